Source: an optimization exercise on an open RTL-to-GDS flow (aim: small area). Production flows keep margins and buffers that such runs may drop.
Function was checked by simulation only, so behaviour that the tests miss may differ from the original.
Order is by start time. A run may have started before the one above it ended, and the first run may already hold edits.
Not every run is shown, and edits may drop behaviour that the tests do not exercise. The flow treats the clock pin as an ideal source, which a real chip does not have.

$ cat flow/constraint.sdc
create_clock -name core_clock -period 10.0 [get_ports {CLK}]
set_input_delay 2.0000 -clock core_clock [delete_from_list [all_inputs] [get_ports {CLK}]]
set_output_delay 2.0000 -clock core_clock [all_outputs]
set_load 0.01 [all_outputs]
$ cat flow/design.v
`default_nettype none
package isaPkg;
	typedef logic [4:0] regAddrT;  
	typedef logic [31:0] wordT;  
endpackage
`default_nettype wire
`default_nettype none
package uarchPkg;
	localparam int addrWidth = 9;  
	typedef enum logic [2:0] {
		clsAlu,  
		clsLui,  
		clsShift,  
		clsLw,  
		clsSw  
	} clsT;
endpackage
`default_nettype wire
`default_nettype none
module alu (
	input logic [2:0] fn,  
	input logic a,
	input logic b,
	input logic cin,
	output logic sum,  
	output logic cout,
	output logic lt,  
	output logic res  
);
	logic isSub;
	logic bx;
	assign isSub = fn == 3'd1 || fn[2:1] == 2'b11;
	assign bx = b ^ isSub;
	assign sum = a ^ bx ^ cin;
	assign cout = (a & bx) | (a & cin) | (bx & cin);
	assign lt = fn[0] ? ~cout : ((a ^ b) ? a : sum);
	always_comb begin
		case (fn)
			3'd0, 3'd1: res = sum;
			3'd2: res = a & b;
			3'd3: res = a | b;
			3'd4: res = a ^ b;
			3'd5: res = ~(a | b);
			default: res = 1'b0;
		endcase
	end
endmodule
`default_nettype wire
`default_nettype none
module registerFile (
	input logic CLK,
	input logic [4:0] rdAddrA,
	input logic [4:0] rdAddrB,
	input logic [4:0] wrAddr,
	input logic wrEn,
	input logic clear,  
	input logic wrBit,
	output logic rdBitA,
	output logic rdBitB
);
	logic [31:0] head;  
	assign head[0] = 1'b0;
	for (genvar k = 1; k < 32; k++) begin : g_reg
		logic [31:0] q;
		logic we;
		assign we = clear || (wrEn && wrAddr == 5'(k));
		assign head[k] = q[0];
		always_ff @(posedge CLK) begin
			q <= {we ? (wrBit && !clear) : q[0], q[31:1]};
		end
	end
	assign rdBitA = head[rdAddrA];
	assign rdBitB = head[rdAddrB];
endmodule
`default_nettype wire
`default_nettype none
module mipsCore (
	input logic CLK,
	input logic reset,
	output logic stb,
	output logic we,
	output logic [6:0] adrWord,  
	output logic [31:0] datW,
	input logic ack,
	input logic [31:0] datR
);
	typedef enum logic [2:0] {
		sClear,  
		sFetch,
		sWait1,  
		sLap1,
		sMem,  
		sWait2,  
		sLap2,
		sFix  
	} stateT;
	stateT state;
	stateT nextState;
	logic [4:0] phase;
	logic ph0;
	logic ph31;
	logic [6:0] pc;
	logic [31:0] w;  
	logic [6:0] t;  
	logic c;  
	uarchPkg::clsT cls;
	logic [2:0] fn;  
	logic immB;  
	logic zext;
	logic [4:0] rs;
	logic [4:0] rt;
	logic [4:0] dst;
	uarchPkg::clsT dCls;
	logic [2:0] dFn;
	logic dImmB;
	logic dZext;
	logic dNop;
	always_comb begin
		dCls = uarchPkg::clsAlu;
		dFn = 3'd0;
		dImmB = 1'b1;
		dZext = 1'b0;
		dNop = 1'b0;
		case (datR[31:26])
			6'b000000: begin
				dImmB = 1'b0;
				case (datR[5:0])
					6'b100000, 6'b100001: dFn = 3'd0;
					6'b100010, 6'b100011: dFn = 3'd1;
					6'b100100: dFn = 3'd2;
					6'b100101: dFn = 3'd3;
					6'b100110: dFn = 3'd4;
					6'b100111: dFn = 3'd5;
					6'b101010: dFn = 3'd6;
					6'b101011: dFn = 3'd7;
					6'b000100: begin
						dCls = uarchPkg::clsShift;
						dFn = 3'd0;
					end
					6'b000110: begin
						dCls = uarchPkg::clsShift;
						dFn = 3'd1;
					end
					6'b000111: begin
						dCls = uarchPkg::clsShift;
						dFn = 3'd2;
					end
					default: dNop = 1'b1;
				endcase
			end
			6'b001000, 6'b001001: dFn = 3'd0;
			6'b001010: dFn = 3'd6;
			6'b001011: dFn = 3'd7;
			6'b001100: begin
				dFn = 3'd2;
				dZext = 1'b1;
			end
			6'b001101: begin
				dFn = 3'd3;
				dZext = 1'b1;
			end
			6'b001110: begin
				dFn = 3'd4;
				dZext = 1'b1;
			end
			6'b001111: dCls = uarchPkg::clsLui;
			6'b100011: dCls = uarchPkg::clsLw;
			6'b101011: dCls = uarchPkg::clsSw;
			default: dNop = 1'b1;
		endcase
	end
	assign ph0 = phase == 5'd0;
	assign ph31 = phase == 5'd31;
	always_ff @(posedge CLK) begin
		if (reset) begin
			phase <= '0;
			state <= sClear;
			pc <= '0;
		end else begin
			phase <= phase + 5'd1;
			state <= nextState;
			if (state == sFetch && ack) pc <= pc + 7'd1;
		end
	end
	always_ff @(posedge CLK) begin
		if (state == sFetch && ack) begin
			cls <= dCls;
			fn <= dFn;
			immB <= dImmB;
			zext <= dZext;
			rs <= datR[25:21];
			rt <= datR[20:16];
			dst <= (datR[31:26] == 6'b000000) ? datR[15:11] : datR[20:16];
		end
	end
	logic rdA;
	logic rdB;
	logic bSrc;
	logic cin;
	logic sum;
	logic cout;
	logic lt;
	logic aluRes;
	logic wrEn;
	logic wrBit;
	logic isShift;
	logic isMem;
	logic isSlt;
	logic sll;
	logic cmp;
	logic [4:0] sAmt;
	logic [4:0] tapIdx;
	logic wShift;
	logic wIn;
	logic tShift;
	assign isShift = cls == uarchPkg::clsShift;
	assign isMem = cls == uarchPkg::clsLw || cls == uarchPkg::clsSw;
	assign isSlt = cls == uarchPkg::clsAlu && fn[2:1] == 2'b11;
	assign sll = isShift && fn[1:0] == 2'd0;
	assign bSrc = immB ? (w[0] && !(zext && phase[4])) : rdB;
	assign cin = ph0 ? (fn == 3'd1 || fn[2:1] == 2'b11) : c;
	alu i_alu (
		.fn(isMem ? 3'd0 : fn),
		.a(rdA),
		.b(bSrc),
		.cin(cin),
		.sum(sum),
		.cout(cout),
		.lt(lt),
		.res(aluRes)
	);
	assign sAmt = t[6:2];
	assign cmp = (sll ? phase : ~phase) >= sAmt;
	assign tapIdx = (isShift && !sll) ? sAmt : 5'd0;
	always_comb begin
		wrEn = 1'b0;
		wrBit = 1'b0;
		wShift = 1'b0;
		wIn = w[0];
		tShift = 1'b0;
		case (state)
			sLap1: begin
				case (cls)
					uarchPkg::clsAlu: begin
						wrEn = 1'b1;
						wrBit = aluRes;
						wShift = !(phase[4] || phase[3:0] == 4'hF);
					end
					uarchPkg::clsLui: begin
						wrEn = 1'b1;
						wrBit = phase[4] && w[0];
						wShift = phase[4];
					end
					uarchPkg::clsShift: begin
						wShift = 1'b1;
						wIn = rdB;
						tShift = phase < 5'd5;
					end
					uarchPkg::clsLw: begin
						wShift = 1'b1;
						tShift = phase >= 5'd2;
					end
					default: begin  
						wShift = 1'b1;
						wIn = rdB;
						tShift = phase >= 5'd2 && phase <= 5'd8;
					end
				endcase
			end
			sLap2: begin
				wrEn = 1'b1;
				if (cls == uarchPkg::clsLw) begin
					wShift = 1'b1;
					wrBit = w[0];
				end else begin
					wShift = !sll || cmp;
					wrBit = cmp ? w[tapIdx] : (fn[1] && c);
				end
			end
			sFix: begin
				wrEn = 1'b1;
				wrBit = c;
			end
			default: ;
		endcase
	end
	always_ff @(posedge CLK) begin
		if (stb && ack) begin
			w <= datR;
		end else if (wShift) begin
			w <= {wIn, w[31:1]};
		end
		if (tShift) t <= {isShift ? rdA : sum, t[6:1]};
		if (state == sLap1) begin
			if (isShift) c <= rdB;  
			else if (ph31 && isSlt) c <= lt;
			else c <= cout;
		end
	end
	registerFile i_registerFile (
		.CLK(CLK),
		.rdAddrA(rs),
		.rdAddrB(rt),
		.wrAddr(dst),
		.wrEn(wrEn),
		.clear(state == sClear),
		.wrBit(wrBit),
		.rdBitA(rdA),
		.rdBitB(rdB)
	);
	always_comb begin
		nextState = state;
		case (state)
			sClear: if (ph31) nextState = sFetch;
			sFetch: if (ack && !dNop) nextState = sWait1;
			sWait1: if (ph31) nextState = sLap1;
			sLap1: begin
				if (cls == uarchPkg::clsLw) begin
					if (phase == 5'd8) nextState = sMem;
				end else if (ph31) begin
					if (cls == uarchPkg::clsSw) nextState = sMem;
					else if (isShift) nextState = sLap2;
					else if (isSlt) nextState = sFix;
					else nextState = sFetch;
				end
			end
			sMem: if (ack) nextState = (cls == uarchPkg::clsLw) ? sWait2 : sFetch;
			sWait2: if (ph31) nextState = sLap2;
			sLap2: if (ph31) nextState = sFetch;
			default: nextState = sFetch;  
		endcase
	end
	assign stb = state == sFetch || state == sMem;
	assign we = state == sMem && cls == uarchPkg::clsSw;
	assign adrWord = (state == sMem) ? t : pc;
	assign datW = w;
endmodule
`default_nettype wire
`timescale 1ns/1ns
`default_nettype none
module mipsCoreTop (
	input logic CLK,
	input logic reset,
	output logic wb_cyc_o,
	output logic wb_stb_o,
	output logic wb_we_o,
	output logic [8:0] wb_adr_o,
	output logic [31:0] wb_dat_o,
	input logic wb_ack_i,
	input logic [31:0] wb_dat_i
);
	logic stb;
	logic [6:0] adrWord;
	assign wb_cyc_o = stb;
	assign wb_stb_o = stb;
	assign wb_adr_o = {adrWord, 2'b00};
	mipsCore i_mipsCore (
		.CLK(CLK),
		.reset(reset),
		.stb(stb),
		.we(wb_we_o),
		.adrWord(adrWord),
		.datW(wb_dat_o),
		.ack(wb_ack_i),
		.datR(wb_dat_i)
	);
endmodule
`default_nettype wire
$ cat flow/run.sh
#!/bin/bash
# synth_recipe.tcl (not shown) runs the flow's synth.tcl, then flattens the netlist and writes it again
# the make line also repeats each setting of config.mk as NAME=value (left out here)
make -C /OpenROAD-flow-scripts/flow DESIGN_CONFIG=/design/flow/config.mk WORK_HOME=/design/flow/orfs CLKGATE_MAP_FILE= SYNTH_SCRIPT=/design/flow/synth_recipe.tcl finish
$ cat flow/config.mk
export PLATFORM = sky130hd
export DESIGN_NAME = mipsCoreTop
export DESIGN_NICKNAME = mipsCoreTop
export VERILOG_FILES = /design/flow/design.v
export SDC_FILE = /design/flow/constraint.sdc
export NUM_CORES = 4
export LEC_CHECK = 0
export CAP_MARGIN = 20
export CORE_MARGIN = 2
export CORE_UTILIZATION = 40
export SLEW_MARGIN = 20
==> results of run 1 <==
-- synthesized netlist by cell type (9+ instances only) --
cell type  number
edfxtp_1       63
nor2b_1        10
o31ai_2        20
ha_1           13
nand2b_1       11
nor2_1         35
nand2_1        63
xor2_1         10
mux2i_1        27
dfxtp_1      1007
nor3_1          9
inv_1          17
o21ai_0        17
mux4_2         16
nand3_1        16
a21oi_1        45
clkbuf_1       20
o31ai_1        11
mux2_2         43
-- worst min path at each step --
stage	startpoint	to	slack, ns	cells past startpoint
5_1_grt	i_mipsCore.i_registerFile.g_reg[30].q[15]	i_mipsCore.i_registerFile.g_reg[30].q[14]	0.29	0
4_1_cts	i_mipsCore.i_registerFile.g_reg[30].q[15]	i_mipsCore.i_registerFile.g_reg[30].q[14]	0.30	0
3_3_place_gp	i_mipsCore.i_registerFile.g_reg[5].q[31]	i_mipsCore.i_registerFile.g_reg[5].q[30]	0.31	0
2_1_floorplan	i_mipsCore.i_registerFile.g_reg[10].q[1]	i_mipsCore.i_registerFile.g_reg[10].q[0]	0.31	0
6_report	i_mipsCore.i_registerFile.g_reg[30].q[15]	i_mipsCore.i_registerFile.g_reg[30].q[14]	0.30	0
3_5_place_dp	i_mipsCore.i_registerFile.g_reg[12].q[2]	i_mipsCore.i_registerFile.g_reg[12].q[1]	0.31	0
-- flip-flops by register name (all words and copies together), names as in the netlist --
signal and count:
i_mipsCore.state 3, i_mipsCore.w 32, i_mipsCore.i_registerFile.g.q 992, i_mipsCore.dst 5
i_mipsCore.immB 1, i_mipsCore.c 1, i_mipsCore.rs 5, i_mipsCore.cls 3
i_mipsCore.pc 7, i_mipsCore.fn 3, i_mipsCore.rt 5, i_mipsCore.t 7
i_mipsCore.zext 1, i_mipsCore.phase 5
-- per-layer routing --
metal  GRT usage  up-vias
li1            -     5549
met1       0.182     5501
met2       0.178      242
met3      0.0319       93
met4      0.0559        0
met5           0        -
-- metrics by stage --
step,worst slack (ns),std cells
after global routing,5.04,2647
after floorplan,6.17,1571
after detailed placement,5.53,2475
after global placement,5.50,2475
final,5.22,2648
after CTS,5.21,2647
-- cells by family (layout without fill, tap and decap cells) --
kind of cell,Yosys count,after routing,synth area share
compound gates,145,145,0.0419
xor+xnor,17,17,0.00578
fa+ha+maj,14,14,0.00709
buf+inv,55,276,0.00986
flops,1070,1070,0.856
mux,86,86,0.0433
other cells,1,3,0.000146
simple gates,182,182,0.0358
-- layout make-up --
class | count | area [um^2] | area share
Inverter | 18 | 67.6 | 0.00220
Clock inverter | 31 | 403 | 0.0131
Antenna cell | 1 | 2.50 | 0.0000815
Tap cell | 855 | 1070 | 0.0348
Multi-Input combinational cell | 446 | 3460 | 0.113
Timing Repair Buffer | 86 | 836 | 0.0272
Clock buffer | 141 | 2810 | 0.0914
Sequential cell | 1070 | 22100 | 0.718
==> results.txt, run 1 <==
Status -> complete, no violations
RSZ-0062 raised after global routing -> false
Crit path buf inv count -> 1
Synth warnings -> 3
Final Util -> 0.480
Normalized max-slew margin -> 0.433
Leading cell type in the layout, fill and taps excluded -> dfxtp_1
Crit path to -> wb_adr_o[2]
Post-CTS Repair Setup Buffers -> 0
CP startpoint -> i_mipsCore.state[2]
Yosys cell types -> 68
CP delay by family, top -> simple AND/OR/NAND/NOR gates
Die height -> 258 um
Share of flip-flops with an asynchronous set or reset -> 0
Flop-to-flop setup slack -> 5.89 ns
Synth Instances -> 1570
Fin. Hold Viols -> 0
Met2 routed WL -> 17.0 mm
Finished layout cell area -> 30700 um^2
CTS buffer count -> 93
Fraction of final layout cells sized beyond drive strength 1 -> 0.140
Kind of end point of the critical path -> output port
CTS tree -> done
Final Critical Period -> 4.78 ns
Nets@finish -> 1764
Core area -> 64000 um^2
Initial core utilization -> 0.402
Post-Route Setup TNS -> 0 ns
I/O pin total -> 79
Cell Chain, Critical Path -> nand2b_1, nor2_1, mux2_2, clkdlybuf4s50_1
CTS resizes -> 0
Vias per inst -> 4.30
Max Clk Rate -> 209 MHz
Total congestion overflow -> 0
Top_reg_cell synth -> dfxtp_1
Worst setup SP type -> register
Worst path required time -> 8.00 ns
First-pass GRT wire length -> 64.8 mm
Post-DP HPWL -> 26.1 mm
Worst-path maximum fanout -> 16
CTS root buf -> clkbuf_16
PortBufs -> 76
Vias -> 11385
Total wire length after detailed routing -> 41.2 mm
Synth Cell Area -> 25800 um^2
Top layer in use -> met4
Reg2Reg Depth -> 13
M1 WL -> 20.8 mm
Largest net degree at the start of global routing -> 36
CTS max path bufs -> 3
Fill cell total of the finished layout -> 5481
Latest clock arrival within the worst-skew pair -> 0.62 ns
Worst path arrival time -> 2.78 ns
Reg2reg start -> i_mipsCore.rt[1]
Crit path kind -> register to output port
Setup violators final -> 0
Hold_buf cts -> 0
Clock skew -> 0.0249 ns
Top cells by area, synth -> dfxtp_1 (78%), edfxtp_1 (7.3%), mux2_2 (1.9%), mux4_2 (1.4%), mux2i_1 (1.0%)
Avg Cell Area, Syn -> 16.4 um^2
Max Slew Vio Count -> 0
Reg clk slew, reported paths -> 0.06 ns
Placer Congestion -> 0.824
Iter 0 DRT Violations -> 594
Worst hold path class -> register to register
Cell taking the most area after synthesis -> dfxtp_1
1st-pass router iterations -> 5
Max-cap violations -> 0
Initial antenna violation count -> 1
Slowest library cell on the worst path -> dfxtp_1
Synth Register Bits -> 1070
Post-synth EDFFs -> 63
Site Rows -> 93
H-tree depth -> 3
Antenna-violating nets left -> 0
Worst Hold Margin -> 0.305 ns
Post-DP Area -> 27500 um^2
Die footprint -> 66400 um^2
Worst r2r dst -> i_mipsCore.i_registerFile.g_reg[26].q[31]
Drt wl/cell -> 15.6 um
Max incr delay on CP -> 0.60 ns
Met3 Routed Length -> 1.99 mm
Worst slew pin tran -> 0.837 ns
CP Depth -> 4
DRC viols -> 0
Final Cycle Share -> 0.478
Share of the synthesized area in the top cell type -> 0.783
GRT Util Overall -> 0.126
Register area share after synthesis -> 0.856
Layout area overhead -> 19.2%
Vias in the first global route -> 11432
Most frequent cells in the layout -> dfxtp_1 (1007), clkbuf_16 (100), clkdlybuf4s50_1 (76)
Die X -> 258 um
Clock Sink Count -> 1070
Power of run 1 is not shown: the default activity estimate is doubtful for this run.
==> inputs of run 2 (changes only) <==
==> flow/flow/run.sh (new file) <==
#!/bin/bash
# Standard layout with two changes: clock tree sinks clustered into larger
# groups without dummy loads, and port buffers of the smallest buffer cell.
set -euo pipefail
bash standard.sh \
	CTS_ARGS="-sink_clustering_enable -repair_clock_nets -dont_use_dummy_load -sink_clustering_size 35 -sink_clustering_max_diameter 70" \
	BUFFER_PORTS_ARGS="-buffer_cell sky130_fd_sc_hd__buf_1" \
	finish > flow_make.log 2>&1
==> flow/standard.sh (new file) <==
#!/bin/bash
# synth_recipe.tcl (not shown) runs the flow's synth.tcl, then flattens the netlist and writes it again
# the make line also repeats each setting of config.mk as NAME=value (left out here)
make -C /OpenROAD-flow-scripts/flow DESIGN_CONFIG=/design/flow/config.mk WORK_HOME=/design/flow/orfs CLKGATE_MAP_FILE= SYNTH_SCRIPT=/design/flow/synth_recipe.tcl "${@:-finish}"
removed: flow/run.sh
==> results.txt, run 2 <==
Max-cap violations -> 0 (unchanged)
CTS max path bufs -> 3 (unchanged)
Core area -> 64000 um^2 (unchanged)
CTS tree -> done (unchanged)
M1 WL -> 20.2 mm (was 20.8 mm)
RSZ-0062 raised after global routing -> false (unchanged)
Reg clk slew, reported paths -> 0.11 ns (was 0.06 ns)
Top layer in use -> met5 (was met4)
Share of flip-flops with an asynchronous set or reset -> 0 (unchanged)
Normalized max-slew margin -> 0.294 (was 0.433)
Share of the synthesized area in the top cell type -> 0.783 (unchanged)
Cell taking the most area after synthesis -> dfxtp_1 (unchanged)
Initial core utilization -> 0.402 (unchanged)
Site Rows -> 93 (unchanged)
Worst path arrival time -> 2.46 ns (was 2.78 ns)
Setup violators final -> 0 (unchanged)
Worst-path maximum fanout -> 16 (unchanged)
Post-CTS Repair Setup Buffers -> 0 (unchanged)
Synth warnings -> 3 (unchanged)
Post-Route Setup TNS -> 0 ns (unchanged)
Die X -> 258 um (unchanged)
Yosys cell types -> 68 (unchanged)
Crit path kind -> register to output port (unchanged)
Ant. Diodes -> 0 (was 1)
Initial antenna violation count -> 1 (unchanged)
Final Cycle Share -> 0.446 (was 0.478)
Latest clock arrival within the worst-skew pair -> 0.58 ns (was 0.62 ns)
Most frequent cells after synthesis -> dfxtp_1 (1007), edfxtp_1 (63), nand2_1 (63) (unchanged)
Slowest library cell on the worst path -> dfxtp_1 (unchanged)
Avg Cell Area, Syn -> 16.4 um^2 (unchanged)
Most frequent cell after synthesis -> dfxtp_1 (unchanged)
Total congestion overflow -> 0 (unchanged)
1st-pass router iterations -> 7 (was 5)
Worst hold path class -> register to register (unchanged)
Cell Chain, Critical Path -> nand2b_1, nor2_1, mux2_2, buf_1 (was nand2b_1, nor2_1, mux2_2, clkdlybuf4s50_1)
Hold_buf cts -> 0 (unchanged)
Placer Congestion -> 0.866 (was 0.824)
Max Slew Vio Count -> 0 (unchanged)
Synth Cell Area -> 25800 um^2 (unchanged)
Register area share after synthesis -> 0.856 (unchanged)
Vias per inst -> 4.34 (was 4.30)
Max incr delay on CP -> 0.63 ns (was 0.60 ns)
Antenna-violating nets left -> 0 (unchanged)
Vias in the first global route -> 10799 (was 11432)
Max reg flops -> 992 (unchanged)
Clock Sink Count -> 1070 (unchanged)
Fraction of final layout cells sized beyond drive strength 1 -> 0.0867 (was 0.140)
GRT Util Overall -> 0.118 (was 0.126)
CTS root buf -> clkbuf_16 (unchanged)
Post-synth EDFFs -> 63 (unchanged)
Status -> complete, no violations (unchanged)
Leading cell type in the layout, fill and taps excluded -> dfxtp_1 (unchanged)
Kind of end point of the critical path -> output port (unchanged)
Fin. Hold Viols -> 0 (unchanged)
Vias -> 10907 (was 11385)
Die height -> 258 um (unchanged)
Largest net degree at the start of global routing -> 37 (was 36)
Worst setup SP type -> register (unchanged)
Top_reg_cell synth -> dfxtp_1 (unchanged)
Largest regs -> i_mipsCore.i_registerFile.g.q (992), i_mipsCore.w (32) (unchanged)
Synth Instances -> 1570 (unchanged)
Layout area overhead -> 8.83% (was 19.2%)
Worst path required time -> 8.00 ns (about the same)
Total wire length after detailed routing -> 39.0 mm (was 41.2 mm)
DRC viols -> 0 (unchanged)
Synth Register Bits -> 1070 (unchanged)
I/O pin total -> 79 (unchanged)
Most frequent cells in the layout -> dfxtp_1 (1007), buf_1 (76), nand2_1 (63), edfxtp_1 (63), a21oi_1 (45) (was dfxtp_1 (1007), clkbuf_16 (100), clkdlybuf4s50_1 (76))
Die footprint -> 66400 um^2 (unchanged)
H-tree depth -> 2 (was 3)
Met3 Routed Length -> 1.61 mm (was 1.99 mm)
CTS buffer count -> 41 (was 93)
First-pass GRT wire length -> 61.3 mm (was 64.8 mm)
Nets@finish -> 1711 (was 1764)
Post-DP HPWL -> 25.3 mm (was 26.1 mm)
CTS resizes -> 0 (unchanged)
Drt wl/cell -> 15.5 um (was 15.6 um)
Iter 0 DRT Violations -> 646 (was 594)
Final Critical Period -> 4.46 ns (was 4.78 ns)
Top cells by area, synth -> dfxtp_1 (78%), edfxtp_1 (7.3%), mux2_2 (1.9%), mux4_2 (1.4%), mux2i_1 (1.0%) (unchanged)
Met2 routed WL -> 16.1 mm (was 17.0 mm)
Largest Register -> i_mipsCore.i_registerFile.g.q (unchanged)
Clock skew -> 0.0461 ns (was 0.0249 ns)
Worst slew pin tran -> 1.06 ns (was 0.837 ns)
PortBufs -> 76 (unchanged)
Max Clk Rate -> 224 MHz (was 209 MHz)
-- run 2: final timing paths --
| path | from | cells after the start | end | slack (ns) |
|---|---|---|---|---|
| hold reg to reg | i_mipsCore.i_registerFile.g_reg[20].q[24] | 0 | i_mipsCore.i_registerFile.g_reg[20].q[23] | 0.29 |
| setup reg to reg | i_mipsCore.rs[0] | 11 | i_mipsCore.i_registerFile.g_reg[27].q[31] | 5.94 |
| setup / recovery | i_mipsCore.state[2] | 4 | wb_adr_o[8] | 5.54 |
| hold / removal | i_mipsCore.i_registerFile.g_reg[20].q[24] | 0 | i_mipsCore.i_registerFile.g_reg[20].q[23] | 0.29 |
-- run 2: kinds of logic after synthesis --
group	after synthesis	synth area share
DFF	1070	0.856
AOI/OAI and AO/OA	145	0.0419
buffers and inverters	55	0.00986
other	1	0.000146
xor gates and xnor gates	17	0.00578
muxes	86	0.0433
and+or+nand+nor	182	0.0358
adders and majority gates	14	0.00709
-- run 2: routing by layer --
layer / vias to the layer above / GRT usage
li1: 5373 / -
met1: 5290 / 0.175
met2: 175 / 0.172
met3: 67 / 0.0242
met4: 2 / 0.0416
met5: - / 0
-- run 2: area by class of cell --
type                    count  area, um^2
repair buffers             85         353
multi-input cells         446        3460
flip-flops and latches   1070       22100
well taps                 855        1070
inverters                  18        67.6
clock buffers              41        1030
fillers                  5710       36000
-- run 2: critical path, delay by kind of cell, from the launching register on --
family                 cells  cell delay, ns
buffers and inverters      1            0.15
AND/OR/NAND/NOR            2            0.69
flip-flops                 1            0.63
multiplexers               1            0.44
-- run 2: through the flow --
step	util	cells	hold slack, ns	setup slack, ns	area, um^2
finish	0.438	2515	0.288	5.54	28000
global route	0.438	2515	0.281	5.44	28000
CTS	0.438	2515	0.283	5.56	28000
detailed placement	0.422	2474	0.312	5.88	27000
global placement	0.422	2474	0.310	5.96	27000
floorplan	-	1571	0.310	6.17	25800
Power of run 2 is not shown: the default activity estimate is doubtful for this run.
==> inputs of run 3 (changes only) <==
--- a/flow/design.v
+++ b/flow/design.v
@@ -59,14 +59,24 @@
 	output logic rdBitB
 );
 	logic [31:0] head;  
+	logic [3:0] selHi;  
+	logic [7:0] selLo;  
+	logic bitIn;
 	assign head[0] = 1'b0;
+	assign bitIn = wrBit && !clear;
+	for (genvar i = 0; i < 4; i++) begin : g_hi
+		assign selHi[i] = clear || (wrEn && wrAddr[4:3] == 2'(i));
+	end
+	for (genvar i = 0; i < 8; i++) begin : g_lo
+		assign selLo[i] = clear || wrAddr[2:0] == 3'(i);
+	end
 	for (genvar k = 1; k < 32; k++) begin : g_reg
 		logic [31:0] q;
 		logic we;
-		assign we = clear || (wrEn && wrAddr == 5'(k));
+		assign we = selHi[k / 8] && selLo[k % 8];
 		assign head[k] = q[0];
 		always_ff @(posedge CLK) begin
-			q <= {we ? (wrBit && !clear) : q[0], q[31:1]};
+			q <= {we ? bitIn : q[0], q[31:1]};
 		end
 	end
 	assign rdBitA = head[rdAddrA];
@@ -103,6 +113,7 @@
 	logic [31:0] w;  
 	logic [6:0] t;  
 	logic c;  
+	logic [4:0] k;
 	uarchPkg::clsT cls;
 	logic [2:0] fn;  
 	logic immB;  
@@ -184,10 +195,13 @@
 	end
 	always_ff @(posedge CLK) begin
 		if (state == sFetch && ack) begin
-			cls <= dCls;
-			fn <= dFn;
-			immB <= dImmB;
-			zext <= dZext;
+			case (dCls)
+				uarchPkg::clsAlu: k <= {1'b0, dImmB, dFn};
+				uarchPkg::clsLui: k <= 5'b01101;
+				uarchPkg::clsShift: k <= {2'b10, dFn};
+				uarchPkg::clsLw: k <= 5'b11000;
+				default: k <= 5'b11001;
+			endcase
 			rs <= datR[25:21];
 			rt <= datR[20:16];
 			dst <= (datR[31:26] == 6'b000000) ? datR[15:11] : datR[20:16];
@@ -197,6 +211,7 @@
 	logic rdB;
 	logic bSrc;
 	logic cin;
+	logic [2:0] aluFn;
 	logic sum;
 	logic cout;
 	logic lt;
@@ -213,14 +228,26 @@
 	logic wShift;
 	logic wIn;
 	logic tShift;
+	assign fn = k[2:0];
+	assign immB = k[4] || k[3];
+	assign zext = k[3] && (k[2:0] == 3'd2 || k[2:0] == 3'd3 || k[2:0] == 3'd4);
+	always_comb begin
+		case (k[4:3])
+			2'd0: cls = uarchPkg::clsAlu;
+			2'd1: cls = (k[2:0] == 3'd5) ? uarchPkg::clsLui : uarchPkg::clsAlu;
+			2'd2: cls = uarchPkg::clsShift;
+			default: cls = k[0] ? uarchPkg::clsSw : uarchPkg::clsLw;
+		endcase
+	end
 	assign isShift = cls == uarchPkg::clsShift;
 	assign isMem = cls == uarchPkg::clsLw || cls == uarchPkg::clsSw;
 	assign isSlt = cls == uarchPkg::clsAlu && fn[2:1] == 2'b11;
 	assign sll = isShift && fn[1:0] == 2'd0;
 	assign bSrc = immB ? (w[0] && !(zext && phase[4])) : rdB;
-	assign cin = ph0 ? (fn == 3'd1 || fn[2:1] == 2'b11) : c;
+	assign aluFn = isMem ? 3'd0 : fn;
+	assign cin = ph0 ? (aluFn == 3'd1 || aluFn[2:1] == 2'b11) : c;
 	alu i_alu (
-		.fn(isMem ? 3'd0 : fn),
+		.fn(aluFn),
 		.a(rdA),
 		.b(bSrc),
 		.cin(cin),
==> results.txt, run 3 <==
Top_reg_cell synth -> dfxtp_1 (unchanged)
Synth Instances -> 1526 (was 1570)
Largest net degree at the start of global routing -> 36 (was 37)
RSZ-0062 raised after global routing -> false (unchanged)
Vias -> 10336 (was 10907)
Synth Register Bits -> 1067 (was 1070)
Post-DP HPWL -> 23.3 mm (was 25.3 mm)
Post-CTS Repair Setup Buffers -> 0 (unchanged)
Post-Route Setup TNS -> 0 ns (unchanged)
Iter 0 DRT Violations -> 579 (was 646)
Worst path arrival time -> 5.02 ns (was 2.46 ns)
Largest regs -> i_mipsCore.i_registerFile.g.q (992), i_mipsCore.w (32) (unchanged)
Initial core utilization -> 0.404 (was 0.402)
Share of flip-flops with an asynchronous set or reset -> 0 (unchanged)
Worst hold path class -> register to register (unchanged)
Worst slew pin tran -> 1.05 ns (was 1.06 ns)
Hold_buf cts -> 0 (unchanged)
Crit path buf inv count -> 1 (unchanged)
Antenna-violating nets left -> 0 (unchanged)
Layout area overhead -> 8.73% (was 8.83%)
Max reg flops -> 992 (unchanged)
Core area -> 62900 um^2 (was 64000 um^2)
Nets@finish -> 1662 (was 1711)
Placer Congestion -> 0.845 (was 0.866)
Max Slew Vio Count -> 0 (unchanged)
Hold Path Stages -> 0 (unchanged)
Reg2Reg Depth -> 14 (was 11)
Max incr delay on CP -> 0.64 ns (was 0.63 ns)
Max-cap violations -> 0 (unchanged)
H-tree depth -> 2 (unchanged)
Clock skew -> 0.0714 ns (was 0.0461 ns)
Most frequent cell after synthesis -> dfxtp_1 (unchanged)
Post-synth EDFFs -> 60 (was 63)
CP delay by family, top -> multiplexers (was simple AND/OR/NAND/NOR gates)
CTS tree -> done (unchanged)
Total congestion overflow -> 0 (unchanged)
Vias per inst -> 4.20 (was 4.34)
Latest clock arrival within the worst-skew pair -> 0.60 ns (was 0.58 ns)
Vias in the first global route -> 10106 (was 10799)
Fin. Hold Viols -> 0 (unchanged)
Reg2reg start -> i_mipsCore.rt[1] (was i_mipsCore.rs[0])
WHS Endpoint -> i_mipsCore.i_registerFile.g_reg[2].q[14] (was i_mipsCore.i_registerFile.g_reg[20].q[23])
1st-pass router iterations -> 5 (was 7)
Drt wl/cell -> 14.6 um (was 15.5 um)
Kind of end point of the critical path -> register (was output port)
PortBufs -> 76 (unchanged)
Avg Cell Area, Syn -> 16.6 um^2 (was 16.4 um^2)
Die footprint -> 65500 um^2 (was 66400 um^2)
Die height -> 256 um (was 258 um)
Share of the synthesized area in the top cell type -> 0.794 (was 0.783)
CTS buffer count -> 39 (was 41)
Worst-path maximum fanout -> 31 (was 16)
Cell Chain, Critical Path -> mux4_1, mux4_2, o22ai_2, nor2_2, a31oi_4, xor2_1, fa_1, nor3b_1, or3_1, a221oi_1, nor4_1, o211ai_1, buf_4, mux2_2 (was nand2b_1, nor2_1, mux2_2, buf_1)
Site Rows -> 92 (was 93)
CTS resizes -> 0 (unchanged)
Clock Sink Count -> 1067 (was 1070)
Flop-to-flop setup slack -> 5.51 ns (was 5.94 ns)
Reg clk slew, reported paths -> 0.11 ns (about the same)
Initial antenna violation count -> 4 (was 1)
Final Critical Period -> 4.49 ns (was 4.46 ns)
Worst path required time -> 10.52 ns (was 8.00 ns)
Status -> complete, no violations (unchanged)
Total wire length after detailed routing -> 36.0 mm (was 39.0 mm)
Top cells by area, synth -> dfxtp_1 (79%), edfxtp_1 (7.1%), mux2_2 (3.5%), nor2_1 (1.0%), mux4_2 (0.80%) (was dfxtp_1 (78%), edfxtp_1 (7.3%), mux2_2 (1.9%), mux4_2 (1.4%), mux2i_1 (1.0%))
Largest Register -> i_mipsCore.i_registerFile.g.q (unchanged)
CTS root buf -> clkbuf_16 (unchanged)
Final Cycle Share -> 0.449 (was 0.446)
First-pass GRT wire length -> 56.4 mm (was 61.3 mm)
Leading cell type in the layout, fill and taps excluded -> dfxtp_1 (unchanged)
Slowest library cell on the worst path -> edfxtp_1 (was dfxtp_1)
Most frequent cells after synthesis -> dfxtp_1 (1007), mux2_2 (78), nor2_1 (69) (was dfxtp_1 (1007), edfxtp_1 (63), nand2_1 (63))
DRC viols -> 0 (unchanged)
GRT Util Overall -> 0.109 (was 0.118)
CP startpoint -> i_mipsCore.rt[1] (was i_mipsCore.state[2])
Most frequent cells in the layout -> dfxtp_1 (1007), mux2_2 (78), buf_1 (76) (was dfxtp_1 (1007), buf_1 (76), nand2_1 (63), edfxtp_1 (63), a21oi_1 (45))
Worst r2r dst -> i_mipsCore.i_registerFile.g_reg[14].q[31] (was i_mipsCore.i_registerFile.g_reg[27].q[31])
Yosys cell types -> 66 (was 68)
Normalized max-slew margin -> 0.297 (was 0.294)
Fraction of final layout cells sized beyond drive strength 1 -> 0.0875 (was 0.0867)
Die X -> 256 um (was 258 um)
I/O pin total -> 79 (unchanged)
Setup violators final -> 0 (unchanged)
Cell taking the most area after synthesis -> dfxtp_1 (unchanged)
Worst setup SP type -> register (unchanged)
CTS max path bufs -> 3 (unchanged)
Crit path kind -> register to register (was register to output port)
Register area share after synthesis -> 0.865 (was 0.856)
Hold_sp -> i_mipsCore.i_registerFile.g_reg[2].q[15] (was i_mipsCore.i_registerFile.g_reg[20].q[24])
Max Clk Rate -> 223 MHz (was 224 MHz)
Synth Cell Area -> 25400 um^2 (was 25800 um^2)
Synth warnings -> 3 (unchanged)
Worst Hold Margin -> 0.301 ns (was 0.288 ns)
[run 3: changes by cell type after synthesis, sizes merged, moves of 5 or more]
cell	before	now
inv	18	23
o31ai	31	0
nor2	35	70
mux2	43	78
clkbuf	20	28
a21oi	45	24
nand3	16	11
nand2	63	27
buf	17	7
mux2i	27	17
[run 3: worst max path at each step]
stage                                                     end  slack, ns  depth (start not counted)
floorplan           i_mipsCore.i_registerFile.g_reg[10].q[31]       6.20                         15
global placement    i_mipsCore.i_registerFile.g_reg[27].q[31]       5.58                         14
detailed placement  i_mipsCore.i_registerFile.g_reg[14].q[31]       5.46                         14
CTS                  i_mipsCore.i_registerFile.g_reg[1].q[31]       5.45                         14
global route        i_mipsCore.i_registerFile.g_reg[29].q[31]       5.29                         14
finish              i_mipsCore.i_registerFile.g_reg[14].q[31]       5.51                         14
[run 3: cell families after synthesis]
logic type / count (synthesis) / share of synthesized area
DFF: 1067 / 0.865
and+or+nand+nor: 170 / 0.0329
muxes: 110 / 0.0555
AOI/OAI and AO/OA: 91 / 0.0244
buffers and inverters: 58 / 0.00961
xor gates and xnor gates: 16 / 0.00552
adders and majority gates: 13 / 0.00670
other: 1 / 0.000148
[run 3: stage by stage]
stage / instance area (um^2) / cells / utilization / worst slack (ns)
final: 27600 / 2461 / 0.439 / 5.51
after global routing: 27600 / 2458 / 0.439 / 5.29
after CTS: 27600 / 2458 / 0.439 / 5.45
after detailed placement: 26600 / 2419 / 0.423 / 5.46
after global placement: 26600 / 2419 / 0.423 / 5.58
after floorplan: 25400 / 1527 / - / 6.20
[run 3: worst register-to-register path, stage by stage, from the launching register on]
cell,delay [ns]
edfxtp_1,0.64
mux4_1,0.62
mux4_2,0.48
o22ai_2,0.19
nor2_2,0.09
a31oi_4,0.21
xor2_1,0.22
fa_1,0.49
nor3b_1,0.16
or3_1,0.32
a221oi_1,0.27
nor4_1,0.11
o211ai_1,0.11
buf_4,0.31
mux2_2,0.24
[run 3: cell type report]
type,instances,area (um^2)
Fill cell,5635,35300
Sequential cell,1067,22000
Multi-Input combinational cell,402,3190
Tap cell,846,1060
Clock buffer,39,976
Timing Repair Buffer,81,323
Inverter,23,86.3
Antenna cell,3,7.51
[run 3: per-layer routing]
metal,up-vias,wire length [um],GRT usage
li1,5165,-,-
met1,4971,19100,0.165
met2,134,14600,0.155
met3,66,1260,0.0196
met4,0,1020,0.0404
met5,-,0,0
Power of run 3 is not shown: the default activity estimate is doubtful for this run.
==> inputs of run 4 (changes only) <==
==> flow/flow/run.sh (replaced) <==
#!/bin/bash
# Standard layout with two changes: the clock tree uses clkbuf_8 buffers with
# sinks clustered in groups of up to 21 without dummy loads, and the port
# buffers are the smallest buffer cell.
set -euo pipefail
bash standard.sh \
	CTS_ARGS="-sink_clustering_enable -repair_clock_nets -dont_use_dummy_load -sink_clustering_size 21 -sink_clustering_max_diameter 55 -buf_list sky130_fd_sc_hd__clkbuf_8" \
	BUFFER_PORTS_ARGS="-buffer_cell sky130_fd_sc_hd__buf_1" \
	finish > flow_make.log 2>&1
==> results.txt, run 4 <==
CTS resizes -> 0 (unchanged)
Reg clk slew, reported paths -> 0.11 ns (about the same)
Total wire length after detailed routing -> 36.3 mm (was 36.0 mm)
Hold_buf cts -> 0 (unchanged)
Normalized max-slew margin -> 0.281 (was 0.297)
Fraction of final layout cells sized beyond drive strength 1 -> 0.0987 (was 0.0875)
Initial antenna violation count -> 5 (was 4)
Most frequent cells in the layout -> dfxtp_1 (1007), mux2_2 (78), buf_1 (76) (unchanged)
Layout area overhead -> 8.07% (was 8.73%)
Cell taking the most area after synthesis -> dfxtp_1 (unchanged)
Placer Congestion -> 0.845 (unchanged)
Worst path required time -> 10.59 ns (was 10.52 ns)
Register area share after synthesis -> 0.865 (unchanged)
Clock Sink Count -> 1067 (unchanged)
Final Util -> 0.436 (was 0.439)
Largest Register -> i_mipsCore.i_registerFile.g.q (unchanged)
Worst path arrival time -> 5.12 ns (was 5.02 ns)
Worst slew pin tran -> 1.08 ns (was 1.05 ns)
Total congestion overflow -> 0 (unchanged)
Largest regs -> i_mipsCore.i_registerFile.g.q (992), i_mipsCore.w (32) (unchanged)
Antenna-violating nets left -> 0 (unchanged)
Max reg flops -> 992 (unchanged)
Die footprint -> 65500 um^2 (unchanged)
Slowest library cell on the worst path -> edfxtp_1 (unchanged)
Post-CTS Repair Setup Buffers -> 0 (unchanged)
Initial core utilization -> 0.404 (unchanged)
Worst-path maximum fanout -> 31 (unchanged)
Most frequent cells after synthesis -> dfxtp_1 (1007), mux2_2 (78), nor2_1 (69) (unchanged)
I/O pin total -> 79 (unchanged)
Worst hold path class -> register to register (unchanged)
Top_reg_cell synth -> dfxtp_1 (unchanged)
GRT Util Overall -> 0.110 (was 0.109)
CTS root buf -> clkbuf_8 (was clkbuf_16)
Site Rows -> 92 (unchanged)
Core area -> 62900 um^2 (unchanged)
Synth Cell Area -> 25400 um^2 (unchanged)
Most frequent cell after synthesis -> dfxtp_1 (unchanged)
Crit path kind -> register to register (unchanged)
Leading cell type in the layout, fill and taps excluded -> dfxtp_1 (unchanged)
Kind of end point of the critical path -> register (unchanged)
Vias per inst -> 4.20 (about the same)
Fill cell total of the finished layout -> 5655 (was 5635)
First-pass GRT wire length -> 56.9 mm (was 56.4 mm)
Final Critical Period -> 4.53 ns (was 4.49 ns)
Fin. Hold Viols -> 0 (unchanged)
DRC viols -> 0 (unchanged)
Post-synth EDFFs -> 60 (unchanged)
Worst setup SP type -> register (unchanged)
Synth warnings -> 3 (unchanged)
CTS buffer count -> 59 (was 39)
Avg Cell Area, Syn -> 16.6 um^2 (unchanged)
Drt wl/cell -> 14.6 um (about the same)
Top cells by area, synth -> dfxtp_1 (79%), edfxtp_1 (7.1%), mux2_2 (3.5%), nor2_1 (1.0%), mux4_2 (0.80%) (unchanged)
# placed instances -> 2419 (unchanged)
Synth Register Bits -> 1067 (unchanged)
Layout Cells excl Fill -> 2480 (was 2461)
Iter 0 DRT Violations -> 573 (was 579)
Setup violators final -> 0 (unchanged)
1st-pass router iterations -> 5 (unchanged)
Die X -> 256 um (unchanged)
Largest net degree at the start of global routing -> 36 (unchanged)
CTS max path bufs -> 3 (unchanged)
Multi-input logic area -> 3190 um^2 (unchanged)
Max Slew Vio Count -> 0 (unchanged)
RSZ-0062 raised after global routing -> false (unchanged)
Max Clk Rate -> 221 MHz (was 223 MHz)
Die height -> 256 um (unchanged)
Register area -> 22000 um^2 (unchanged)
Vias in the first global route -> 10300 (was 10106)
PortBufs -> 76 (unchanged)
Final Cycle Share -> 0.453 (was 0.449)
Flop-to-flop setup slack -> 5.47 ns (was 5.51 ns)
Post-Route Setup TNS -> 0 ns (unchanged)
Status -> complete, no violations (unchanged)
Synth Instances -> 1526 (unchanged)
Share of the synthesized area in the top cell type -> 0.794 (unchanged)
Cell Chain, Critical Path -> mux4_1, mux4_2, o22ai_2, nor2_2, a31oi_4, xor2_1, fa_1, nor3b_1, or3_1, a221oi_1, nor4_1, o211ai_1, buf_4, mux2_2 (unchanged)
Clock skew -> 0.0502 ns (was 0.0714 ns)
Nets@finish -> 1682 (was 1662)
Vias -> 10425 (was 10336)
Latest clock arrival within the worst-skew pair -> 0.69 ns (was 0.60 ns)
Max-cap violations -> 0 (unchanged)
Yosys cell types -> 66 (unchanged)
CTS tree -> done (unchanged)
Max incr delay on CP -> 0.65 ns (was 0.64 ns)
Post-DP HPWL -> 23.3 mm (unchanged)
Share of flip-flops with an asynchronous set or reset -> 0 (unchanged)
H-tree depth -> 2 (unchanged)
-- run 4: path summary, 6_finish.rpt --
kind / start / end / cells after the start
worst max-delay path: i_mipsCore.rt[1] / i_mipsCore.i_registerFile.g_reg[14].q[31] / 14
worst max register to register: i_mipsCore.rt[1] / i_mipsCore.i_registerFile.g_reg[14].q[31] / 14
worst min-delay path: i_mipsCore.i_registerFile.g_reg[30].q[4] / i_mipsCore.i_registerFile.g_reg[30].q[3] / 0
worst min register to register: i_mipsCore.i_registerFile.g_reg[30].q[4] / i_mipsCore.i_registerFile.g_reg[30].q[3] / 0
-- run 4: kinds of logic (layout without fill, tap and decap cells) --
group / count (synthesis) / after routing / synth area share
mux: 110 / 110 / 0.0555
flops: 1067 / 1067 / 0.865
compound gates: 91 / 91 / 0.0244
xor+xnor: 16 / 16 / 0.00552
buf+inv: 58 / 163 / 0.00961
simple gates: 170 / 170 / 0.0329
fa+ha+maj: 13 / 13 / 0.00670
other cells: 1 / 4 / 0.000148
-- run 4: cell type report --
class	instances	area share
clock buffers	59	0.0296
well taps	846	0.0386
multi-input cells	402	0.116
diodes	2	0.000182
repair buffers	81	0.0118
flip-flops and latches	1067	0.801
inverters	23	0.00315
-- run 4: worst max-delay path, delay by kind of cell, from the launching register on --
| kind | cells | cell delay (ns) |
|---|---|---|
| flops | 1 | 0.65 |
| simple gates | 4 | 0.68 |
| compound gates | 4 | 0.78 |
| xor+xnor | 1 | 0.22 |
| mux | 3 | 1.32 |
| buf+inv | 1 | 0.31 |
| fa+ha+maj | 1 | 0.49 |
-- run 4: layer usage --
layer	global-route usage	routed length, um	vias up
li1	-	-	5192
met1	0.165	19200	5036
met2	0.156	14800	134
met3	0.0241	1410	63
met4	0.0403	927	0
met5	0	0	-
-- run 4: stage by stage --
| step | area [um^2] | setup slack (ns) | hold slack [ns] |
|---|---|---|---|
| 2_1_floorplan | 25400 | 6.20 | 0.310 |
| 3_3_place_gp | 26600 | 5.58 | 0.310 |
| 5_1_grt | 27400 | 5.25 | 0.298 |
| 3_5_place_dp | 26600 | 5.46 | 0.312 |
| 4_1_cts | 27400 | 5.42 | 0.283 |
| 6_report | 27400 | 5.47 | 0.292 |
Power of run 4 is not shown: the default activity estimate is doubtful for this run.
==> inputs of run 5 (changes only) <==
==> flow/flow/run.sh (replaced) <==
#!/bin/bash
# Standard layout with these changes: the clock tree uses clkbuf_8 buffers
# with sinks clustered in groups of up to 21 without dummy loads, the port
# buffers are the smallest buffer cell, and after global routing the resizer
# downsizes cells on paths with positive slack.
set -euo pipefail
bash standard.sh \
	CTS_ARGS="-sink_clustering_enable -repair_clock_nets -dont_use_dummy_load -sink_clustering_size 21 -sink_clustering_max_diameter 55 -buf_list sky130_fd_sc_hd__clkbuf_8" \
	BUFFER_PORTS_ARGS="-buffer_cell sky130_fd_sc_hd__buf_1" \
	RECOVER_POWER=100 \
	finish > flow_make.log 2>&1
==> results.txt, run 5 <==
Largest Register -> i_mipsCore.i_registerFile.g.q (unchanged)
Reg2reg start -> i_mipsCore.rt[1] (unchanged)
Top_reg_cell synth -> dfxtp_1 (unchanged)
Hold Path Stages -> 0 (unchanged)
Worst-path maximum fanout -> 31 (unchanged)
Post-Route Setup TNS -> 0 ns (unchanged)
Max reg flops -> 992 (unchanged)
Nets@finish -> 1682 (unchanged)
Fin. Hold Viols -> 0 (unchanged)
Leading cell type in the layout, fill and taps excluded -> dfxtp_1 (unchanged)
Latest clock arrival within the worst-skew pair -> 0.69 ns (about the same)
Layout area overhead -> 7.92% (was 8.07%)
CTS resizes -> 0 (unchanged)
Largest net degree at the start of global routing -> 36 (unchanged)
GRT Util Overall -> 0.110 (unchanged)
Share of flip-flops with an asynchronous set or reset -> 0 (unchanged)
Fill cell total of the finished layout -> 5662 (was 5655)
Post-DP HPWL -> 23.3 mm (unchanged)
SO Faults -> max-capacitance violations, max-slew violations
Initial antenna violation count -> 5 (unchanged)
Synth Register Bits -> 1067 (unchanged)
CTS max path bufs -> 3 (unchanged)
Vias in the first global route -> 10300 (unchanged)
CTS root buf -> clkbuf_8 (unchanged)
Fraction of final layout cells sized beyond drive strength 1 -> 0.0919 (was 0.0987)
Worst r2r dst -> i_mipsCore.i_registerFile.g_reg[14].q[31] (unchanged)
Final Critical Period -> 5.39 ns (was 4.53 ns)
Pre-CTS setup slack -> 5.46 ns (unchanged)
Site Rows -> 92 (unchanged)
H-tree depth -> 2 (unchanged)
Avg Cell Area, Syn -> 16.6 um^2 (unchanged)
1st-pass router iterations -> 5 (unchanged)
First-pass GRT wire length -> 56.9 mm (unchanged)
Hold_buf cts -> 0 (unchanged)
Vias -> 10436 (was 10425)
Crit path kind -> register to register (unchanged)
Status -> complete, but fails checks (was complete, no violations)
Placer Congestion -> 0.845 (unchanged)
Post-synth EDFFs -> 60 (unchanged)
Core area -> 62900 um^2 (unchanged)
Flop-to-flop setup slack -> 4.61 ns (was 5.47 ns)
Clock Sink Count -> 1067 (unchanged)
Synth Cell Area -> 25400 um^2 (unchanged)
Final Cycle Share -> 0.539 (was 0.453)
Max Slew Vio Count -> 69 (was 0)
Die footprint -> 65500 um^2 (unchanged)
Worst setup SP type -> register (unchanged)
Share of the synthesized area in the top cell type -> 0.794 (unchanged)
Kind of end point of the critical path -> register (unchanged)
Worst path required time -> 10.59 ns (about the same)
I/O pin total -> 79 (unchanged)
Iter 0 DRT Violations -> 557 (was 573)
Antenna-violating nets left -> 0 (unchanged)
WHS Endpoint -> i_mipsCore.i_registerFile.g_reg[30].q[3] (unchanged)
DRC viols -> 0 (unchanged)
Worst Hold Margin -> 0.292 ns (about the same)
Worst slew pin tran -> 1.89 ns (was 1.08 ns)
Reg clk slew, reported paths -> 0.11 ns (about the same)
CP startpoint -> i_mipsCore.rt[1] (unchanged)
Largest regs -> i_mipsCore.i_registerFile.g.q (992), i_mipsCore.w (32) (unchanged)
Total congestion overflow -> 0 (unchanged)
Register area share after synthesis -> 0.865 (unchanged)
Top cells by area, synth -> dfxtp_1 (79%), edfxtp_1 (7.1%), mux2_2 (3.5%), nor2_1 (1.0%), mux4_2 (0.80%) (unchanged)
Register area -> 22000 um^2 (unchanged)
Post-route worst setup slack -> 4.61 ns (was 5.47 ns)
Slowest library cell on the worst path -> clkbuf_1 (was edfxtp_1)
CTS buffer count -> 59 (unchanged)
Max incr delay on CP -> 0.88 ns (was 0.65 ns)
Most frequent cells after synthesis -> dfxtp_1 (1007), mux2_2 (78), nor2_1 (69) (unchanged)
Cell Chain, Critical Path -> mux4_1, mux4_2, o22ai_1, nor2_2, a31oi_1, xor2_1, fa_1, nor3b_1, or3_1, a221oi_1, nor4_1, o211ai_1, clkbuf_1, mux2_2 (was mux4_1, mux4_2, o22ai_2, nor2_2, a31oi_4, xor2_1, fa_1, nor3b_1, or3_1, a221oi_1, nor4_1, o211ai_1, buf_4, mux2_2)
Hold_sp -> i_mipsCore.i_registerFile.g_reg[30].q[4] (unchanged)
Setup violators final -> 0 (unchanged)
Yosys cell types -> 66 (unchanged)
Cell taking the most area after synthesis -> dfxtp_1 (unchanged)
Synth Instances -> 1526 (unchanged)
Most frequent cells in the layout -> dfxtp_1 (1007), mux2_2 (75), buf_1 (73) (was dfxtp_1 (1007), mux2_2 (78), buf_1 (76))
Post-CTS Repair Setup Buffers -> 0 (unchanged)
Total wire length after detailed routing -> 36.3 mm (about the same)
Max-cap violations -> 2 (was 0)
Max Clk Rate -> 185 MHz (was 221 MHz)
PortBufs -> 76 (unchanged)
Vias per inst -> 4.21 (was 4.20)
Most frequent cell after synthesis -> dfxtp_1 (unchanged)
Worst path arrival time -> 5.98 ns (was 5.12 ns)
Die X -> 256 um (unchanged)
RSZ-0062 raised after global routing -> false (unchanged)
Normalized max-slew margin -> -0.260 (was 0.281)
Initial core utilization -> 0.404 (unchanged)
Die height -> 256 um (unchanged)
Synth warnings -> 3 (unchanged)
CTS tree -> done (unchanged)
Reg2Reg Depth -> 14 (unchanged)
Clock skew -> 0.0503 ns (was 0.0502 ns)
Multi-input logic area -> 3170 um^2 (was 3190 um^2)
Drt wl/cell -> 14.6 um (about the same)
Worst hold path class -> register to register (unchanged)
-- run 5: critical path: cells and delay by family, from the launching register on --
family	cells	cell delay, ns
adder cells (fa/ha/maj)	1	0.49
AND/OR/NAND/NOR	4	0.68
AO/OA/AOI/OAI	4	0.97
buffers and inverters	1	0.88
flip-flops	1	0.64
XOR/XNOR	1	0.24
multiplexers	3	1.41
-- run 5: through the flow --
stage,std cells,util,instance area [um^2]
finish,2480,0.436,27400
global route,2479,0.436,27400
CTS,2478,0.436,27400
detailed placement,2419,0.423,26600
global placement,2419,0.423,26600
floorplan,1527,-,25400
-- run 5: worst max-delay path by stage --
stage               slack, ns                                   endpoint
floorplan                6.20  i_mipsCore.i_registerFile.g_reg[10].q[31]
global placement         5.58  i_mipsCore.i_registerFile.g_reg[27].q[31]
detailed placement       5.46  i_mipsCore.i_registerFile.g_reg[14].q[31]
CTS                      5.42                                wb_adr_o[5]
global route             4.27  i_mipsCore.i_registerFile.g_reg[14].q[31]
finish                   4.61  i_mipsCore.i_registerFile.g_reg[14].q[31]
-- run 5: cell type report --
type / count / share of cell area
flip-flops and latches: 1067 / 0.802
multi-input cells: 402 / 0.116
inverters: 23 / 0.00315
well taps: 846 / 0.0386
diodes: 2 / 0.000183
repair buffers: 81 / 0.0111
clock buffers: 59 / 0.0296
-- run 5: cells by family (layout without fill, tap and decap cells) --
| logic type | count (synthesis) | after routing | synth area share |
|---|---|---|---|
| AO/OA/AOI/OAI | 91 | 91 | 0.0244 |
| adder cells (fa/ha/maj) | 13 | 13 | 0.00670 |
| other | 1 | 4 | 0.000148 |
| XOR/XNOR | 16 | 16 | 0.00552 |
| multiplexers | 110 | 110 | 0.0555 |
| AND/OR/NAND/NOR | 170 | 170 | 0.0329 |
| buffers and inverters | 58 | 163 | 0.00961 |
| flip-flops | 1067 | 1067 | 0.865 |
-- run 5: layer usage --
layer | routed length [um] | global-route usage
met1 | 18900 | 0.165
met5 | 0 | 0
met3 | 1640 | 0.0241
met2 | 14800 | 0.156
met4 | 961 | 0.0403
Power of run 5 is not shown: the default activity estimate is doubtful for this run.
==> inputs of run 6 (changes only) <==
--- a/flow/design.v
+++ b/flow/design.v
@@ -224,7 +224,10 @@
 	logic sll;
 	logic cmp;
 	logic [4:0] sAmt;
-	logic [4:0] tapIdx;
+	logic [2:0] lag;  
+	logic [1:0] tapSel;  
+	logic srlWait;
+	logic tapBit;
 	logic wShift;
 	logic wIn;
 	logic tShift;
@@ -258,7 +261,10 @@
 	);
 	assign sAmt = t[6:2];
 	assign cmp = (sll ? phase : ~phase) >= sAmt;
-	assign tapIdx = (isShift && !sll) ? sAmt : 5'd0;
+	assign lag = 3'd0 - sAmt[2:0];
+	assign tapSel = sAmt[4:3] + 2'(sAmt[2:0] != 3'd0);
+	assign srlWait = phase[4:3] == 2'd0 && phase[2:0] < lag;
+	assign tapBit = cmp ? w[sll ? 5'd0 : {tapSel, 3'b000}] : (fn[1] && c);
 	always_comb begin
 		wrEn = 1'b0;
 		wrBit = 1'b0;
@@ -299,14 +305,19 @@
 				if (cls == uarchPkg::clsLw) begin
 					wShift = 1'b1;
 					wrBit = w[0];
+				end else if (sll) begin
+					wShift = cmp;
+					wrBit = tapBit;
 				end else begin
-					wShift = !sll || cmp;
-					wrBit = cmp ? w[tapIdx] : (fn[1] && c);
+					wrEn = !srlWait;
+					wShift = !srlWait;
+					wrBit = tapBit;
 				end
 			end
 			sFix: begin
 				wrEn = 1'b1;
-				wrBit = c;
+				wShift = 1'b1;
+				wrBit = isShift ? tapBit : c;
 			end
 			default: ;
 		endcase
@@ -353,8 +364,8 @@
 			end
 			sMem: if (ack) nextState = (cls == uarchPkg::clsLw) ? sWait2 : sFetch;
 			sWait2: if (ph31) nextState = sLap2;
-			sLap2: if (ph31) nextState = sFetch;
-			default: nextState = sFetch;  
+			sLap2: if (ph31) nextState = (isShift && !sll && lag != 3'd0) ? sFix : sFetch;
+			default: if (!isShift || phase[2:0] == lag - 3'd1) nextState = sFetch;  
 		endcase
 	end
 	assign stb = state == sFetch || state == sMem;
==> flow/flow/run.sh (replaced) <==
#!/bin/bash
# Standard layout with these changes: synthesis maps logic for area
# (flow/synth_area.tcl, which wraps the standard flow's own synthesis script), the clock
# tree uses clkbuf_8 buffers with sinks clustered in groups of up to 21
# without dummy loads, and the port buffers are the smallest buffer cell.
set -euo pipefail
here=$(pwd)
export FLOW_STD_SYNTH="$here/synth_recipe.tcl"
bash standard.sh \
	SYNTH_SCRIPT="$here/flow/synth_area.tcl" \
	CTS_ARGS="-sink_clustering_enable -repair_clock_nets -dont_use_dummy_load -sink_clustering_size 21 -sink_clustering_max_diameter 55 -buf_list sky130_fd_sc_hd__clkbuf_8" \
	BUFFER_PORTS_ARGS="-buffer_cell sky130_fd_sc_hd__buf_1" \
	finish > flow_make.log 2>&1
==> flow/flow/synth_area.tcl (new file) <==
# The standard synthesis script with one change: ABC maps the logic with
# its area-oriented mapper (amap) instead of the speed script, without the
# delay target and the driver/load constraints. Registers are mapped before
# ABC runs, so they are the same as in the standard synthesis.
proc abc {args} {
  set keep {}
  set skip 0
  foreach a $args {
    if {$skip} { set skip 0; continue }
    if {$a eq "-script" || $a eq "-D" || $a eq "-constr"} { set skip 1; continue }
    lappend keep $a
  }
  yosys abc -script "+strash;ifraig;scorr;dc2;strash;dch,-f;amap" {*}$keep
}
source $::env(FLOW_STD_SYNTH)
==> results.txt, run 6 <==
Status -> complete, no violations (was complete, but fails checks)
Register area share after synthesis -> 0.884 (was 0.865)
Iter 0 DRT Violations -> 535 (was 557)
Max Slew Vio Count -> 0 (was 69)
Avg Cell Area, Syn -> 15.4 um^2 (was 16.6 um^2)
Kind of end point of the critical path -> register (unchanged)
Share of flip-flops with an asynchronous set or reset -> 0 (unchanged)
Vias in the first global route -> 10861 (was 10300)
Total wire length after detailed routing -> 36.8 mm (was 36.3 mm)
Worst setup SP type -> register (unchanged)
Leading cell type in the layout, fill and taps excluded -> dfxtp_1 (unchanged)
Die X -> 253 um (was 256 um)
Top cells by area, synth -> dfxtp_1 (81%), edfxtp_1 (7.3%), nor2_1 (1.6%), clkinv_1 (1.3%), a21oi_1 (1.1%) (was dfxtp_1 (79%), edfxtp_1 (7.1%), mux2_2 (3.5%), nor2_1 (1.0%), mux4_2 (0.80%))
Initial antenna violation count -> 0 (was 5)
Worst-path maximum fanout -> 31 (unchanged)
Reg clk slew, reported paths -> 0.11 ns (about the same)
Post-CTS Repair Setup Buffers -> 0 (unchanged)
DRC viols -> 0 (unchanged)
Post-synth EDFFs -> 60 (unchanged)
Max Clk Rate -> 210 MHz (was 185 MHz)
Fraction of final layout cells sized beyond drive strength 1 -> 0.0421 (was 0.0919)
Nets@finish -> 1813 (was 1682)
Initial core utilization -> 0.403 (was 0.404)
Most frequent cells after synthesis -> dfxtp_1 (1007), nor2_1 (105), clkinv_1 (89) (was dfxtp_1 (1007), mux2_2 (78), nor2_1 (69))
Most frequent cells in the layout -> dfxtp_1 (1007), nor2_1 (105), clkinv_1 (89) (was dfxtp_1 (1007), mux2_2 (75), buf_1 (73))
Post-DP HPWL -> 24.0 mm (was 23.3 mm)
Vias -> 11113 (was 10436)
Final Critical Period -> 4.75 ns (was 5.39 ns)
Most frequent CP cell -> o21ai_0
Post-Route Setup TNS -> 0 ns (unchanged)
Slowest library cell on the worst path -> edfxtp_1 (was clkbuf_1)
Vias per inst -> 4.28 (was 4.21)
CTS root buf -> clkbuf_8 (unchanged)
Die height -> 253 um (was 256 um)
Largest net degree at the start of global routing -> 33 (was 36)
Hold_buf cts -> 0 (unchanged)
PortBufs -> 76 (unchanged)
CTS buffer count -> 68 (was 59)
Synth Cell Area -> 24800 um^2 (was 25400 um^2)
Largest regs -> i_mipsCore.i_registerFile.g.q (992), i_mipsCore.w (32) (unchanged)
Synth Register Bits -> 1067 (unchanged)
RSZ-0062 raised after global routing -> false (unchanged)
Top_reg_cell synth -> dfxtp_1 (unchanged)
Layout area overhead -> 9.35% (was 7.92%)
H-tree depth -> 3 (was 2)
Site Rows -> 91 (was 92)
Max incr delay on CP -> 0.72 ns (was 0.88 ns)
I/O pin total -> 79 (unchanged)
Total congestion overflow -> 0 (unchanged)
GRT Util Overall -> 0.118 (was 0.110)
Worst hold path class -> register to register (unchanged)
Clock skew -> 0.0738 ns (was 0.0503 ns)
Core area -> 61600 um^2 (was 62900 um^2)
Max reg flops -> 992 (unchanged)
Drt wl/cell -> 14.2 um (was 14.6 um)
Largest Register -> i_mipsCore.i_registerFile.g.q (unchanged)
Yosys cell types -> 40 (was 66)
Worst path arrival time -> 5.22 ns (was 5.98 ns)
Clock Sink Count -> 1067 (unchanged)
Final Cycle Share -> 0.475 (was 0.539)
Latest clock arrival within the worst-skew pair -> 0.67 ns (was 0.69 ns)
1st-pass router iterations -> 5 (unchanged)
Fin. Hold Viols -> 0 (unchanged)
CTS max path bufs -> 3 (unchanged)
Normalized max-slew margin -> 0.335 (was -0.260)
Worst slew pin tran -> 0.993 ns (was 1.89 ns)
Worst Hold Margin -> 0.261 ns (was 0.292 ns)
CTS resizes -> 0 (unchanged)
Max-cap violations -> 0 (was 2)
Antenna-violating nets left -> 0 (unchanged)
Share of the synthesized area in the top cell type -> 0.812 (was 0.794)
Cell taking the most area after synthesis -> dfxtp_1 (unchanged)
CTS tree -> done (unchanged)
Placer Congestion -> 0.849 (was 0.845)
Synth warnings -> 3 (unchanged)
First-pass GRT wire length -> 58.5 mm (was 56.9 mm)
Worst path required time -> 10.47 ns (was 10.59 ns)
Synth Instances -> 1609 (was 1526)
Die footprint -> 64100 um^2 (was 65500 um^2)
Cell Chain, Critical Path -> clkinv_1, o221ai_1, o21ai_0, o22ai_1, o21ai_0, a21oi_1, a21oi_1, nand2_1, o21ai_0, fa_1, clkinv_1, o21ai_0, a31oi_1, a41oi_1, o22a_1, nor2_1, nor3_2, buf_4, a21oi_1 (was mux4_1, mux4_2, o22ai_1, nor2_2, a31oi_1, xor2_1, fa_1, nor3b_1, or3_1, a221oi_1, nor4_1, o211ai_1, clkbuf_1, mux2_2)
Setup violators final -> 0 (unchanged)
Most frequent cell after synthesis -> dfxtp_1 (unchanged)
Crit path kind -> register to register (unchanged)
[run 6: changes by cell type in the layout (fill, tap and decap cells not counted), sizes merged, moves of 17 or more]
| cell | change |
|---|---|
| o22ai | +26 |
| inv | -23 |
| clkinv | +89 |
| nand2 | +27 |
| a21oi | +33 |
| o21ai | +29 |
| mux2 | -78 |
| o221ai | +19 |
| nor2 | +35 |
| mux2i | -17 |
[run 6: metrics by stage]
| step | setup WS, ns | util | area (um^2) | std cells |
|---|---|---|---|---|
| global route | 4.71 | 0.441 | 27200 | 2593 |
| global placement | 4.85 | 0.425 | 26200 | 2523 |
| CTS | 5.25 | 0.441 | 27200 | 2593 |
| detailed placement | 4.74 | 0.426 | 26200 | 2525 |
| finish | 5.25 | 0.441 | 27200 | 2594 |
| floorplan | 4.94 | - | 24800 | 1610 |
[run 6: cells by family (layout without fill, tap and decap cells)]
| kind of cell | count (synthesis) | in the layout | synth area share |
|---|---|---|---|
| AO/OA/AOI/OAI | 217 | 217 | 0.0554 |
| buffers and inverters | 92 | 238 | 0.0144 |
| flip-flops | 1067 | 1067 | 0.884 |
| other | 1 | 3 | 0.000151 |
| adder cells (fa/ha/maj) | 20 | 20 | 0.0104 |
| AND/OR/NAND/NOR | 212 | 212 | 0.0356 |
[run 6: cell type report]
type	count	area, um^2
flip-flops and latches	1067	22000
clock buffers	68	936
fillers	5476	34400
repair buffers	81	350
multi-input cells	451	2530
diodes	1	2.50
inverters	89	334
well taps	837	1050
[run 6: worst max-delay path, delay by kind of cell, from the launching register on]
family / cells / cell delay [ns]
DFF: 1 / 0.72
buffers and inverters: 3 / 0.94
AOI/OAI and AO/OA: 12 / 2.10
and+or+nand+nor: 3 / 0.27
adders and majority gates: 1 / 0.56
[run 6: path summary, 6_finish.rpt]
path	cells past startpoint	end	slack [ns]	start
setup reg to reg	19	i_mipsCore.i_registerFile.g_reg[4].q[31]	5.25	i_mipsCore.rt[2]
setup / recovery	19	i_mipsCore.i_registerFile.g_reg[4].q[31]	5.25	i_mipsCore.rt[2]
hold reg to reg	0	i_mipsCore.i_registerFile.g_reg[8].q[30]	0.26	i_mipsCore.i_registerFile.g_reg[8].q[31]
hold / removal	0	i_mipsCore.i_registerFile.g_reg[8].q[30]	0.26	i_mipsCore.i_registerFile.g_reg[8].q[31]
[run 6: routing by layer]
layer  up-vias  global-route usage  share of wire
li1       5554                   -              -
met1      5248               0.164           0.50
met2       240               0.173           0.42
met3        71              0.0301          0.055
met4         0              0.0517          0.028
met5         -                   0              0
Power of run 6 is not shown: the default activity estimate is doubtful for this run.
==> inputs of run 7 (changes only) <==
--- a/flow/flow/run.sh
+++ b/flow/flow/run.sh
@@ -8,6 +8,6 @@
 export FLOW_STD_SYNTH="$here/synth_recipe.tcl"
 bash standard.sh \
 	SYNTH_SCRIPT="$here/flow/synth_area.tcl" \
-	CTS_ARGS="-sink_clustering_enable -repair_clock_nets -dont_use_dummy_load -sink_clustering_size 21 -sink_clustering_max_diameter 55 -buf_list sky130_fd_sc_hd__clkbuf_8" \
+	CTS_ARGS="-sink_clustering_enable -repair_clock_nets -dont_use_dummy_load -sink_clustering_size 21 -sink_clustering_max_diameter 70 -buf_list sky130_fd_sc_hd__clkbuf_8" \
 	BUFFER_PORTS_ARGS="-buffer_cell sky130_fd_sc_hd__buf_1" \
 	finish > flow_make.log 2>&1
--- a/flow/flow/synth_area.tcl
+++ b/flow/flow/synth_area.tcl
@@ -10,6 +10,6 @@
     if {$a eq "-script" || $a eq "-D" || $a eq "-constr"} { set skip 1; continue }
     lappend keep $a
   }
-  yosys abc -script "+strash;ifraig;scorr;dc2;strash;dch,-f;amap" {*}$keep
+  yosys abc -script "+strash;ifraig;scorr;dc2;dc2;strash;dch,-f;amap,-A,8,-F,2" {*}$keep
 }
 source $::env(FLOW_STD_SYNTH)
==> results.txt, run 7 <==
CP startpoint -> i_mipsCore.state[2] (was i_mipsCore.rt[2])
Die X -> 253 um (about the same)
Initial antenna violation count -> 0 (unchanged)
Worst path required time -> 8.00 ns (was 10.47 ns)
Final Critical Period -> 4.70 ns (was 4.75 ns)
Share of the synthesized area in the top cell type -> 0.814 (was 0.812)
Worst-path maximum fanout -> 11 (was 31)
PortBufs -> 76 (unchanged)
Initial core utilization -> 0.403 (about the same)
Top_reg_cell synth -> dfxtp_1 (unchanged)
Total wire length after detailed routing -> 36.3 mm (was 36.8 mm)
CP delay by family, top -> simple AND/OR/NAND/NOR gates (was compound AO/OA/AOI/OAI gates)
Total congestion overflow -> 0 (unchanged)
Largest Register -> i_mipsCore.i_registerFile.g.q (unchanged)
Max Clk Rate -> 213 MHz (was 210 MHz)
Reg clk slew, reported paths -> 0.11 ns (about the same)
Max Slew Vio Count -> 0 (unchanged)
CTS tree -> done (unchanged)
Fill cell total of the finished layout -> 5480 (was 5476)
Hold_sp -> i_mipsCore.i_registerFile.g_reg[17].q[31] (was i_mipsCore.i_registerFile.g_reg[8].q[31])
Cell Chain, Critical Path -> nand2_1, nor2_1, clkinv_1, o22ai_1, buf_1 (was clkinv_1, o221ai_1, o21ai_0, o22ai_1, o21ai_0, a21oi_1, a21oi_1, nand2_1, o21ai_0, fa_1, clkinv_1, o21ai_0, a31oi_1, a41oi_1, o22a_1, nor2_1, nor3_2, buf_4, a21oi_1)
Layout Cells excl Fill -> 2492 (was 2594)
Register area share after synthesis -> 0.887 (was 0.884)
CTS max path bufs -> 3 (unchanged)
Worst hold path class -> register to register (unchanged)
Vias in the first global route -> 10886 (was 10861)
Normalized max-slew margin -> 0.319 (was 0.335)
Post-DP HPWL -> 23.6 mm (was 24.0 mm)
Clock skew -> 0.0581 ns (was 0.0738 ns)
Setup violators final -> 0 (unchanged)
Layout area overhead -> 8.60% (was 9.35%)
Die footprint -> 63900 um^2 (was 64100 um^2)
Kind of end point of the critical path -> output port (was register)
Slowest library cell on the worst path -> nor2_1 (was edfxtp_1)
Ant. Diodes -> 0 (was 1)
Synth Register Bits -> 1067 (unchanged)
Fin. Hold Viols -> 0 (unchanged)
Site Rows -> 91 (unchanged)
Clock Sink Count -> 1067 (unchanged)
Most frequent cells after synthesis -> dfxtp_1 (1007), nor2_1 (110), clkinv_1 (78) (was dfxtp_1 (1007), nor2_1 (105), clkinv_1 (89))
I/O pin total -> 79 (unchanged)
Register area -> 22000 um^2 (unchanged)
Top cells by area, synth -> dfxtp_1 (81%), edfxtp_1 (7.3%), nor2_1 (1.7%), a21oi_1 (1.5%), clkinv_1 (1.2%) (was dfxtp_1 (81%), edfxtp_1 (7.3%), nor2_1 (1.6%), clkinv_1 (1.3%), a21oi_1 (1.1%))
Latest clock arrival within the worst-skew pair -> 0.68 ns (was 0.67 ns)
Leading cell type in the layout, fill and taps excluded -> dfxtp_1 (unchanged)
Nets@finish -> 1759 (was 1813)
Yosys cell types -> 38 (was 40)
Worst setup SP type -> register (unchanged)
DRC viols -> 0 (unchanged)
Vias per inst -> 4.44 (was 4.28)
Placer Congestion -> 0.805 (was 0.849)
Crit path buf inv count -> 2 (was 3)
Iter 0 DRT Violations -> 603 (was 535)
Crit path kind -> register to output port (was register to register)
CTS resizes -> 0 (unchanged)
Post-Route Setup TNS -> 0 ns (unchanged)
Post-synth EDFFs -> 60 (unchanged)
Avg Cell Area, Syn -> 15.8 um^2 (was 15.4 um^2)
Die height -> 253 um (about the same)
Final Util -> 0.437 (was 0.441)
Share of flip-flops with an asynchronous set or reset -> 0 (unchanged)
Synth warnings -> 3 (unchanged)
Synth Cell Area -> 24800 um^2 (about the same)
Reg2reg start -> i_mipsCore.k[4] (was i_mipsCore.rt[2])
Max-cap violations -> 0 (unchanged)
Largest regs -> i_mipsCore.i_registerFile.g.q (992), i_mipsCore.w (32) (unchanged)
Final Cycle Share -> 0.470 (was 0.475)
Max reg flops -> 992 (unchanged)
Cell taking the most area after synthesis -> dfxtp_1 (unchanged)
Vias -> 11070 (was 11113)
# placed instances -> 2432 (was 2525)
Synth Instances -> 1564 (was 1609)
Core area -> 61500 um^2 (was 61600 um^2)
Fraction of final layout cells sized beyond drive strength 1 -> 0.0400 (was 0.0421)
Worst slew pin tran -> 1.02 ns (was 0.993 ns)
Hold_buf cts -> 0 (unchanged)
Max incr delay on CP -> 0.56 ns (was 0.72 ns)
H-tree depth -> 2 (was 3)
Worst Hold Margin -> 0.282 ns (was 0.261 ns)
Drt wl/cell -> 14.6 um (was 14.2 um)
Post-CTS Repair Setup Buffers -> 0 (unchanged)
Most frequent cells in the layout -> dfxtp_1 (1007), nor2_1 (108), clkinv_1 (78) (was dfxtp_1 (1007), nor2_1 (105), clkinv_1 (89))
Worst path arrival time -> 2.70 ns (was 5.22 ns)
RSZ-0062 raised after global routing -> false (unchanged)
1st-pass router iterations -> 7 (was 5)
Largest net degree at the start of global routing -> 41 (was 33)
Flop-to-flop setup slack -> 5.36 ns (was 5.25 ns)
Status -> complete, no violations (unchanged)
Antenna-violating nets left -> 0 (unchanged)
First-pass GRT wire length -> 58.7 mm (was 58.5 mm)
Most frequent cell after synthesis -> dfxtp_1 (unchanged)
CTS root buf -> clkbuf_8 (unchanged)
GRT Util Overall -> 0.116 (was 0.118)
CTS buffer count -> 60 (was 68)
Multi-input logic area -> 2500 um^2 (was 2530 um^2)
-- run 7: through the flow --
| stage | setup slack (ns) | instance area, um^2 |
|---|---|---|
| after detailed placement | 5.18 | 26100 |
| after floorplan | 4.88 | 24800 |
| after global routing | 4.93 | 26900 |
| after global placement | 5.34 | 26100 |
| after CTS | 5.21 | 26900 |
| final | 5.30 | 26900 |
-- run 7: cell families after synthesis --
logic type	count (synthesis)	share of synthesized area
AOI/OAI and AO/OA	223	0.0605
adders and majority gates	20	0.0104
buffers and inverters	81	0.0127
DFF	1067	0.887
other	1	0.000151
and+or+nand+nor	172	0.0290
-- run 7: final timing paths --
| path | endpoint | cells past startpoint |
|---|---|---|
| worst max-delay path | wb_adr_o[4] | 5 |
| worst min register to register | i_mipsCore.i_registerFile.g_reg[17].q[30] | 0 |
| worst min-delay path | i_mipsCore.i_registerFile.g_reg[17].q[30] | 0 |
| worst max register to register | i_mipsCore.i_registerFile.g_reg[1].q[31] | 17 |
-- run 7: area by class of cell --
cell class / instances / area share
repair buffers: 80 / 0.0117
clock buffers: 60 / 0.0307
multi-input cells: 417 / 0.0929
flip-flops and latches: 1067 / 0.817
well taps: 790 / 0.0368
inverters: 78 / 0.0109
-- run 7: metal layers --
| layer | up-vias | wire (um) | global-route usage |
|---|---|---|---|
| met1 | 5277 | 17900 | 0.164 |
| met4 | 0 | 1140 | 0.0467 |
| met5 | - | 0 | 0 |
| li1 | 5443 | - | - |
| met3 | 82 | 1940 | 0.0246 |
| met2 | 268 | 15300 | 0.176 |
-- run 7: worst register-to-register path, delay by kind of cell (launching register included) --
family | cells | cell delay, ns
AOI/OAI and AO/OA | 8 | 1.44
adders and majority gates | 1 | 0.26
buffers and inverters | 4 | 1.19
DFF | 1 | 0.46
and+or+nand+nor | 4 | 1.16
Power of run 7 is not shown: the default activity estimate is doubtful for this run.
==> inputs of run 8 (changes only) <==
==> flow/flow/run.sh (replaced) <==
#!/bin/bash
# Standard layout with these changes: synthesis maps logic for area
# (flow/synth_area.tcl, which wraps the standard flow's own synthesis script), the clock
# tree uses clkbuf_8 buffers with sinks clustered in groups of up to 20
# without dummy loads, and the port buffers are the smallest buffer cell.
set -euo pipefail
here=$(pwd)
export FLOW_STD_SYNTH="$here/synth_recipe.tcl"
bash standard.sh \
	SYNTH_SCRIPT="$here/flow/synth_area.tcl" \
	CTS_ARGS="-sink_clustering_enable -repair_clock_nets -dont_use_dummy_load -sink_clustering_size 20 -sink_clustering_max_diameter 80 -buf_list sky130_fd_sc_hd__clkbuf_8" \
	BUFFER_PORTS_ARGS="-buffer_cell sky130_fd_sc_hd__buf_1" \
	finish > flow_make.log 2>&1
==> results.txt, run 8 <==
Worst-path maximum fanout -> 11 (unchanged)
CTS root buf -> clkbuf_8 (unchanged)
Post-CTS Repair Setup Buffers -> 0 (unchanged)
First-pass GRT wire length -> 58.7 mm (about the same)
CTS resizes -> 0 (unchanged)
Largest regs -> i_mipsCore.i_registerFile.g.q (992), i_mipsCore.w (32) (unchanged)
Top_reg_cell synth -> dfxtp_1 (unchanged)
Total wire length after detailed routing -> 36.1 mm (was 36.3 mm)
Die X -> 253 um (unchanged)
I/O pin total -> 79 (unchanged)
Largest net degree at the start of global routing -> 41 (unchanged)
Vias -> 11056 (was 11070)
Ant. Diodes -> 0 (unchanged)
Fraction of final layout cells sized beyond drive strength 1 -> 0.0400 (unchanged)
Max Slew Vio Count -> 0 (unchanged)
Post-synth EDFFs -> 60 (unchanged)
Core area -> 61500 um^2 (unchanged)
Site Rows -> 91 (unchanged)
Synth Register Bits -> 1067 (unchanged)
DRC viols -> 0 (unchanged)
Clock skew -> 0.0653 ns (was 0.0581 ns)
Share of the synthesized area in the top cell type -> 0.814 (unchanged)
Crit path kind -> register to output port (unchanged)
Worst slew pin tran -> 1.02 ns (about the same)
Final Critical Period -> 4.77 ns (was 4.70 ns)
Most frequent cell after synthesis -> dfxtp_1 (unchanged)
Hold_buf cts -> 0 (unchanged)
Share of flip-flops with an asynchronous set or reset -> 0 (unchanged)
Cell Chain, Critical Path -> nand2_1, nor2_1, clkinv_1, o22ai_1, buf_1 (unchanged)
Synth Instances -> 1564 (unchanged)
Most frequent cells after synthesis -> dfxtp_1 (1007), nor2_1 (110), clkinv_1 (78) (unchanged)
Clock Sink Count -> 1067 (unchanged)
Placer Congestion -> 0.805 (unchanged)
Synth warnings -> 3 (unchanged)
Die footprint -> 63900 um^2 (unchanged)
Final Util -> 0.437 (unchanged)
Latest clock arrival within the worst-skew pair -> 0.69 ns (was 0.68 ns)
Cell taking the most area after synthesis -> dfxtp_1 (unchanged)
Max reg flops -> 992 (unchanged)
Worst setup SP type -> register (unchanged)
GRT Util Overall -> 0.116 (about the same)
Final Cycle Share -> 0.477 (was 0.470)
Status -> complete, no violations (unchanged)
Fin. Hold Viols -> 0 (unchanged)
Normalized max-slew margin -> 0.318 (was 0.319)
Largest Register -> i_mipsCore.i_registerFile.g.q (unchanged)
Crit path buf inv count -> 2 (unchanged)
Max-cap violations -> 0 (unchanged)
Nets@finish -> 1759 (unchanged)
Avg Cell Area, Syn -> 15.8 um^2 (unchanged)
CTS tree -> done (unchanged)
Drt wl/cell -> 14.5 um (was 14.6 um)
CTS buffer count -> 60 (unchanged)
Kind of end point of the critical path -> output port (unchanged)
Worst hold path class -> register to register (unchanged)
Antenna-violating nets left -> 0 (unchanged)
H-tree depth -> 2 (unchanged)
Setup violators final -> 0 (unchanged)
Reg clk slew, reported paths -> 0.11 ns (about the same)
Leading cell type in the layout, fill and taps excluded -> dfxtp_1 (unchanged)
Initial core utilization -> 0.403 (unchanged)
CP delay by family, top -> simple AND/OR/NAND/NOR gates (unchanged)
Vias in the first global route -> 10865 (was 10886)
Max incr delay on CP -> 0.57 ns (was 0.56 ns)
Layout area overhead -> 8.60% (unchanged)
Synth Cell Area -> 24800 um^2 (unchanged)
PortBufs -> 76 (unchanged)
Total congestion overflow -> 0 (unchanged)
Slowest library cell on the worst path -> nor2_1 (unchanged)
Iter 0 DRT Violations -> 657 (was 603)
Top cells by area, synth -> dfxtp_1 (81%), edfxtp_1 (7.3%), nor2_1 (1.7%), a21oi_1 (1.5%), clkinv_1 (1.2%) (unchanged)
CTS max path bufs -> 3 (unchanged)
Post-Route Setup TNS -> 0 ns (unchanged)
Post-DP HPWL -> 23.6 mm (unchanged)
Most frequent cells in the layout -> dfxtp_1 (1007), nor2_1 (108), clkinv_1 (78) (unchanged)
RSZ-0062 raised after global routing -> false (unchanged)
Yosys cell types -> 38 (unchanged)
Worst path arrival time -> 2.77 ns (was 2.70 ns)
Register area share after synthesis -> 0.887 (unchanged)
Worst path required time -> 8.00 ns (about the same)
Initial antenna violation count -> 0 (unchanged)
Max Clk Rate -> 210 MHz (was 213 MHz)
Vias per inst -> 4.44 (about the same)
1st-pass router iterations -> 6 (was 7)
Die height -> 253 um (unchanged)
==> run 8: cell counts in the layout (fill, tap and decap cells not counted) <==
Identical to the previous run, type by type.
==> run 8: worst reg2reg max path: cells and delay by family, from the launching register on <==
family / cells / cell delay, ns
buffers and inverters: 4 / 1.19
adder cells (fa/ha/maj): 1 / 0.26
AND/OR/NAND/NOR: 4 / 1.14
AO/OA/AOI/OAI: 8 / 1.43
flip-flops: 1 / 0.46
==> run 8: cell families (layout without fill, tap and decap cells) <==
group / after synthesis / in the layout / share of synthesized area
compound gates: 223 / 223 / 0.0605
fa+ha+maj: 20 / 20 / 0.0104
buf+inv: 81 / 218 / 0.0127
flops: 1067 / 1067 / 0.887
other cells: 1 / 2 / 0.000151
simple gates: 172 / 172 / 0.0290
==> run 8: layout make-up <==
| type | instances | area (um^2) |
|---|---|---|
| multi-input cells | 417 | 2500 |
| clock buffers | 60 | 826 |
| inverters | 78 | 293 |
| fillers | 5466 | 34600 |
| well taps | 790 | 988 |
| repair buffers | 80 | 315 |
| flip-flops and latches | 1067 | 22000 |
==> run 8: layer usage <==
| metal | share of wire | track usage | up-vias |
|---|---|---|---|
| met5 | 0 | 0 | - |
| met4 | 0.030 | 0.0406 | 0 |
| met3 | 0.055 | 0.0271 | 78 |
| met2 | 0.42 | 0.175 | 250 |
| met1 | 0.49 | 0.165 | 5275 |
| li1 | - | - | 5453 |
==> run 8: final timing paths <==
kind                            slack [ns]                                 startpoint  cells after the start                                         to
worst min register to register        0.31  i_mipsCore.i_registerFile.g_reg[20].q[30]                      0  i_mipsCore.i_registerFile.g_reg[20].q[29]
worst max-delay path                  5.23                        i_mipsCore.state[2]                      5                                wb_adr_o[4]
worst max register to register        5.38                            i_mipsCore.k[4]                     17   i_mipsCore.i_registerFile.g_reg[6].q[31]
worst min-delay path                  0.31  i_mipsCore.i_registerFile.g_reg[20].q[30]                      0  i_mipsCore.i_registerFile.g_reg[20].q[29]
==> run 8: stage by stage <==
step / worst slack (ns) / instances / hold WS [ns] / area, um^2
2_1_floorplan: 4.88 / 1565 / 0.310 / 24800
3_3_place_gp: 5.34 / 2432 / 0.310 / 26100
3_5_place_dp: 5.18 / 2432 / 0.312 / 26100
4_1_cts: 5.17 / 2492 / 0.314 / 26900
5_1_grt: 4.91 / 2492 / 0.319 / 26900
6_report: 5.23 / 2492 / 0.314 / 26900
Power of run 8 is not shown: the default activity estimate is doubtful for this run.
==> inputs of run 9 (changes only) <==
==> flow/flow/run.sh (replaced) <==
#!/bin/bash
# Standard layout with these changes: 55% core utilization, synthesis maps
# logic for area
# (flow/synth_area.tcl, which wraps the standard flow's own synthesis script), the clock
# tree uses clkbuf_8 buffers with sinks clustered in groups of up to 21
# without dummy loads, and the port buffers are the smallest buffer cell.
set -euo pipefail
here=$(pwd)
export FLOW_STD_SYNTH="$here/synth_recipe.tcl"
bash standard.sh \
	CORE_UTILIZATION=55 \
	SYNTH_SCRIPT="$here/flow/synth_area.tcl" \
	CTS_ARGS="-sink_clustering_enable -repair_clock_nets -dont_use_dummy_load -sink_clustering_size 21 -sink_clustering_max_diameter 70 -buf_list sky130_fd_sc_hd__clkbuf_8" \
	BUFFER_PORTS_ARGS="-buffer_cell sky130_fd_sc_hd__buf_1" \
	finish > flow_make.log 2>&1
==> results.txt, run 9 <==
Status -> complete, no violations (unchanged)
1st-pass router iterations -> 5 (was 6)
Post-synth EDFFs -> 60 (unchanged)
Nets@finish -> 1758 (was 1759)
Die height -> 216 um (was 253 um)
Top cells by area, synth -> dfxtp_1 (81%), edfxtp_1 (7.3%), nor2_1 (1.7%), a21oi_1 (1.5%), clkinv_1 (1.2%) (unchanged)
CTS tree -> done (unchanged)
Synth Cell Area -> 24800 um^2 (unchanged)
Kind of end point of the critical path -> output port (unchanged)
Vias per inst -> 4.75 (was 4.44)
Cell Chain, Critical Path -> nand2_1, nor2_1, clkinv_1, o22ai_1, buf_1 (unchanged)
Synth warnings -> 3 (unchanged)
Crit path kind -> register to output port (unchanged)
Clock skew -> 0.0701 ns (was 0.0653 ns)
Iter 0 DRT Violations -> 677 (was 657)
Initial antenna violation count -> 0 (unchanged)
Die X -> 216 um (was 253 um)
Synth Instances -> 1564 (unchanged)
Worst path arrival time -> 2.74 ns (was 2.77 ns)
Worst slew pin tran -> 1.08 ns (was 1.02 ns)
Latest clock arrival within the worst-skew pair -> 0.69 ns (about the same)
Max Clk Rate -> 211 MHz (was 210 MHz)
H-tree depth -> 2 (unchanged)
Hold_buf cts -> 0 (unchanged)
DRC viols -> 0 (unchanged)
Slowest library cell on the worst path -> nor2_1 (unchanged)
CTS buffer count -> 58 (was 60)
Crit path buf inv count -> 2 (unchanged)
Share of flip-flops with an asynchronous set or reset -> 0 (unchanged)
Flop-to-flop setup slack -> 5.34 ns (was 5.38 ns)
Clock Sink Count -> 1067 (unchanged)
Max incr delay on CP -> 0.57 ns (about the same)
CTS resizes -> 0 (unchanged)
Worst path required time -> 8.00 ns (about the same)
Largest Register -> i_mipsCore.i_registerFile.g.q (unchanged)
Vias in the first global route -> 10741 (was 10865)
Largest regs -> i_mipsCore.i_registerFile.g.q (992), i_mipsCore.w (32) (unchanged)
Final Cycle Share -> 0.474 (was 0.477)
Vias -> 10888 (was 11056)
Share of the synthesized area in the top cell type -> 0.814 (unchanged)
CP delay by family, top -> simple AND/OR/NAND/NOR gates (unchanged)
Reg2Reg Depth -> 17 (unchanged)
Drt wl/cell -> 15.7 um (was 14.5 um)
Fraction of final layout cells sized beyond drive strength 1 -> 0.0394 (was 0.0400)
I/O pin total -> 79 (unchanged)
Die footprint -> 46700 um^2 (was 63900 um^2)
Normalized max-slew margin -> 0.274 (was 0.318)
Cell taking the most area after synthesis -> dfxtp_1 (unchanged)
Largest net degree at the start of global routing -> 42 (was 41)
Fin. Hold Viols -> 0 (unchanged)
GRT Util Overall -> 0.158 (was 0.116)
Hold Path Stages -> 0 (unchanged)
Most frequent cells after synthesis -> dfxtp_1 (1007), nor2_1 (110), clkinv_1 (78) (unchanged)
RSZ-0062 raised after global routing -> false (unchanged)
Setup violators final -> 0 (unchanged)
Final Critical Period -> 4.74 ns (was 4.77 ns)
Most frequent cells in the layout -> dfxtp_1 (1007), nor2_1 (108), clkinv_1 (78) (unchanged)
Post-Route Setup TNS -> 0 ns (unchanged)
Post-CTS Repair Setup Buffers -> 0 (unchanged)
PortBufs -> 76 (unchanged)
Synth Register Bits -> 1067 (unchanged)
CTS max path bufs -> 3 (unchanged)
Max-cap violations -> 0 (unchanged)
Most frequent cell after synthesis -> dfxtp_1 (unchanged)
Yosys cell types -> 38 (unchanged)
Initial core utilization -> 0.559 (was 0.403)
Site Rows -> 77 (was 91)
Worst hold path class -> register to register (unchanged)
Register area share after synthesis -> 0.887 (unchanged)
Worst setup SP type -> register (unchanged)
CP Depth -> 5 (unchanged)
Layout area overhead -> 7.51% (was 8.60%)
Post-DP HPWL -> 23.1 mm (was 23.6 mm)
Antenna-violating nets left -> 0 (unchanged)
Leading cell type in the layout, fill and taps excluded -> dfxtp_1 (unchanged)
First-pass GRT wire length -> 57.6 mm (was 58.7 mm)
Top_reg_cell synth -> dfxtp_1 (unchanged)
Max reg flops -> 992 (unchanged)
Total congestion overflow -> 0 (unchanged)
Worst-path maximum fanout -> 11 (unchanged)
Fill cell total of the finished layout -> 3415 (was 5466)
Reg clk slew, reported paths -> 0.11 ns (about the same)
Max Slew Vio Count -> 0 (unchanged)
Core area -> 44300 um^2 (was 61500 um^2)
Total wire length after detailed routing -> 36.0 mm (was 36.1 mm)
Avg Cell Area, Syn -> 15.8 um^2 (unchanged)
CTS root buf -> clkbuf_8 (unchanged)
Placer Congestion -> 0.820 (was 0.805)
[run 9: cell count changes in the layout (fill, tap and decap cells not counted), sizes merged]
cell    before  now
clkbuf      60   58
buf         80   81
diode        0    1
[run 9: through the flow]
stage / setup WS (ns) / instances / utilization / area, um^2 / hold slack, ns
2_1_floorplan: 4.88 / 1565 / - / 24800 / 0.310
3_5_place_dp: 5.01 / 2235 / 0.582 / 25800 / 0.312
6_report: 5.26 / 2294 / 0.600 / 26600 / 0.263
5_1_grt: 4.80 / 2293 / 0.600 / 26600 / 0.264
4_1_cts: 5.17 / 2293 / 0.600 / 26600 / 0.269
3_3_place_gp: 5.13 / 2235 / 0.582 / 25800 / 0.310
[run 9: worst paths after layout]
path	startpoint	endpoint
worst max-delay path	i_mipsCore.state[2]	wb_adr_o[4]
worst min-delay path	i_mipsCore.i_registerFile.g_reg[1].q[31]	i_mipsCore.i_registerFile.g_reg[1].q[30]
worst max register to register	i_mipsCore.rt[2]	i_mipsCore.i_registerFile.g_reg[1].q[31]
worst min register to register	i_mipsCore.i_registerFile.g_reg[1].q[31]	i_mipsCore.i_registerFile.g_reg[1].q[30]
[run 9: layer usage]
layer / wire length [um] / track usage / vias up
met5: 0 / 0 / -
met3: 2110 / 0.0427 / 79
li1: - / - / 5454
met2: 14500 / 0.227 / 240
met4: 1090 / 0.0564 / 0
met1: 18300 / 0.232 / 5115
[run 9: cell families after synthesis]
kind of cell | after synthesis | synth area share
compound gates | 223 | 0.0605
fa+ha+maj | 20 | 0.0104
simple gates | 172 | 0.0290
flops | 1067 | 0.887
other cells | 1 | 0.000151
buf+inv | 81 | 0.0127
[run 9: area by class of cell]
class,instances,area [um^2],share of cell area
multi-input cells,417,2490,0.0937
well taps,592,741,0.0278
diodes,1,2.50,0.0000940
repair buffers,81,323,0.0121
clock buffers,58,798,0.0300
flip-flops and latches,1067,22000,0.825
inverters,78,293,0.0110
Power of run 9 is not shown: the default activity estimate is doubtful for this run.

## separate check: timing with driven ports
The results above use ideal ports. As a check the final layouts listed here were re-extracted and re-timed, cells and wires unchanged. Step 1 sets driving cells, clkbuf_16 on the clock port and buf_2 on the other inputs (assumed; they add their load-dependent delay and slew). Step 2 also shifts input and output timing later by t, the mid clock arrival at the registers, as if the neighbouring blocks saw the same clock. Three values: ideal, step 1, step 2; two values: the first two.
run | shift t [ns] | setup WS [ns] | worst slew at a driven data input, ns | pins driven straight from the clock port
run 1 | 0.669 | 5.218 / 5.158 / 5.481 | 0.04 | 1
run 2 | 0.623 | 5.536 / 5.478 / 5.907 | 0.06 | 1
run 3 | 0.621 | 5.507 / 5.507 / 5.507 | 0.05 | 1
run 4 | 0.718 | 5.473 / 5.433 / 5.473 | 0.06 | 1
run 5 | 0.713 | 4.607 / 4.607 / 4.607 | 0.05 | 1
run 6 | 0.668 | 5.248 / 5.248 / 4.686 | 0.04 | 1
run 7 | 0.699 | 5.299 / 5.248 / 5.040 | 0.07 | 1
run 8 | 0.708 | 5.234 / 5.181 / 5.043 | 0.07 | 1
run 9 | 0.709 | 5.264 / 5.211 / 4.875 | 0.07 | 1
For run 6, which loses most, drivers alone change the setup slack by 0.000 ns; drivers and shift together by -0.562 ns.
